Context: an optimization exercise on an open-source flow, tuned for small area, a short achievable clock period and few clock cycles per item. The choices shown serve that exercise and are no tape-out recipe. Where RTL was checked, it was by simulation tests only, not by an equivalence proof against the original. Order is by start time. A run may have started before the one above it ended, and the first run may already hold edits. Not every run is shown, and edits may drop behaviour that the tests do not exercise. Only the layout flow was run in run 3; the RTL was not checked for function there. Power and IR drop assume default switching activity.

<file path="flow/config.mk">
export PLATFORM = sky130hd
export DESIGN_NAME = nocRouter
export DESIGN_NICKNAME = nocRouter
export VERILOG_FILES = /design/flow/design.v
export SDC_FILE = /design/flow/constraint.sdc
export NUM_CORES = 4
export LEC_CHECK = 0
export CAP_MARGIN = 20
export CORE_MARGIN = 2
export CORE_UTILIZATION = 40
export SLEW_MARGIN = 20
</file>
<file path="flow/constraint.sdc">
create_clock -name core_clock -period 6.0 [get_ports {clk}]
set_input_delay 1.2000 -clock core_clock [delete_from_list [all_inputs] [get_ports {clk}]]
set_output_delay 1.2000 -clock core_clock [all_outputs]
set_load 0.01 [all_outputs]
</file>
<file path="flow/design.v">
`timescale 1ns/1ps
module flitFifo (
  input  logic         clk,
  input  logic         rst,
  input  logic         wrEn,
  input  logic [16-1:0] wrData,
  input  logic         rdEn,
  output logic [16-1:0] rdData,
  output logic         full,
  output logic         empty
);
  localparam int AddrW = (4 > 1) ? $clog2(4) : 1;
  localparam int CntW = $clog2(4 + 1);
  logic [16-1:0] mem [0:4-1];
  logic [AddrW-1:0] wrPtr;
  logic [AddrW-1:0] rdPtr;
  logic [CntW-1:0] count;
  always_ff @(posedge clk) begin
    if (wrEn) begin
      mem[wrPtr] <= wrData;
    end
  end
  always_ff @(posedge clk) begin
    if (rst) begin
      wrPtr <= '0;
      rdPtr <= '0;
      count <= '0;
    end else begin
      if (wrEn) begin
        wrPtr <= (wrPtr == AddrW'(4 - 1)) ? '0 : wrPtr + 1'b1;
      end
      if (rdEn) begin
        rdPtr <= (rdPtr == AddrW'(4 - 1)) ? '0 : rdPtr + 1'b1;
      end
      if (wrEn && !rdEn) begin
        count <= count + 1'b1;
      end else if (rdEn && !wrEn) begin
        count <= count - 1'b1;
      end
    end
  end
  assign rdData = mem[rdPtr];
  assign full = (count == CntW'(4));
  assign empty = (count == '0);
endmodule
`timescale 1ns/1ps
module lbdrRoute (
  input  logic                  clk,
  input  logic                  rst,
  input  logic                  empty,
  input  logic [7:0]            rxyInit,
  input  logic [3:0]            cxInit,
  input  logic [4-1:0]    curAddrInit,
  input  logic [16-1:0] headFlit,
  output logic [5-1:0] ports
);
  logic [7:0] rxy;
  logic [3:0] cx;
  logic [4-1:0] curAddr;
  logic [1:0] xCur;
  logic [1:0] yCur;
  logic [4-1:0] dstAddr;
  logic [1:0] xDst;
  logic [1:0] yDst;
  logic goN;
  logic goE;
  logic goW;
  logic goS;
  logic [5-1:0] nextPorts;
  always_ff @(posedge clk) begin
    if (rst) begin
      rxy <= rxyInit;
      cx <= cxInit;
      curAddr <= curAddrInit;
    end
  end
  assign xCur = curAddr[1:0];
  assign yCur = curAddr[3:2];
  assign dstAddr = headFlit[16-4 -: 4];
  assign xDst = dstAddr[1:0];
  assign yDst = dstAddr[3:2];
  assign goN = (yDst < yCur);
  assign goE = (xCur < xDst);
  assign goW = (xDst < xCur);
  assign goS = (yCur < yDst);
  always_comb begin
    nextPorts = '0;
    nextPorts[0] = ((goN & ~goE & ~goW) | (goN & goE & rxy[0])
                        | (goN & goW & rxy[1])) & cx[0];
    nextPorts[1] = ((goE & ~goN & ~goS) | (goE & goN & rxy[2])
                        | (goE & goS & rxy[3])) & cx[1];
    nextPorts[2] = ((goW & ~goN & ~goS) | (goW & goN & rxy[4])
                        | (goW & goS & rxy[5])) & cx[2];
    nextPorts[3] = ((goS & ~goE & ~goW) | (goS & goE & rxy[6])
                        | (goS & goW & rxy[7])) & cx[3];
    nextPorts[4] = ~goN & ~goE & ~goW & ~goS;
  end
  always_ff @(posedge clk) begin
    if (rst || empty) begin
      ports <= '0;
    end else if (headFlit[16-1 -: 3] == 3'd1) begin
      ports <= nextPorts;
    end
  end
endmodule
`timescale 1ns/1ps
module inputPort (
  input  logic                  clk,
  input  logic                  rst,
  input  logic                  inValid,
  input  logic [16-1:0] inFlit,
  input  logic                  grantIn,
  input  logic [7:0]            rxyInit,
  input  logic [3:0]            cxInit,
  input  logic [4-1:0]    curAddrInit,
  output logic                  inReady,
  output logic [16-1:0] headFlit,
  output logic [5-1:0] portReq
);
  logic full;
  logic empty;
  logic wrEn;
  logic pop;
  logic [5-1:0] lbdrPorts;
  logic [5-1:0] routeReg;
  logic routePending;
  logic routeValid;
  logic routeZero;
  logic reqAny;
  assign inReady = ~full;
  assign wrEn = inValid & ~full;
  flitFifo fifo0 (
    .clk(clk), .rst(rst),
    .wrEn(wrEn), .wrData(inFlit),
    .rdEn(pop), .rdData(headFlit),
    .full(full), .empty(empty)
  );
  lbdrRoute lbdr0 (
    .clk(clk), .rst(rst), .empty(empty),
    .rxyInit(rxyInit), .cxInit(cxInit), .curAddrInit(curAddrInit),
    .headFlit(headFlit), .ports(lbdrPorts)
  );
  assign routeZero = routeValid & (routeReg == '0);
  assign reqAny = routeValid & ~routeZero & ~empty;
  assign portReq = reqAny ? routeReg : '0;
  assign pop = (routeZero & ~empty) | (grantIn & reqAny);
  always_ff @(posedge clk) begin
    if (rst) begin
      routePending <= 1'b0;
      routeValid <= 1'b0;
      routeReg <= '0;
    end else begin
      routePending <= !routeValid && !routePending && !empty
                      && (headFlit[16-1 -: 3] == 3'd1);
      if (routePending) begin
        routeValid <= 1'b1;
        routeReg <= lbdrPorts;
      end else if (pop && headFlit[16-1 -: 3] == 3'd3) begin
        routeValid <= 1'b0;
      end
    end
  end
endmodule
`timescale 1ns/1ps
module outArbiter (
  input  logic                  clk,
  input  logic                  rst,
  input  logic [5-1:0] req,
  input  logic [2:0]    fwdFlitId,
  output logic [5-1:0] grant
);
  localparam int PtrW = $clog2(5);
  logic [PtrW-1:0] lastWin;
  logic [PtrW-1:0] nextWin;
  logic [5-1:0] nextGrant;
  logic locked;
  always_comb begin
    logic [PtrW:0] idx;
    logic found;
    nextGrant = '0;
    nextWin = lastWin;
    found = 1'b0;
    for (int k = 1; k <= 5; k++) begin
      idx = ({1'b0, lastWin} + (PtrW+1)'(k)) % (PtrW+1)'(5);
      if (!found && req[idx]) begin
        found = 1'b1;
        nextGrant[idx] = 1'b1;
        nextWin = idx[PtrW-1:0];
      end
    end
  end
  always_ff @(posedge clk) begin
    if (rst) begin
      grant <= '0;
      locked <= 1'b0;
      lastWin <= PtrW'(5 - 1);
    end else if (locked) begin
      if (fwdFlitId == 3'd3) begin
        grant <= '0;
        locked <= 1'b0;
      end
    end else if (|req) begin
      grant <= nextGrant;
      locked <= 1'b1;
      lastWin <= nextWin;
    end
  end
endmodule
`timescale 1ns/1ps
module meshRouter (
  input  logic                           clk,
  input  logic                           rst,
  input  logic [7:0]                     rxyInit,
  input  logic [3:0]                     cxInit,
  input  logic [4-1:0]             curAddrInit,
  input  logic [5-1:0]          inValid,
  input  logic [5*16-1:0]  inFlit,
  output logic [5-1:0]          inReady,
  output logic [5-1:0]          outValid,
  output logic [5*16-1:0]  outFlit
);
  logic [5*5-1:0] portReq;
  logic [5*5-1:0] outReq;
  logic [5*5-1:0] grant;
  logic [5-1:0] grantIn;
  logic [5-1:0] xbarValid;
  logic [5*16-1:0] headFlit;
  logic [5*16-1:0] xbarFlit;
  logic [5*3-1:0] fwdFlitId;
  for (genvar g = 0; g < 5; g++) begin : gInPort
    inputPort inPort (
      .clk(clk), .rst(rst),
      .inValid(inValid[g]), .inFlit(inFlit[g*16 +: 16]),
      .grantIn(grantIn[g]),
      .rxyInit(rxyInit), .cxInit(cxInit), .curAddrInit(curAddrInit),
      .inReady(inReady[g]), .headFlit(headFlit[g*16 +: 16]),
      .portReq(portReq[g*5 +: 5])
    );
  end
  for (genvar g = 0; g < 5; g++) begin : gOutArb
    outArbiter arb (
      .clk(clk), .rst(rst),
      .req(outReq[g*5 +: 5]), .fwdFlitId(fwdFlitId[g*3 +: 3]),
      .grant(grant[g*5 +: 5])
    );
  end
  always_comb begin
    for (int o = 0; o < 5; o++) begin
      for (int i = 0; i < 5; i++) begin
        outReq[o*5 + i] = portReq[i*5 + o];
      end
    end
  end
  always_comb begin
    grantIn = '0;
    for (int o = 0; o < 5; o++) begin
      grantIn = grantIn | grant[o*5 +: 5];
    end
  end
  always_comb begin
    for (int o = 0; o < 5; o++) begin
      xbarFlit[o*16 +: 16] = '0;
      xbarValid[o] = |(grant[o*5 +: 5] & outReq[o*5 +: 5]);
      for (int i = 0; i < 5; i++) begin
        if (grant[o*5 + i]) begin
          xbarFlit[o*16 +: 16] = headFlit[i*16 +: 16];
        end
      end
      fwdFlitId[o*3 +: 3] = xbarValid[o] ? xbarFlit[o*16 + 16 - 3 +: 3]
                                         : 3'd2;
    end
  end
  always_ff @(posedge clk) begin
    if (rst) begin
      outValid <= '0;
    end else begin
      outValid <= xbarValid;
    end
  end
  always_ff @(posedge clk) begin
    outFlit <= xbarFlit;
  end
endmodule
`timescale 1ns/1ps
module nocRouter (
  input  logic                           clk,
  input  logic                           rst,
  input  logic [7:0]                     rxyInit,
  input  logic [3:0]                     cxInit,
  input  logic [4-1:0]             curAddrInit,
  input  logic [5-1:0]          inValid,
  input  logic [5*16-1:0]  inFlit,
  output logic [5-1:0]          inReady,
  output logic [5-1:0]          outValid,
  output logic [5*16-1:0]  outFlit
);
  meshRouter router0 (
    .clk(clk), .rst(rst),
    .rxyInit(rxyInit), .cxInit(cxInit), .curAddrInit(curAddrInit),
    .inValid(inValid), .inFlit(inFlit),
    .inReady(inReady), .outValid(outValid), .outFlit(outFlit)
  );
endmodule
</file>
<file path="flow/run.sh">
#!/bin/bash
# synth_recipe.tcl (not shown) runs the flow's synth.tcl, then flattens the netlist and writes it again
# the make line also repeats each setting of config.mk as NAME=value (left out here)
make -C /OpenROAD-flow-scripts/flow DESIGN_CONFIG=/design/flow/config.mk WORK_HOME=/design/flow/orfs CLKGATE_MAP_FILE= SYNTH_SCRIPT=/design/flow/synth_recipe.tcl finish
</file>
==> summary.txt, run 1 <==
Clock tree
  • TritonCTS Sinks: 571
  • Clock slew at reported path FFs: roughly 0.060 ns
  • Skew-Pair Late Insertion Delay: 0.63 ns
  • CTS tree: done
  • Postcts setup bufs: 0
  • H-tree depth: 3
  • Max Root-Sink Buffers: 3
  • Number of gates resized after cts: 0
  • CTS root buf: clkbuf_16
  • CTS Buf Count: 66
  • Hold Buf Count CTS: 0

Global routing
  • First-pass GRT wire length: 174 mm
  • All-Layer GR Usage: 0.237
  • GRT overflow: 0
  • Initial antenna violation count: 6
  • Largest net degree at the start of global routing: 66
  • Vias in the first global route: 28,900

Synthesis
  • YS warnings: 5
  • Post-Syn Nets: 4,202
  • Synth top area share: 0.274
  • Largest cells by area after synthesis: edfxtp_1 27%, dfxtp_1 13%, ha_1 9.2%
  • Largest family of logic cells by synthesized area: compound AO/OA/AOI/OAI gates
  • Synth Register Bits: 571
  • Cell Area, Synth: about 0.037 mm²
  • Sequential element share of the synthesized area: 0.402
  • Synth Area per Inst: about 9.6 µm²
  • Post-synthesis xor/xnor area fraction: 0.0223
  • Primary FF master, synth: edfxtp_1
  • Syn Inst Count: 3,822
  • Compound-gate portion of the synthesized area: 0.200
  • Number of synthesized flops with an enable pin: 336
  • Cell taking the most area after synthesis: edfxtp_1
  • Synth cell types: 107
  • Mux cell area share after synthesis: 0.0815
  • Adder-Cell Fraction of Synth Area: 0.0957
  • Post-synthesis simple-gate area fraction: 0.157
  • Asr flop ratio synth: 0

Floorplan
  • Die height: 307 µm
  • Site row count: 111
  • Die area: 0.0945 mm²
  • Initial core utilization: 0.403
  • Die Wd: 307 µm
  • Core Box Area: 0.0914 mm²
  • Ports: 193

Pwr
  • Part of the power in the clock network: 0.383
  • P_leak: roughly 15 nW
  • Switching share of power: 0.296
  • Internal power: 0.00742 W
  • Switching pwr: just over 0.003 W
  • Sequential power share: 0.434
  • Combinational share of power: 0.183
  • Power Dens Cells: 250 mW/mm²
  • Max IR drop VDD: around 0.20 mV

STA
  • Hold Vio Cnt, Final: 0
  • Clk_skew: 0.0276 ns
  • Setup Viol. Count Final: 0
  • Minimum clock period: 5.39 ns
  • Post-Route Setup TNS: 0 ns
  • Rel. slew slack: 0.172
  • Slew @ Worst Pin: 1.23 ns
  • Max Slew Vio Count: 0
  • Maximum clock rate: ~190 MHz
  • RSZ-0062 raised after global routing: no
  • Period utilization: 0.898

Placed design
  • I/O Buffers: 192
  • Global placement routability congestion: between 0.9 and 1
  • HPWL Detailed: 84.6 mm

Worst setup path
  • Reg2Reg Setup Slack: 0.61 ns
  • CP required: about 6.5 ns
  • RR Endpoint: router0.gOutArb[2].arb.grant[2]
  • Worst path arrival time: ~5.9 ns
  • Endpoint class of the critical path: register
  • CP startpoint kind: register
  • CP Max Fanout: 12
  • Worst Reg-to-Reg Cells: 21
  • Worst r2r src: router0.gOutArb[2].arb.lastWin[1]
  • WS Path Type: reg2reg

Routing
  • Final ANT Viol Nets: 0
  • DR vias/cell: 5.99
  • Via count: 31,100
  • # DRC: 0
  • 1st-pass router iterations: 8
  • 1st-iter DRT viols: 3,109
  • Post-Route WL: around 120 mm
  • DR WL/cell: ~22 µm

Layout
  • Final core occ: 0.461
  • Layout cell share with drive strength beyond 1: 0.0890
  • Leading cell type in the layout, fill and taps excluded: nor2_1
  • Area growth syn-to-layout: 14.5%
  • Fill cells: around 8,600
  • Post-layout nets: 4,327
  • Commonest cells after routing, fill and taps aside: 413 x nor2_1, 336 x a21oi_1, 336 x edfxtp_1

Run
  • Reported max-cap violation count: 0

Hold path
  • WHS Path Cells: 1
  • Endpoint, Worst Hold: router0.gInPort[4].inPort.routePending
  • Hold Startpoint: router0.gInPort[4].inPort.routeValid
  • Tightest Hold Check Type: reg2reg

Run status
  • Outcome: complete, no violations
-- worst max path at each step --
stage | start | endpoint
final | router0.gOutArb[2].arb.lastWin[1] | router0.gOutArb[2].arb.grant[2]
after global routing | router0.gOutArb[2].arb.lastWin[1] | router0.gOutArb[2].arb.grant[2]
after CTS | router0.gOutArb[2].arb.lastWin[1] | router0.gOutArb[2].arb.grant[2]
after detailed placement | router0.gOutArb[2].arb.lastWin[1] | router0.gOutArb[2].arb.grant[2]
after global placement | router0.gOutArb[3].arb.lastWin[2] | router0.gOutArb[3].arb.lastWin[0]
after floorplan | router0.gOutArb[0].arb.lastWin[0] | router0.gOutArb[0].arb.grant[1]
-- state kept, by name, indices dropped and copies added (netlist names), named ones only --
register and flops:
router0.gInPort.inPort.lbdr0.cx 4, router0.gInPort.inPort.fifo0.wrPtr 10, router0.outValid 5, router0.gInPort.inPort.lbdr0.rxy 8, router0.gOutArb.arb.lastWin 15, router0.gOutArb.arb.locked 5, router0.gInPort.inPort.lbdr0.curAddr 4, router0.gInPort.inPort.routePending 5
router0.gInPort.inPort.fifo0.mem 320, router0.gOutArb.arb.grant 25, router0.gInPort.inPort.routeValid 5, router0.gInPort.inPort.fifo0.count 15, router0.outFlit 80, router0.gInPort.inPort.routeReg 25, router0.gInPort.inPort.lbdr0.ports 25, router0.gInPort.inPort.fifo0.rdPtr 10
-- cell usage after synthesis, types with 34 or more instances --
cell	n
inv_1	163
a21oi_1	336
nor2_1	413
o21ai_0	177
a21o_1	34
edfxtp_1	336
mux4_2	88
clkbuf_1	156
and3_1	39
a221oi_1	45
nor2b_1	37
nor3_1	102
nand3_1	66
a22oi_1	85
a211oi_1	55
nand2_1	284
o31ai_1	36
nand2b_1	36
xnor2_1	61
mux2i_1	87
dfxtp_1	235
ha_1	271
-- routing by layer --
layer	part of all wire	up-vias	global-route usage	routed length, µm
met2	0.46	1205	0.379	52400
met3	0.074	218	0.0376	8560
met4	0.039	0	0.0913	4470
met5	0	-	0	0
li1	-	14600	-	-
met1	0.43	15000	0.322	49700
-- logic make-up (layout without fill, tap and decap cells) --
logic type               after synthesis  count (layout)
AND/OR/NAND/NOR                     1208            1208
XOR/XNOR                              89              89
flip-flops                           571             571
AO/OA/AOI/OAI                       1102            1102
buffers and inverters                386             565
multiplexers                         188             188
other                                  0               2
adder cells (fa/ha/maj)              278             278
-- critical path, stage by stage, from the launching register on --
cell and delay [ns]:
dfxtp_1 0.30, buf_4 0.18, inv_1 0.18, ha_1 0.26, xnor2_1 0.36, clkinv_1 0.16, ha_1 0.22, nor2_1 0.32
a21oi_1 0.18, xnor2_1 0.24, ha_1 0.27, nand2b_1 0.13, a21o_1 0.26, nor2_1 0.14, o21ai_0 0.09, o21ai_0 0.45
inv_1 0.14, ha_1 0.26, or3_1 0.38, a21oi_1 0.31, a221oi_1 0.18, a311oi_1 0.28
-- power groups by stage --
stage	sequential (W)	combinational, W	clock (W)
floorplan	0.00459	0.00133	0
global placement	0.00464	0.00190	0
detailed placement	0.00465	0.00191	0
CTS	0.00457	0.00192	0.00410
global route	0.00460	0.00211	0.00427
finish	0.00457	0.00193	0.00403
-- layout make-up --
class                           count  area [µm²]  share of cell area
Timing Repair Buffer              268        2490              0.0591
Antenna cell                        2        5.00            0.000119
Clock buffer                       92        1870              0.0444
Clock inverter                     30         310             0.00737
Multi-Input combinational cell   2865       20500               0.487
Sequential cell                   571       14800               0.351
Inverter                          175         657              0.0156
Tap cell                         1186        1480              0.0352
-- per-stage QoR --
stage                     power [W]  setup slack, ns  hold slack (ns)  instances  cell area [µm²]
after global routing         0.0110            0.166            0.498       5188            42100
after CTS                    0.0106            0.660            0.477       5187            42100
after detailed placement    0.00656            0.693            0.466       5065            39900
final                        0.0105            0.609            0.480       5189            42100
after floorplan             0.00593            0.313            0.440       3822            36800
after global placement      0.00654            0.847            0.467       5065            39900
Testbench counts, summed over its fixed seeds: cycles 1,748, flits 5,366.
==> inputs of run 2 (changes only) <==
==> flow/design.v (replaced) <==
`timescale 1ns/1ps
module lbdrRoute (
  input  logic [7:0]            rxy,
  input  logic [3:0]            cx,
  input  logic [4-1:0]    curAddr,
  input  logic [4-1:0]    dstAddr,
  output logic [5-1:0] ports
);
  logic [1:0] xCur;
  logic [1:0] yCur;
  logic [1:0] xDst;
  logic [1:0] yDst;
  logic goN;
  logic goE;
  logic goW;
  logic goS;
  assign xCur = curAddr[1:0];
  assign yCur = curAddr[3:2];
  assign xDst = dstAddr[1:0];
  assign yDst = dstAddr[3:2];
  assign goN = (yDst < yCur);
  assign goE = (xCur < xDst);
  assign goW = (xDst < xCur);
  assign goS = (yCur < yDst);
  always_comb begin
    ports = '0;
    ports[0] = ((goN & ~goE & ~goW) | (goN & goE & rxy[0])
                    | (goN & goW & rxy[1])) & cx[0];
    ports[1] = ((goE & ~goN & ~goS) | (goE & goN & rxy[2])
                    | (goE & goS & rxy[3])) & cx[1];
    ports[2] = ((goW & ~goN & ~goS) | (goW & goN & rxy[4])
                    | (goW & goS & rxy[5])) & cx[2];
    ports[3] = ((goS & ~goE & ~goW) | (goS & goE & rxy[6])
                    | (goS & goW & rxy[7])) & cx[3];
    ports[4] = ~goN & ~goE & ~goW & ~goS;
  end
endmodule
`timescale 1ns/1ps
module meshRouter (
  input  logic                           clk,
  input  logic                           rst,
  input  logic [7:0]                     rxyInit,
  input  logic [3:0]                     cxInit,
  input  logic [4-1:0]             curAddrInit,
  input  logic [5-1:0]          inValid,
  input  logic [5*16-1:0]  inFlit,
  output logic [5-1:0]          inReady,
  output logic [5-1:0]          outValid,
  output logic [5*16-1:0]  outFlit
);
  localparam int NP = 5;
  localparam int FW = 16;
  logic [7:0] rxy;
  logic [3:0] cx;
  logic [4-1:0] curAddr;
  logic [NP*FW-1:0] dat;
  logic [NP-1:0] vld;
  logic [NP*NP-1:0] rte;
  logic [NP-1:0] drp;
  logic [NP*NP-1:0] sel;
  logic [NP-1:0] rdy;
  logic [NP*NP-1:0] newRte;
  logic [NP-1:0] acc;
  logic [NP-1:0] hdrIn;
  logic [NP-1:0] tailIn;
  logic [NP-1:0] bnd;
  logic [NP-1:0] waiting;
  logic [NP-1:0] tailOut;
  logic [NP-1:0] rel;
  logic [NP-1:0] busy;
  logic [NP*NP-1:0] req;
  logic [NP*NP-1:0] gnt;
  logic [NP*NP-1:0] selNext;
  logic [NP-1:0] bndNext;
  logic [NP-1:0] vldNext;
  logic [NP-1:0] drpNext;
  always_ff @(posedge clk) begin
    if (rst) begin
      rxy <= rxyInit;
      cx <= cxInit;
      curAddr <= curAddrInit;
    end
  end
  for (genvar g = 0; g < NP; g++) begin : gRoute
    lbdrRoute lbdr (
      .rxy(rxy), .cx(cx), .curAddr(curAddr),
      .dstAddr(inFlit[g*FW + FW-4 -: 4]),
      .ports(newRte[g*NP +: NP])
    );
  end
  always_comb begin
    for (int i = 0; i < NP; i++) begin
      acc[i] = inValid[i] & rdy[i];
      hdrIn[i] = (inFlit[i*FW + FW-1 -: 3] == 3'd1);
      tailIn[i] = (inFlit[i*FW + FW-1 -: 3] == 3'd3);
      tailOut[i] = (dat[i*FW + FW-1 -: 3] == 3'd3);
      bnd[i] = 1'b0;
      for (int o = 0; o < NP; o++) bnd[i] = bnd[i] | sel[o*NP + i];
      waiting[i] = vld[i] & ~bnd[i];
    end
    for (int i = 0; i < NP; i++) begin
      for (int o = 0; o < NP; o++) begin
        req[o*NP + i] = (acc[i] & hdrIn[i] & newRte[i*NP + o]) | (waiting[i] & rte[i*NP + o]);
      end
    end
    for (int o = 0; o < NP; o++) begin
      busy[o] = |sel[o*NP +: NP];
      rel[o] = |(sel[o*NP +: NP] & vld & tailOut);
    end
    for (int o = 0; o < NP; o++) begin
      for (int i = 0; i < NP; i++) begin
        gnt[o*NP + i] = req[o*NP + i] & (~busy[o] | rel[o]);
        for (int j = 0; j < i; j++) begin
          gnt[o*NP + i] = gnt[o*NP + i] & ~req[o*NP + j];
        end
      end
      selNext[o*NP +: NP] = (rel[o] ? '0 : sel[o*NP +: NP]) | gnt[o*NP +: NP];
    end
    for (int i = 0; i < NP; i++) begin
      bndNext[i] = 1'b0;
      for (int o = 0; o < NP; o++) bndNext[i] = bndNext[i] | selNext[o*NP + i];
      if (acc[i]) begin
        if (hdrIn[i]) begin
          drpNext[i] = ~|newRte[i*NP +: NP];
        end else begin
          drpNext[i] = drp[i] & ~tailIn[i];
        end
        vldNext[i] = ~drpNext[i] & ~(drp[i] & ~hdrIn[i]);
      end else begin
        drpNext[i] = drp[i];
        vldNext[i] = waiting[i];
      end
    end
  end
  always_ff @(posedge clk) begin
    if (rst) begin
      vld <= '0;
      drp <= '0;
      sel <= '0;
      rdy <= '1;
    end else begin
      vld <= vldNext;
      drp <= drpNext;
      sel <= selNext;
      rdy <= ~vldNext | bndNext;
    end
  end
  always_ff @(posedge clk) begin
    for (int i = 0; i < NP; i++) begin
      if (rdy[i]) begin
        dat[i*FW +: FW] <= inFlit[i*FW +: FW];
        rte[i*NP +: NP] <= newRte[i*NP +: NP];
      end
    end
  end
  assign inReady = rdy;
  always_comb begin
    for (int o = 0; o < NP; o++) begin
      outValid[o] = |(sel[o*NP +: NP] & vld);
      outFlit[o*FW +: FW] = '0;
      for (int i = 0; i < NP; i++) begin
        outFlit[o*FW +: FW] = outFlit[o*FW +: FW] | ({FW{sel[o*NP + i]}} & dat[i*FW +: FW]);
      end
    end
  end
endmodule
`timescale 1ns/1ps
module nocRouter (
  input  logic                           clk,
  input  logic                           rst,
  input  logic [7:0]                     rxyInit,
  input  logic [3:0]                     cxInit,
  input  logic [4-1:0]             curAddrInit,
  input  logic [5-1:0]          inValid,
  input  logic [5*16-1:0]  inFlit,
  output logic [5-1:0]          inReady,
  output logic [5-1:0]          outValid,
  output logic [5*16-1:0]  outFlit
);
  meshRouter router0 (
    .clk(clk), .rst(rst),
    .rxyInit(rxyInit), .cxInit(cxInit), .curAddrInit(curAddrInit),
    .inValid(inValid), .inFlit(inFlit),
    .inReady(inReady), .outValid(outValid), .outFlit(outFlit)
  );
endmodule
==> summary.txt, run 2 <==
STA
  • Period utilization: 0.641
  • Maximum clock rate: between 200 and 300 MHz
  • Minimum clock period: between 3 and 4 ns
  • Rel. slew slack: 0.167
  • Clk_skew: 0.0101 ns
  • Hold Vio Cnt, Final: 0
  • Setup Viol. Count Final: 0
  • Post-Route Setup TNS: 0 ns
  • Slew @ Worst Pin: ~1.2 ns
  • RSZ-0062 raised after global routing: no
  • Max Slew Vio Count: 0

Synthesis
  • Number of synthesized flops with an enable pin: 121
  • Syn Inst Count: 874
  • Largest cells by area after synthesis: edfxtp_1 40%, a222oi_1 9.6%, dfxtp_1 8.8%
  • Sequential element share of the synthesized area: 0.488
  • Commonest cells in the netlist: 123 x nand2_1, 121 x edfxtp_1, 105 x a22oi_1, 87 x a222oi_1, 49 x nor2_1
  • Asr flop ratio synth: 0
  • Synth Register Bits: 161
  • Primary FF master, synth: edfxtp_1
  • Synth top area share: 0.400
  • Synth cell types: 67
  • Synth Area per Inst: 10.4 µm²
  • Post-Syn Nets: 997
  • Most frequent cell after synthesis: nand2_1
  • Cell Area, Synth: 0.00909 mm²
  • Cell taking the most area after synthesis: edfxtp_1
  • YS warnings: 2

Layout
  • Post-layout nets: 1,167
  • Number of flip-flops in the largest register: 80
  • Fill cells: 2,018
  • Leading cell type in the layout, fill and taps excluded: clkdlybuf4s50_1
  • Top reg by flops: router0.dat
  • Commonest cells after routing, fill and taps aside: 191 x clkdlybuf4s50_1, 123 x nand2_1, 121 x edfxtp_1
  • Final instance area: 0.0119 mm²
  • Final core occ: 0.527
  • Top Registers: router0.dat x80, router0.rte x25, router0.sel x25
  • Area growth syn-to-layout: 30.5%
  • Layout cell share with drive strength beyond 1: 0.0728

Clock tree
  • CTS Buf Count: 17
  • H-tree depth: 4
  • Postcts setup bufs: 0
  • TritonCTS Sinks: 161
  • Clock slew at reported path FFs: 0.07 ns
  • Number of gates resized after cts: 0
  • CTS tree: done
  • Max Root-Sink Buffers: 2
  • Hold Buf Count CTS: 0
  • Skew-Pair Late Insertion Delay: between 0.4 and 0.5 ns
  • CTS root buf: clkbuf_16

Worst setup path
  • Worst Reg-to-Reg Cells: 9
  • CP Max Fanout: 5
  • Endpoint class of the critical path: register
  • Worst r2r src: router0.curAddr[1]
  • Bufs and invs on worst path: 1
  • RR Endpoint: router0.rdy[2]
  • CP required: roughly 6.3 ns
  • CP Cell Sequence: clkdlybuf4s50_1 > ha_1 > nor2b_1 > o21ai_0 > nor4bb_1 > a22o_1 > o31ai_1 > a2111oi_1 > nand4_1
  • Worst Setup EP: router0.rdy[2]
  • Crit-path max cell delay: 0.65 ns
  • Reg2Reg Setup Slack: between 2 and 3 ns
  • Max stage delay cell, worst path: nor4bb_1
  • CP startpoint: inFlit[26]
  • CP startpoint kind: primary input
  • CP Depth: 9
  • WS Path Type: in2reg
  • Crit-path leading delay family: simple AND/OR/NAND/NOR gates
  • Worst path arrival time: 4.15 ns

Floorplan
  • Core Box Area: between 0.02 and 0.025 mm²
  • Ports: 193
  • Site row count: 55
  • Die height: 155 µm
  • Initial core utilization: 0.404
  • Die area: 0.0240 mm²
  • Die Wd: 155 µm

Hold path
  • Tightest Hold Check Type: reg2reg

Global routing
  • GRT overflow: 0
  • Largest net degree at the start of global routing: 52
  • All-Layer GR Usage: 0.311
  • First-pass GRT wire length: roughly 55 mm
  • Initial antenna violation count: 0
  • Vias in the first global route: 8,798

Pwr
  • Switching pwr: between 0.0015 and 0.002 W
  • Sequential power share: 0.421
  • Part of the power in the clock network: 0.222
  • Combinational share of power: 0.357
  • P_leak: 4.56 nW
  • Max IR drop VDD: 0.176 mV
  • Internal power: 0.00302 W
  • Switching share of power: 0.397
  • Power Dens Cells: 422 mW/mm²

Routing
  • # DRC: 0
  • DR WL/cell: 28.1 µm
  • Final ANT Viol Nets: 0
  • 1st-iter DRT viols: 1,664
  • Post-Route WL: about 38 mm
  • DR vias/cell: roughly 6.7
  • Via count: ~9,000
  • 1st-pass router iterations: 13

Placed design
  • I/O Buffers: 192
  • Global placement routability congestion: about 0.99
  • Post-Place Cell Area: between 0.01 and 0.015 mm²
  • HPWL Detailed: roughly 25 mm

Run
  • Reported max-cap violation count: 0

Run status
  • Outcome: complete, no violations
-- run 2: how the worst min path moves through the flow --
| stage | slack [ns] | cells after the start | from | endpoint |
|---|---|---|---|---|
| global route | 0.52 | 2 | router0.drp[1] | router0.drp[1] |
| finish | 0.48 | 2 | router0.drp[1] | router0.drp[1] |
| CTS | 0.48 | 2 | router0.drp[1] | router0.drp[1] |
| floorplan | 0.45 | 2 | router0.drp[4] | router0.drp[4] |
| global placement | 0.46 | 2 | router0.drp[4] | router0.drp[4] |
| detailed placement | 0.47 | 2 | router0.drp[1] | router0.drp[1] |
-- run 2: logic make-up (layout without fill, tap and decap cells) --
| family | count (synthesis) | in the layout | synth area share |
|---|---|---|---|
| AOI/OAI and AO/OA | 309 | 309 | 0.279 |
| and+or+nand+nor | 292 | 292 | 0.167 |
| DFF | 161 | 161 | 0.488 |
| buffers and inverters | 92 | 275 | 0.0395 |
| adders and majority gates | 20 | 20 | 0.0275 |
| other | 0 | 1 | 0 |
-- run 2: tightest hold or removal path: cells and delay by family (launching register included) --
kind,cells,cell delay [ns]
AO/OA/AOI/OAI,2,0.12
flip-flops,1,0.31
-- run 2: power groups by stage --
stage | combinational [W] | clock, W | sequential [W]
after floorplan | 0.000914 | 0 | 0.00186
after global placement | 0.00176 | 0 | 0.00209
after detailed placement | 0.00177 | 0 | 0.00209
after CTS | 0.00177 | 0.00113 | 0.00207
after global routing | 0.00190 | 0.00117 | 0.00213
final | 0.00179 | 0.00111 | 0.00211
-- run 2: metal layers --
layer	GRT usage	up-vias	routed length, µm
met2	0.503	731	17100
met1	0.392	4211	14200
met5	0	-	0
met4	0.150	0	1980
li1	-	3939	-
met3	0.0765	148	4530
-- run 2: cell type report --
| cell class | count | area [µm²] | area share |
|---|---|---|---|
| Antenna cell | 1 | 2.50 | 0.000211 |
| Clock buffer | 19 | 464 | 0.0391 |
| Clock inverter | 13 | 126 | 0.0107 |
| Inverter | 33 | 124 | 0.0104 |
| Multi-Input combinational cell | 621 | 4300 | 0.363 |
| Sequential cell | 161 | 4440 | 0.374 |
| Tap cell | 285 | 357 | 0.0301 |
| Timing Repair Buffer | 210 | 2050 | 0.173 |
-- run 2: metrics by stage --
| stage | hold slack [ns] | setup WS, ns | power [W] | instances |
|---|---|---|---|---|
| 5_1_grt | 0.521 | 2.02 | 0.00520 | 1342 |
| 4_1_cts | 0.481 | 2.26 | 0.00497 | 1342 |
| 3_3_place_gp | 0.463 | 1.80 | 0.00385 | 1310 |
| 3_5_place_dp | 0.472 | 1.81 | 0.00386 | 1310 |
| 2_1_floorplan | 0.449 | 2.80 | 0.00278 | 874 |
| 6_report | 0.479 | 2.16 | 0.00500 | 1343 |
Testbench counts for the RTL of run 2, summed over its fixed seeds: cycles 1,164, flits 5,366.
==> inputs of run 3 (changes only) <==
--- a/flow/design.v
+++ b/flow/design.v
@@ -18,10 +18,10 @@
   assign yCur = curAddr[3:2];
   assign xDst = dstAddr[1:0];
   assign yDst = dstAddr[3:2];
-  assign goN = (yDst < yCur);
-  assign goE = (xCur < xDst);
-  assign goW = (xDst < xCur);
-  assign goS = (yCur < yDst);
+  assign goN = (~yDst[1] & yCur[1]) | (~yDst[1] & ~yDst[0] & yCur[0]) | (~yDst[0] & yCur[1] & yCur[0]);
+  assign goE = (~xCur[1] & xDst[1]) | (~xCur[1] & ~xCur[0] & xDst[0]) | (~xCur[0] & xDst[1] & xDst[0]);
+  assign goW = (~xDst[1] & xCur[1]) | (~xDst[1] & ~xDst[0] & xCur[0]) | (~xDst[0] & xCur[1] & xCur[0]);
+  assign goS = (~yCur[1] & yDst[1]) | (~yCur[1] & ~yCur[0] & yDst[0]) | (~yCur[0] & yDst[1] & yDst[0]);
   always_comb begin
     ports = '0;
     ports[0] = ((goN & ~goE & ~goW) | (goN & goE & rxy[0])
@@ -55,10 +55,10 @@
   logic [4-1:0] curAddr;
   logic [NP*FW-1:0] dat;
   logic [NP-1:0] vld;
-  logic [NP*NP-1:0] rte;
   logic [NP-1:0] drp;
   logic [NP*NP-1:0] sel;
   logic [NP-1:0] rdy;
+  logic [NP*NP-1:0] rte;
   logic [NP*NP-1:0] newRte;
   logic [NP-1:0] acc;
   logic [NP-1:0] hdrIn;
@@ -71,8 +71,10 @@
   logic [NP*NP-1:0] req;
   logic [NP*NP-1:0] gnt;
   logic [NP*NP-1:0] selNext;
+  logic [NP-1:0] vldNext;
   logic [NP-1:0] bndNext;
-  logic [NP-1:0] vldNext;
+  logic [NP-1:0] xbarValid;
+  logic [NP*FW-1:0] xbarFlit;
   logic [NP-1:0] drpNext;
   always_ff @(posedge clk) begin
     if (rst) begin
@@ -87,16 +89,21 @@
       .dstAddr(inFlit[g*FW + FW-4 -: 4]),
       .ports(newRte[g*NP +: NP])
     );
+    lbdrRoute lbdrHeld (
+      .rxy(rxy), .cx(cx), .curAddr(curAddr),
+      .dstAddr(dat[g*FW + FW-4 -: 4]),
+      .ports(rte[g*NP +: NP])
+    );
   end
   always_comb begin
     for (int i = 0; i < NP; i++) begin
-      acc[i] = inValid[i] & rdy[i];
       hdrIn[i] = (inFlit[i*FW + FW-1 -: 3] == 3'd1);
       tailIn[i] = (inFlit[i*FW + FW-1 -: 3] == 3'd3);
       tailOut[i] = (dat[i*FW + FW-1 -: 3] == 3'd3);
       bnd[i] = 1'b0;
       for (int o = 0; o < NP; o++) bnd[i] = bnd[i] | sel[o*NP + i];
       waiting[i] = vld[i] & ~bnd[i];
+      acc[i] = inValid[i] & rdy[i];
     end
     for (int i = 0; i < NP; i++) begin
       for (int o = 0; o < NP; o++) begin
@@ -138,30 +145,34 @@
       drp <= '0;
       sel <= '0;
       rdy <= '1;
+      outValid <= '0;
     end else begin
       vld <= vldNext;
       drp <= drpNext;
       sel <= selNext;
       rdy <= ~vldNext | bndNext;
+      outValid <= xbarValid;
     end
   end
   always_ff @(posedge clk) begin
     for (int i = 0; i < NP; i++) begin
       if (rdy[i]) begin
         dat[i*FW +: FW] <= inFlit[i*FW +: FW];
-        rte[i*NP +: NP] <= newRte[i*NP +: NP];
       end
     end
   end
   assign inReady = rdy;
   always_comb begin
     for (int o = 0; o < NP; o++) begin
-      outValid[o] = |(sel[o*NP +: NP] & vld);
-      outFlit[o*FW +: FW] = '0;
+      xbarValid[o] = |(sel[o*NP +: NP] & vld);
+      xbarFlit[o*FW +: FW] = '0;
       for (int i = 0; i < NP; i++) begin
-        outFlit[o*FW +: FW] = outFlit[o*FW +: FW] | ({FW{sel[o*NP + i]}} & dat[i*FW +: FW]);
+        xbarFlit[o*FW +: FW] = xbarFlit[o*FW +: FW] | ({FW{sel[o*NP + i]}} & dat[i*FW +: FW]);
       end
     end
+  end
+  always_ff @(posedge clk) begin
+    outFlit <= xbarFlit;
   end
 endmodule
 `timescale 1ns/1ps
==> summary.txt, run 3 <==
Run status
  • Outcome: complete, no violations

Placed design
  • I/O Buffers: 192
  • Global placement routability congestion: 1.00
  • Post-Place Cell Area: 0.0132 mm²
  • HPWL Detailed: 31.3 mm

Clock tree
  • Hold Buf Count CTS: 0
  • Skew-Pair Late Insertion Delay: 0.55 ns
  • CTS root buf: clkbuf_16
  • Number of gates resized after cts: 0
  • CTS Buf Count: 25
  • H-tree depth: 1
  • TritonCTS Sinks: 221
  • Postcts setup bufs: 0
  • Max Root-Sink Buffers: 3
  • CTS tree: done
  • Clock slew at reported path FFs: around 0.060 ns

Worst setup path
  • Worst r2r src: router0.curAddr[0]
  • CP Max Fanout: 14
  • Reg2Reg Setup Slack: 2.58 ns
  • CP startpoint kind: register
  • WS Path Type: reg2out
  • Worst Reg-to-Reg Cells: 8
  • Endpoint class of the critical path: primary output
  • Worst path arrival time: 2.35 ns
  • CP required: about 4.8 ns
  • RR Endpoint: router0.rdy[4]

Synthesis
  • YS warnings: 2
  • Synth top area share: 0.263
  • Post-Syn Nets: roughly 1,200
  • Syn Inst Count: 1,091
  • Synth cell types: 77
  • Asr flop ratio synth: 0
  • Commonest cells in the netlist: 129 x nand2_1, 125 x dfxtp_1, 96 x edfxtp_1, 95 x a22oi_1, 89 x a222oi_1
  • Number of synthesized flops with an enable pin: 96
  • Primary FF master, synth: dfxtp_1
  • Sequential element share of the synthesized area: 0.491
  • Largest cells by area after synthesis: edfxtp_1 26%, dfxtp_1 23%, a222oi_1 8.1%
  • Synth Register Bits: 221
  • Cell taking the most area after synthesis: edfxtp_1
  • Cell Area, Synth: 0.0110 mm²
  • Synth Area per Inst: 10.1 µm²
  • Most frequent cell after synthesis: nand2_1

Layout
  • Multi-input gate area: ~0.0051 mm²
  • Leading cell type in the layout, fill and taps excluded: clkdlybuf4s50_1
  • Final instance area: 0.0140 mm²
  • Layout cell share with drive strength beyond 1: 0.0786
  • Top Registers: router0.dat x80, router0.outFlit x80, router0.sel x25
  • Commonest cells after routing, fill and taps aside: 191 x clkdlybuf4s50_1, 129 x nand2_1, 125 x dfxtp_1
  • Register area: 0.00539 mm²
  • Area growth syn-to-layout: 27.5%
  • Fill cells: approximately 2,400
  • Post-layout nets: 1,356

Pwr
  • P_leak: 5.21 nW
  • Max IR drop VDD: 0.246 mV
  • Power Dens Cells: 328 mW/mm²

Floorplan
  • Core Box Area: 0.0270 mm²
  • Die area: around 0.029 mm²
  • Ports: 193
  • Die Wd: 170 µm
  • Initial core utilization: 0.407
  • Die height: 170 µm
  • Site row count: 60

Routing
  • Post-Route WL: 45.4 mm
  • # DRC: 0
  • DR vias/cell: 6.60
  • 1st-pass router iterations: 9
  • 1st-iter DRT viols: 1,958
  • Final ANT Viol Nets: 0
  • DR WL/cell: roughly 28 µm
  • Via count: 10,700

Global routing
  • Initial antenna violation count: 1
  • First-pass GRT wire length: 64.8 mm
  • Largest net degree at the start of global routing: 57
  • GRT overflow: 0
  • All-Layer GR Usage: 0.304
  • Vias in the first global route: between 10,000 and 15,000

STA
  • Period utilization: 0.592
  • Maximum clock rate: 282 MHz
  • Setup Viol. Count Final: 0
  • Hold Vio Cnt, Final: 0
  • Rel. slew slack: 0.270
  • Minimum clock period: roughly 3.6 ns
  • Post-Route Setup TNS: 0 ns
  • RSZ-0062 raised after global routing: no
  • Slew @ Worst Pin: between 1 and 1.5 ns
  • Max Slew Vio Count: 0
  • Clk_skew: 0.0233 ns

Hold path
  • WHS Path Cells: 2
  • Endpoint, Worst Hold: router0.sel[3]
  • Hold Startpoint: router0.sel[3]
  • Tightest Hold Check Type: reg2reg

Run
  • Reported max-cap violation count: 0
## run 3: cell families (layout without fill, tap and decap cells)
group	count (synthesis)	count (layout)	share of synthesized area
and+or+nand+nor	359	359	0.168
other	0	1	0
adders and majority gates	33	33	0.0307
AOI/OAI and AO/OA	330	330	0.242
buffers and inverters	116	297	0.0436
xor gates and xnor gates	32	32	0.0255
DFF	221	221	0.491
## run 3: worst max path at each step
stage	from	slack, ns	cells after the start	to
floorplan	inFlit[30]	2.97	8	router0.rdy[4]
global placement	inFlit[25]	2.13	9	router0.rdy[4]
detailed placement	inFlit[26]	2.04	9	router0.rdy[4]
CTS	router0.rdy[1]	2.42	2	inReady[1]
global route	router0.curAddr[0]	2.37	8	router0.rdy[4]
finish	router0.rdy[1]	2.45	2	inReady[1]
## run 3: area by class of cell
type,instances,share of cell area
antenna,1,0.000179
clock buffer,38,0.0512
clock inverter,8,0.00617
inverter,26,0.00698
multi-input combinational,754,0.365
sequential,221,0.385
tap,341,0.0305
timing repair buffer,225,0.155
## run 3: routing by layer
metal | GRT usage | up-vias | wire length [µm]
li1 | - | 4597 | -
met1 | 0.404 | 5109 | 18000
met2 | 0.486 | 797 | 20300
met3 | 0.0494 | 149 | 5180
met4 | 0.142 | 0 | 1910
met5 | 0 | - | 0
## run 3: metrics by stage
step	hold WS, ns	setup slack, ns	utilization	power [W]	std cells
3_3_place_gp	0.468	2.13	0.489	0.00308	1567
5_1_grt	0.499	2.37	0.519	0.00474	1613
4_1_cts	0.478	2.42	0.519	0.00457	1613
2_1_floorplan	0.454	2.97	-	0.00251	1091
6_report	0.477	2.45	0.519	0.00459	1614
3_5_place_dp	0.470	2.04	0.489	0.00308	1567
## run 3: worst max-delay path: stages, from the launching register on
cell             delay (ns)
dfxtp_1                0.91
buf_4                  0.34
clkdlybuf4s50_1        0.56
## run 3: where the power goes
part	total, W	internal [W]	leakage (nW)	switching [W]
sequential	0.00210	0.00181	2.00	0.000291
combinational	0.000983	0.000451	2.82	0.000532
clock	0.00150	0.000871	0.390	0.000631
==> inputs of run 4 (changes only) <==
--- a/flow/design.v
+++ b/flow/design.v
@@ -72,9 +72,6 @@
   logic [NP*NP-1:0] gnt;
   logic [NP*NP-1:0] selNext;
   logic [NP-1:0] vldNext;
-  logic [NP-1:0] bndNext;
-  logic [NP-1:0] xbarValid;
-  logic [NP*FW-1:0] xbarFlit;
   logic [NP-1:0] drpNext;
   always_ff @(posedge clk) begin
     if (rst) begin
@@ -103,6 +100,7 @@
       bnd[i] = 1'b0;
       for (int o = 0; o < NP; o++) bnd[i] = bnd[i] | sel[o*NP + i];
       waiting[i] = vld[i] & ~bnd[i];
+      rdy[i] = ~waiting[i];
       acc[i] = inValid[i] & rdy[i];
     end
     for (int i = 0; i < NP; i++) begin
@@ -124,8 +122,6 @@
       selNext[o*NP +: NP] = (rel[o] ? '0 : sel[o*NP +: NP]) | gnt[o*NP +: NP];
     end
     for (int i = 0; i < NP; i++) begin
-      bndNext[i] = 1'b0;
-      for (int o = 0; o < NP; o++) bndNext[i] = bndNext[i] | selNext[o*NP + i];
       if (acc[i]) begin
         if (hdrIn[i]) begin
           drpNext[i] = ~|newRte[i*NP +: NP];
@@ -144,14 +140,10 @@
       vld <= '0;
       drp <= '0;
       sel <= '0;
-      rdy <= '1;
-      outValid <= '0;
     end else begin
       vld <= vldNext;
       drp <= drpNext;
       sel <= selNext;
-      rdy <= ~vldNext | bndNext;
-      outValid <= xbarValid;
     end
   end
   always_ff @(posedge clk) begin
@@ -164,15 +156,12 @@
   assign inReady = rdy;
   always_comb begin
     for (int o = 0; o < NP; o++) begin
-      xbarValid[o] = |(sel[o*NP +: NP] & vld);
-      xbarFlit[o*FW +: FW] = '0;
+      outValid[o] = |(sel[o*NP +: NP] & vld);
+      outFlit[o*FW +: FW] = '0;
       for (int i = 0; i < NP; i++) begin
-        xbarFlit[o*FW +: FW] = xbarFlit[o*FW +: FW] | ({FW{sel[o*NP + i]}} & dat[i*FW +: FW]);
+        outFlit[o*FW +: FW] = outFlit[o*FW +: FW] | ({FW{sel[o*NP + i]}} & dat[i*FW +: FW]);
       end
     end
-  end
-  always_ff @(posedge clk) begin
-    outFlit <= xbarFlit;
   end
 endmodule
 `timescale 1ns/1ps
==> flow/flow/run.sh (new file) <==
#!/bin/bash
# Standard layout, with plain buf_1 cells as the port buffers instead of the default choice
export BUFFER_PORTS_ARGS="-buffer_cell sky130_fd_sc_hd__buf_1"
bash standard.sh > standard.log 2>&1
==> flow/standard.sh (new file) <==
#!/bin/bash
# synth_recipe.tcl (not shown) runs the flow's synth.tcl, then flattens the netlist and writes it again
# the make line also repeats each setting of config.mk as NAME=value (left out here)
make -C /OpenROAD-flow-scripts/flow DESIGN_CONFIG=/design/flow/config.mk WORK_HOME=/design/flow/orfs CLKGATE_MAP_FILE= SYNTH_SCRIPT=/design/flow/synth_recipe.tcl "${@:-finish}"
--- a/flow/config.mk
+++ b/flow/config.mk
@@ -8,4 +8,5 @@
 export CAP_MARGIN = 20
 export CORE_MARGIN = 2
 export CORE_UTILIZATION = 40
+export SETUP_SLACK_MARGIN = 3.0
 export SLEW_MARGIN = 20
removed: flow/run.sh
==> summary.txt, run 4 <==
Routing
  • Via count: a little over 10,000
  • 1st-pass router iterations: 12
  • Final ANT Viol Nets: 0
  • 1st-iter DRT viols: 2,084
  • DR WL/cell: roughly 28 µm
  • Post-Route WL: roughly 42 mm
  • DR vias/cell: 7.00
  • # DRC: 0

Synthesis
  • Synth Register Bits: between 100 and 150
  • Largest cells by area after synthesis: edfxtp_1 32%, a222oi_1 9.7%, a22oi_1 8.2%
  • Post-Syn Nets: 1,117
  • Most frequent cell after synthesis: nand2_1
  • YS warnings: 2
  • Cell Area, Synth: 0.00910 mm²
  • Syn Inst Count: roughly 1,000
  • Commonest cells in the netlist: 146 x nand2_1, 99 x a22oi_1, 96 x edfxtp_1, 88 x a222oi_1, 64 x clkbuf_1
  • Sequential element share of the synthesized area: 0.394
  • Cell taking the most area after synthesis: edfxtp_1
  • Synth cell types: 69
  • Synth Area per Inst: about 9 µm²
  • Number of synthesized flops with an enable pin: 96
  • Synth top area share: 0.317
  • Primary FF master, synth: edfxtp_1
  • Asr flop ratio synth: 0

Layout
  • Top Registers: router0.dat x80, router0.sel x25, router0.rxy x8
  • Non-Filler Instances: about 1,500
  • Number of flip-flops in the largest register: 80
  • Top reg by flops: router0.dat
  • Commonest cells after routing, fill and taps aside: 191 x buf_1, 144 x nand2_1, 98 x a22oi_1
  • Layout cell share with drive strength beyond 1: 0.101
  • Area growth syn-to-layout: 20.0%
  • Final instance area: between 0.01 and 0.015 mm²
  • Antenna fix cells: 0
  • Leading cell type in the layout, fill and taps excluded: buf_1
  • Post-layout nets: 1,284

Worst setup path
  • Crit-path leading delay family: simple AND/OR/NAND/NOR gates
  • CP required: 4.80 ns
  • Crit-path max cell delay: approximately 0.45 ns
  • CP startpoint kind: register
  • Bufs and invs on worst path: 2
  • Worst path arrival time: 1.79 ns
  • Endpoint class of the critical path: primary output
  • WS Path Type: reg2out
  • CP Cell Sequence: nor4_4 > nand2_2 > buf_6 > buf_1
  • CP Max Fanout: 21
  • Max stage delay cell, worst path: dfxtp_4

Placed design
  • Global placement routability congestion: roughly 1.0
  • Post-Place Cell Area: roughly 0.010 mm²
  • DP Worst Slack: 2.57 ns
  • HPWL Detailed: 27.7 mm
  • Dpl cells: 1,428
  • I/O Buffers: 192

Pwr
  • Power Dens Cells: roughly 320 mW/mm²
  • Max IR drop VDD: about 0.18 mV
  • P_leak: about 3.9 nW
  • Total power: 0.00347 W

Clock tree
  • CTS root buf: clkbuf_16
  • Max Root-Sink Buffers: 2
  • CTS Buf Count: 17
  • H-tree depth: 4
  • Clock slew at reported path FFs: 0.06 ns
  • TritonCTS Sinks: 131
  • Skew-Pair Late Insertion Delay: 0.43 ns
  • CTS tree: done

Global routing
  • GRT overflow: 0
  • Initial antenna violation count: 0
  • Vias in the first global route: 9,670
  • First-pass GRT wire length: 60.5 mm
  • All-Layer GR Usage: 0.334
  • Largest net degree at the start of global routing: 43

Run status
  • Outcome: complete, no violations

Hold path
  • Tightest Hold Check Type: reg2reg

Floorplan
  • Initial core utilization: 0.404
  • Die Wd: around 150 µm
  • Die height: 155 µm
  • Die area: 0.0240 mm²
  • Core Box Area: 0.0225 mm²
  • Site row count: 55
  • Ports: 193

STA
  • Slew @ Worst Pin: 0.950 ns
  • Period utilization: 0.499
  • Rel. slew slack: 0.359
  • Setup Viol. Count Final: 0
  • Clk_skew: approximately 0.013 ns
  • Hold Vio Cnt, Final: 0
  • RSZ-0062 raised after global routing: no
  • Maximum clock rate: 334 MHz
  • Post-Route Setup TNS: 0 ns
  • Minimum clock period: 2.99 ns
  • Worst setup margin: approximately 3.0 ns
  • Max Slew Vio Count: 0

Run
  • Reported max-cap violation count: 0
run 4: cell type report:
class	count	area [µm²]
fill	2166	11600
multi-input combinational	769	5150
sequential	131	3620
timing repair buffer	236	1100
clock buffer	22	497
tap	285	357
inverter	26	101
clock inverter	10	93.8
run 4: repair_timing:
| action | 4_1_cts | 5_1_grt |
|---|---|---|
| resized for setup | 33 | 12 |
| setup buffers | 9 | 9 |
| hold buffers | 0 | 0 |
| pin swaps | 1 | 3 |
| gates cloned | 0 | 1 |
| endpoints found under the setup margin | 76 | 13 |
run 4: final timing paths:
path,cells past startpoint,slack [ns],endpoint,start
max,4,3.01,inReady[0],router0.sel[5]
min,2,0.48,router0.drp[2],router0.drp[2]
max reg2reg,7,3.17,router0.vld[3],router0.curAddr[2]
min reg2reg,2,0.48,router0.drp[2],router0.drp[2]
run 4: worst reg2reg max path, delay by kind of cell, from the launching register on:
family | cells | cell delay [ns]
flip-flops | 1 | 0.70
AND/OR/NAND/NOR | 3 | 0.91
AO/OA/AOI/OAI | 2 | 0.36
adder cells (fa/ha/maj) | 1 | 0.41
buffers and inverters | 1 | 0.30
run 4: logic make-up after synthesis:
logic type	Yosys count	share of synthesized area
xor gates and xnor gates	23	0.0221
buffers and inverters	114	0.0499
adders and majority gates	25	0.0282
DFF	131	0.394
and+or+nand+nor	385	0.217
AOI/OAI and AO/OA	336	0.289
run 4: power by group:
part           switching (W)  total, W  leakage [nW]  internal, W
registers           0.000291   0.00142          1.26      0.00113
clock network       0.000427   0.00106         0.291     0.000633
logic               0.000625  0.000993          2.40     0.000368
run 4: through the flow:
stage	hold slack, ns	utilization
2_1_floorplan	0.449	-
3_3_place_gp	0.460	0.445
3_5_place_dp	0.472	0.445
4_1_cts	0.481	0.479
5_1_grt	0.508	0.485
6_report	0.481	0.485
run 4: routing by layer:
metal	global-route usage	routed length, µm	vias up
li1	-	-	4406
met1	0.437	15400	4869
met2	0.514	18500	933
met3	0.0866	5650	152
met4	0.163	2110	0
met5	0	0	-
Testbench counts for the RTL of run 4, summed over its fixed seeds: cycles 1,164, flits 5,366.
==> inputs of run 5 (changes only) <==
--- a/flow/design.v
+++ b/flow/design.v
@@ -54,25 +54,28 @@
   logic [3:0] cx;
   logic [4-1:0] curAddr;
   logic [NP*FW-1:0] dat;
+  logic [NP*NP-1:0] heldRte;
   logic [NP-1:0] vld;
+  logic [NP-1:0] lastFlit;
   logic [NP-1:0] drp;
+  logic [NP-1:0] waiting;
+  logic [NP-1:0] rdy;
   logic [NP*NP-1:0] sel;
-  logic [NP-1:0] rdy;
-  logic [NP*NP-1:0] rte;
+  logic [NP-1:0] busy;
   logic [NP*NP-1:0] newRte;
-  logic [NP-1:0] acc;
   logic [NP-1:0] hdrIn;
   logic [NP-1:0] tailIn;
-  logic [NP-1:0] bnd;
-  logic [NP-1:0] waiting;
-  logic [NP-1:0] tailOut;
-  logic [NP-1:0] rel;
-  logic [NP-1:0] busy;
-  logic [NP*NP-1:0] req;
-  logic [NP*NP-1:0] gnt;
-  logic [NP*NP-1:0] selNext;
-  logic [NP-1:0] vldNext;
-  logic [NP-1:0] drpNext;
+  logic [NP-1:0] acc;
+  logic [NP-1:0] arrHdr;
+  logic [NP-1:0] free;
+  logic [NP-1:0] prefArr;
+  logic [NP*NP-1:0] ok;
+  logic [NP*NP-1:0] gntArr;
+  logic [NP*NP-1:0] reqWait;
+  logic [NP*NP-1:0] gntWait;
+  logic [NP-1:0] turnTo;
+  logic [NP-1:0] gntAny;
+  logic [NP-1:0] stall;
   always_ff @(posedge clk) begin
     if (rst) begin
       rxy <= rxyInit;
@@ -86,77 +89,82 @@
       .dstAddr(inFlit[g*FW + FW-4 -: 4]),
       .ports(newRte[g*NP +: NP])
     );
-    lbdrRoute lbdrHeld (
-      .rxy(rxy), .cx(cx), .curAddr(curAddr),
-      .dstAddr(dat[g*FW + FW-4 -: 4]),
-      .ports(rte[g*NP +: NP])
-    );
   end
   always_comb begin
     for (int i = 0; i < NP; i++) begin
       hdrIn[i] = (inFlit[i*FW + FW-1 -: 3] == 3'd1);
       tailIn[i] = (inFlit[i*FW + FW-1 -: 3] == 3'd3);
-      tailOut[i] = (dat[i*FW + FW-1 -: 3] == 3'd3);
-      bnd[i] = 1'b0;
-      for (int o = 0; o < NP; o++) bnd[i] = bnd[i] | sel[o*NP + i];
-      waiting[i] = vld[i] & ~bnd[i];
-      rdy[i] = ~waiting[i];
-      acc[i] = inValid[i] & rdy[i];
+      acc[i] = inValid[i] & ~waiting[i];
+      arrHdr[i] = acc[i] & hdrIn[i];
     end
-    for (int i = 0; i < NP; i++) begin
-      for (int o = 0; o < NP; o++) begin
-        req[o*NP + i] = (acc[i] & hdrIn[i] & newRte[i*NP + o]) | (waiting[i] & rte[i*NP + o]);
+    for (int o = 0; o < NP; o++) begin
+      free[o] = ~busy[o] | |(sel[o*NP +: NP] & lastFlit);
+      prefArr[o] = |(sel[o*NP +: NP] & arrHdr);
+      for (int i = 0; i < NP; i++) begin
+        ok[o*NP + i] = free[o] & sel[o*NP + i];
+        gntArr[o*NP + i] = arrHdr[i] & newRte[i*NP + o] & ok[o*NP + i];
+        reqWait[o*NP + i] = waiting[i] & heldRte[i*NP + o];
       end
     end
     for (int o = 0; o < NP; o++) begin
-      busy[o] = |sel[o*NP +: NP];
-      rel[o] = |(sel[o*NP +: NP] & vld & tailOut);
-    end
-    for (int o = 0; o < NP; o++) begin
       for (int i = 0; i < NP; i++) begin
-        gnt[o*NP + i] = req[o*NP + i] & (~busy[o] | rel[o]);
+        gntWait[o*NP + i] = reqWait[o*NP + i] & free[o] & ~prefArr[o];
         for (int j = 0; j < i; j++) begin
-          gnt[o*NP + i] = gnt[o*NP + i] & ~req[o*NP + j];
+          gntWait[o*NP + i] = gntWait[o*NP + i] & ~reqWait[o*NP + j];
         end
       end
-      selNext[o*NP +: NP] = (rel[o] ? '0 : sel[o*NP +: NP]) | gnt[o*NP +: NP];
+      turnTo[o] = |gntWait[o*NP +: NP];
+      gntAny[o] = turnTo[o] | |gntArr[o*NP +: NP];
     end
     for (int i = 0; i < NP; i++) begin
-      if (acc[i]) begin
-        if (hdrIn[i]) begin
-          drpNext[i] = ~|newRte[i*NP +: NP];
-        end else begin
-          drpNext[i] = drp[i] & ~tailIn[i];
-        end
-        vldNext[i] = ~drpNext[i] & ~(drp[i] & ~hdrIn[i]);
-      end else begin
-        drpNext[i] = drp[i];
-        vldNext[i] = waiting[i];
+      stall[i] = 1'b0;
+      for (int o = 0; o < NP; o++) begin
+        stall[i] = stall[i] | (arrHdr[i] & newRte[i*NP + o] & ~ok[o*NP + i])
+                            | (reqWait[o*NP + i] & ~gntWait[o*NP + i]);
       end
     end
   end
   always_ff @(posedge clk) begin
     if (rst) begin
       vld <= '0;
+      lastFlit <= '0;
       drp <= '0;
-      sel <= '0;
+      waiting <= '0;
+      rdy <= '1;
+      busy <= '0;
+      for (int o = 0; o < NP; o++) begin
+        sel[o*NP +: NP] <= NP'(1) << o;
+      end
     end else begin
-      vld <= vldNext;
-      drp <= drpNext;
-      sel <= selNext;
+      for (int i = 0; i < NP; i++) begin
+        vld[i] <= acc[i] ? (hdrIn[i] | ~drp[i]) : waiting[i];
+        lastFlit[i] <= acc[i] & tailIn[i] & ~drp[i];
+        if (acc[i]) begin
+          drp[i] <= hdrIn[i] ? ~|newRte[i*NP +: NP] : (drp[i] & ~tailIn[i]);
+        end
+      end
+      waiting <= stall;
+      rdy <= ~stall;
+      for (int o = 0; o < NP; o++) begin
+        busy[o] <= ~free[o] | gntAny[o];
+        if (turnTo[o]) begin
+          sel[o*NP +: NP] <= gntWait[o*NP +: NP];
+        end
+      end
     end
   end
   always_ff @(posedge clk) begin
     for (int i = 0; i < NP; i++) begin
-      if (rdy[i]) begin
+      if (!waiting[i]) begin
         dat[i*FW +: FW] <= inFlit[i*FW +: FW];
+        heldRte[i*NP +: NP] <= newRte[i*NP +: NP];
       end
     end
   end
   assign inReady = rdy;
   always_comb begin
     for (int o = 0; o < NP; o++) begin
-      outValid[o] = |(sel[o*NP +: NP] & vld);
+      outValid[o] = busy[o] & |(sel[o*NP +: NP] & vld);
       outFlit[o*FW +: FW] = '0;
       for (int i = 0; i < NP; i++) begin
         outFlit[o*FW +: FW] = outFlit[o*FW +: FW] | ({FW{sel[o*NP + i]}} & dat[i*FW +: FW]);
--- a/flow/config.mk
+++ b/flow/config.mk
@@ -8,5 +8,5 @@
 export CAP_MARGIN = 20
 export CORE_MARGIN = 2
 export CORE_UTILIZATION = 40
-export SETUP_SLACK_MARGIN = 3.0
+export SETUP_SLACK_MARGIN = 3.3
 export SLEW_MARGIN = 20
==> summary.txt, run 5 <==
Synthesis
  • Cell Area, Synth: 0.00995 mm²
  • YS warnings: 2
  • Primary FF master, synth: edfxtp_1
  • Most frequent cell after synthesis: nand2_1
  • Largest cells by area after synthesis: edfxtp_1 37%, dfxtp_1 11%, a222oi_1 8.8%
  • Sequential element share of the synthesized area: 0.476
  • Number of synthesized flops with an enable pin: 121
  • Post-Syn Nets: 1,116
  • Cell taking the most area after synthesis: edfxtp_1
  • Synth Register Bits: between 150 and 200
  • Synth Area per Inst: around 9.8 µm²
  • Synth cell types: 69
  • Asr flop ratio synth: 0
  • Synth top area share: 0.365
  • Commonest cells in the netlist: 171 x nand2_1, 121 x edfxtp_1, 108 x a22oi_1, 87 x a222oi_1, 56 x clkbuf_1
  • Syn Inst Count: roughly 1,000

Placed design
  • Post-Place Cell Area: 0.0110 mm²
  • HPWL Detailed: 28.4 mm
  • Global placement routability congestion: 0.992
  • DP Worst Slack: 2.28 ns
  • I/O Buffers: 192

Hold path
  • WHS Path Cells: 1
  • Endpoint, Worst Hold: router0.lastFlit[2]
  • Tightest Hold Check Type: reg2reg
  • Hold Startpoint: router0.drp[2]

Floorplan
  • Die area: 0.0261 mm²
  • Site row count: 57
  • Initial core utilization: 0.408
  • Die Wd: 162 µm
  • Ports: 193
  • Die height: 162 µm
  • Core Box Area: 0.0244 mm²

Clock tree
  • TritonCTS Sinks: approximately 180
  • Max Root-Sink Buffers: 2
  • CTS root buf: clkbuf_16
  • CTS Buf Count: 17
  • Clock slew at reported path FFs: 0.07 ns
  • Skew-Pair Late Insertion Delay: 0.45 ns
  • CTS tree: done
  • H-tree depth: 4

STA
  • Minimum clock period: 2.84 ns
  • Post-Route Setup TNS: 0 ns
  • Hold Vio Cnt, Final: 0
  • Max Slew Vio Count: 0
  • Period utilization: 0.473
  • Maximum clock rate: 352 MHz
  • Slew @ Worst Pin: approximately 0.7 ns
  • Clk_skew: 0.0195 ns
  • RSZ-0062 raised after global routing: yes
  • Rel. slew slack: 0.529
  • Setup Viol. Count Final: 0
  • Worst setup margin: ~3.2 ns

Layout
  • Layout cell share with drive strength beyond 1: 0.204
  • Antenna fix cells: 0
  • Leading cell type in the layout, fill and taps excluded: nand2_1
  • Post-layout nets: 1,323
  • Fill cells: 2,144
  • Final core occ: 0.526
  • Commonest cells after routing, fill and taps aside: 171 x nand2_1, 135 x buf_1, 121 x edfxtp_1
  • Top reg by flops: router0.dat
  • Top Registers: router0.dat x80, router0.heldRte x25, router0.sel x25
  • Number of flip-flops in the largest register: 80
  • Area growth syn-to-layout: 28.9%
  • Final instance area: 0.0128 mm²

Worst setup path
  • Worst Reg-to-Reg Cells: 7
  • Worst r2r src: router0.waiting[1]
  • RR Endpoint: router0.waiting[0]
  • Reg2Reg Setup Slack: 3.28 ns
  • Endpoint class of the critical path: primary output
  • WS Path Type: reg2out
  • CP startpoint kind: register
  • CP Max Fanout: 5
  • CP required: about 4.8 ns
  • Worst path arrival time: 1.64 ns

Global routing
  • GRT overflow: 0
  • Initial antenna violation count: 0
  • Largest net degree at the start of global routing: 41
  • All-Layer GR Usage: 0.325
  • Vias in the first global route: 10,200
  • First-pass GRT wire length: 63.4 mm

Run
  • Reported max-cap violation count: 0

Routing
  • Via count: 10,700
  • # DRC: 0
  • 1st-iter DRT viols: 2,202
  • Post-Route WL: 44.7 mm
  • DR vias/cell: a little under 7
  • DR WL/cell: approximately 29 µm
  • 1st-pass router iterations: 13
  • Final ANT Viol Nets: 0

Pwr
  • P_leak: 4.67 nW
  • Max IR drop VDD: 0.152 mV
  • Power Dens Cells: roughly 240 mW/mm²

Run status
  • Outcome: complete, no violations
[run 5: power by group]
part / internal, W / total (W) / switching, W
clock network: 0.000635 / 0.00119 / 0.000550
registers: 0.00136 / 0.00145 / 0.0000889
logic: 0.000173 / 0.000423 / 0.000250
[run 5: final cells by class]
class / count / area [µm²] / share of cell area
repair buffers: 266 / 1620 / 0.126
multi-input cells: 724 / 5290 / 0.413
clock inverters: 15 / 189 / 0.0147
clock buffers: 17 / 425 / 0.0332
flip-flops and latches: 176 / 4760 / 0.372
well taps: 324 / 405 / 0.0316
inverters: 35 / 131 / 0.0102
[run 5: how the worst max path moves through the flow]
stage | start | endpoint | depth (start not counted)
2_1_floorplan | inFlit[63] | router0.waiting[1] | 9
3_3_place_gp | inFlit[76] | router0.rdy[4] | 7
3_5_place_dp | inFlit[44] | router0.busy[1] | 8
4_1_cts | router0.dat[13] | outFlit[13] | 3
5_1_grt | router0.dat[13] | outFlit[45] | 3
6_report | router0.dat[13] | outFlit[13] | 3
[run 5: critical path: stages, from the launching register on]
cell      delay [ns]
edfxtp_1        0.52
a222oi_1        0.41
nand2_1         0.12
buf_6           0.14
[run 5: through the flow]
step	power, W	cells	hold slack, ns
finish	0.00306	1557	0.459
global route	0.00314	1557	0.479
detailed placement	0.00181	1480	0.447
global placement	0.00181	1480	0.440
CTS	0.00301	1537	0.453
floorplan	0.00165	1013	0.412
[run 5: cell families after synthesis]
| kind of cell | synth area share |
|---|---|
| buf+inv | 0.0469 |
| fa+ha+maj | 0.0141 |
| compound gates | 0.274 |
| flops | 0.476 |
| simple gates | 0.181 |
| xor+xnor | 0.00792 |
[run 5: repair_timing]
action	CTS	global route
resized for setup	148	73
endpoints found under the hold margin	0	0
setup endpoints to repair	130	102
setup buffers	24	19
gates cloned	1	1
hold buffers	0	0
pin swaps	51	77
[run 5: routing by layer]
layer / part of all wire / GRT usage / wire length, µm
met1: 0.36 / 0.405 / 16200
met2: 0.45 / 0.507 / 19900
met3: 0.12 / 0.0707 / 5520
met4: 0.069 / 0.222 / 3070
met5: 0 / 0 / 0
Testbench counts for the RTL of run 5, summed over its fixed seeds: cycles 1,169, flits 5,366.
==> inputs of run 6 (changes only) <==
--- a/flow/design.v
+++ b/flow/design.v
@@ -54,28 +54,28 @@
   logic [3:0] cx;
   logic [4-1:0] curAddr;
   logic [NP*FW-1:0] dat;
-  logic [NP*NP-1:0] heldRte;
   logic [NP-1:0] vld;
-  logic [NP-1:0] lastFlit;
   logic [NP-1:0] drp;
-  logic [NP-1:0] waiting;
+  logic [NP*NP-1:0] sel;
   logic [NP-1:0] rdy;
-  logic [NP*NP-1:0] sel;
-  logic [NP-1:0] busy;
+  logic [NP*NP-1:0] rte;
+  logic [NP-1:0] scan;
+  logic [4-1:0] scanDst;
+  logic [NP-1:0] scanRte;
   logic [NP*NP-1:0] newRte;
+  logic [NP-1:0] acc;
   logic [NP-1:0] hdrIn;
   logic [NP-1:0] tailIn;
-  logic [NP-1:0] acc;
-  logic [NP-1:0] arrHdr;
-  logic [NP-1:0] free;
-  logic [NP-1:0] prefArr;
-  logic [NP*NP-1:0] ok;
-  logic [NP*NP-1:0] gntArr;
-  logic [NP*NP-1:0] reqWait;
-  logic [NP*NP-1:0] gntWait;
-  logic [NP-1:0] turnTo;
-  logic [NP-1:0] gntAny;
-  logic [NP-1:0] stall;
+  logic [NP-1:0] bnd;
+  logic [NP-1:0] waiting;
+  logic [NP-1:0] tailOut;
+  logic [NP-1:0] rel;
+  logic [NP-1:0] busy;
+  logic [NP*NP-1:0] req;
+  logic [NP*NP-1:0] gnt;
+  logic [NP*NP-1:0] selNext;
+  logic [NP-1:0] vldNext;
+  logic [NP-1:0] drpNext;
   always_ff @(posedge clk) begin
     if (rst) begin
       rxy <= rxyInit;
@@ -90,81 +90,94 @@
       .ports(newRte[g*NP +: NP])
     );
   end
+  always_ff @(posedge clk) begin
+    if (rst) begin
+      scan <= NP'(1);
+    end else begin
+      scan <= {scan[NP-2:0], scan[NP-1]};
+    end
+  end
+  always_comb begin
+    scanDst = '0;
+    for (int i = 0; i < NP; i++) begin
+      scanDst = scanDst | ({4{scan[i]}} & dat[i*FW + FW-4 -: 4]);
+    end
+  end
+  lbdrRoute lbdrHeld (
+    .rxy(rxy), .cx(cx), .curAddr(curAddr),
+    .dstAddr(scanDst),
+    .ports(scanRte)
+  );
+  always_comb begin
+    for (int i = 0; i < NP; i++) begin
+      rte[i*NP +: NP] = scan[i] ? scanRte : '0;
+    end
+  end
   always_comb begin
     for (int i = 0; i < NP; i++) begin
       hdrIn[i] = (inFlit[i*FW + FW-1 -: 3] == 3'd1);
       tailIn[i] = (inFlit[i*FW + FW-1 -: 3] == 3'd3);
-      acc[i] = inValid[i] & ~waiting[i];
-      arrHdr[i] = acc[i] & hdrIn[i];
+      tailOut[i] = (dat[i*FW + FW-1 -: 3] == 3'd3);
+      bnd[i] = 1'b0;
+      for (int o = 0; o < NP; o++) bnd[i] = bnd[i] | sel[o*NP + i];
+      waiting[i] = vld[i] & ~bnd[i];
+      rdy[i] = ~waiting[i];
+      acc[i] = inValid[i] & rdy[i];
+    end
+    for (int i = 0; i < NP; i++) begin
+      for (int o = 0; o < NP; o++) begin
+        req[o*NP + i] = (acc[i] & hdrIn[i] & newRte[i*NP + o]) | (waiting[i] & rte[i*NP + o]);
+      end
     end
     for (int o = 0; o < NP; o++) begin
-      free[o] = ~busy[o] | |(sel[o*NP +: NP] & lastFlit);
-      prefArr[o] = |(sel[o*NP +: NP] & arrHdr);
-      for (int i = 0; i < NP; i++) begin
-        ok[o*NP + i] = free[o] & sel[o*NP + i];
-        gntArr[o*NP + i] = arrHdr[i] & newRte[i*NP + o] & ok[o*NP + i];
-        reqWait[o*NP + i] = waiting[i] & heldRte[i*NP + o];
-      end
+      busy[o] = |sel[o*NP +: NP];
+      rel[o] = |(sel[o*NP +: NP] & vld & tailOut);
     end
     for (int o = 0; o < NP; o++) begin
       for (int i = 0; i < NP; i++) begin
-        gntWait[o*NP + i] = reqWait[o*NP + i] & free[o] & ~prefArr[o];
+        gnt[o*NP + i] = req[o*NP + i] & (~busy[o] | rel[o]);
         for (int j = 0; j < i; j++) begin
-          gntWait[o*NP + i] = gntWait[o*NP + i] & ~reqWait[o*NP + j];
+          gnt[o*NP + i] = gnt[o*NP + i] & ~req[o*NP + j];
         end
       end
-      turnTo[o] = |gntWait[o*NP +: NP];
-      gntAny[o] = turnTo[o] | |gntArr[o*NP +: NP];
-    end
-    for (int i = 0; i < NP; i++) begin
-      stall[i] = 1'b0;
-      for (int o = 0; o < NP; o++) begin
-        stall[i] = stall[i] | (arrHdr[i] & newRte[i*NP + o] & ~ok[o*NP + i])
-                            | (reqWait[o*NP + i] & ~gntWait[o*NP + i]);
+      selNext[o*NP +: NP] = (rel[o] ? '0 : sel[o*NP +: NP]) | gnt[o*NP +: NP];
+    end
+    for (int i = 0; i < NP; i++) begin
+      if (acc[i]) begin
+        if (hdrIn[i]) begin
+          drpNext[i] = ~|newRte[i*NP +: NP];
+        end else begin
+          drpNext[i] = drp[i] & ~tailIn[i];
+        end
+        vldNext[i] = ~drpNext[i] & ~(drp[i] & ~hdrIn[i]);
+      end else begin
+        drpNext[i] = drp[i];
+        vldNext[i] = waiting[i];
       end
     end
   end
   always_ff @(posedge clk) begin
     if (rst) begin
       vld <= '0;
-      lastFlit <= '0;
       drp <= '0;
-      waiting <= '0;
-      rdy <= '1;
-      busy <= '0;
-      for (int o = 0; o < NP; o++) begin
-        sel[o*NP +: NP] <= NP'(1) << o;
-      end
+      sel <= '0;
     end else begin
-      for (int i = 0; i < NP; i++) begin
-        vld[i] <= acc[i] ? (hdrIn[i] | ~drp[i]) : waiting[i];
-        lastFlit[i] <= acc[i] & tailIn[i] & ~drp[i];
-        if (acc[i]) begin
-          drp[i] <= hdrIn[i] ? ~|newRte[i*NP +: NP] : (drp[i] & ~tailIn[i]);
-        end
-      end
-      waiting <= stall;
-      rdy <= ~stall;
-      for (int o = 0; o < NP; o++) begin
-        busy[o] <= ~free[o] | gntAny[o];
-        if (turnTo[o]) begin
-          sel[o*NP +: NP] <= gntWait[o*NP +: NP];
-        end
-      end
-    end
-  end
-  always_ff @(posedge clk) begin
-    for (int i = 0; i < NP; i++) begin
-      if (!waiting[i]) begin
+      vld <= vldNext;
+      drp <= drpNext;
+      sel <= selNext;
+    end
+  end
+  always_ff @(posedge clk) begin
+    for (int i = 0; i < NP; i++) begin
+      if (acc[i]) begin
         dat[i*FW +: FW] <= inFlit[i*FW +: FW];
-        heldRte[i*NP +: NP] <= newRte[i*NP +: NP];
       end
     end
   end
   assign inReady = rdy;
   always_comb begin
     for (int o = 0; o < NP; o++) begin
-      outValid[o] = busy[o] & |(sel[o*NP +: NP] & vld);
+      outValid[o] = |(sel[o*NP +: NP] & vld);
       outFlit[o*FW +: FW] = '0;
       for (int i = 0; i < NP; i++) begin
         outFlit[o*FW +: FW] = outFlit[o*FW +: FW] | ({FW{sel[o*NP + i]}} & dat[i*FW +: FW]);
--- a/flow/config.mk
+++ b/flow/config.mk
@@ -8,5 +8,5 @@
 export CAP_MARGIN = 20
 export CORE_MARGIN = 2
 export CORE_UTILIZATION = 40
-export SETUP_SLACK_MARGIN = 3.3
+export SETUP_SLACK_MARGIN = 3.0
 export SLEW_MARGIN = 20
==> summary.txt, run 6 <==
Run status
  • Outcome: complete, no violations

Worst setup path
  • Endpoint class of the critical path: register
  • Worst r2r src: router0.curAddr[3]
  • CP required: between 6 and 7 ns
  • WS Path Type: in2reg
  • CP startpoint kind: primary input
  • Worst Reg-to-Reg Cells: 8
  • Reg2Reg Setup Slack: 3.01 ns
  • Worst path arrival time: ~3.4 ns
  • RR Endpoint: router0.sel[8]
  • CP Max Fanout: 4

Synthesis
  • Primary FF master, synth: edfxtp_1
  • Most frequent cell after synthesis: nand2_1
  • Synth Register Bits: 136
  • Cell Area, Synth: 0.00845 mm²
  • Syn Inst Count: between 900 and 1,000
  • Asr flop ratio synth: 0
  • YS warnings: 2
  • Synth top area share: 0.341
  • Largest cells by area after synthesis: edfxtp_1 34%, a222oi_1 11%, a22oi_1 9.6%
  • Synth cell types: 59
  • Commonest cells in the netlist: 140 x nand2_1, 108 x a22oi_1, 96 x edfxtp_1, 91 x a222oi_1, 66 x nor2_1
  • Number of synthesized flops with an enable pin: 96
  • Synth Area per Inst: 9.24 µm²
  • Cell taking the most area after synthesis: edfxtp_1
  • Post-Syn Nets: about 1,000
  • Sequential element share of the synthesized area: 0.436

STA
  • Clk_skew: 0.00698 ns
  • Rel. slew slack: 0.250
  • Period utilization: 0.499
  • Minimum clock period: 2.99 ns
  • Setup Viol. Count Final: 0
  • Slew @ Worst Pin: approximately 1.1 ns
  • Maximum clock rate: 334 MHz
  • Hold Slack: between 0.4 and 0.5 ns
  • Max Slew Vio Count: 0
  • Hold Vio Cnt, Final: 0
  • Post-Route Setup TNS: 0 ns
  • RSZ-0062 raised after global routing: yes
  • Worst setup margin: 3.01 ns

Hold path
  • Endpoint, Worst Hold: router0.drp[4]
  • Tightest Hold Check Type: reg2reg
  • WHS Path Cells: 2
  • Hold Startpoint: router0.drp[4]

Floorplan
  • Site row count: 53
  • Die Wd: 149 µm
  • Core Box Area: 0.0209 mm²
  • Die height: 149 µm
  • Initial core utilization: 0.404
  • Die area: roughly 0.022 mm²
  • Ports: 193

Pwr
  • P_leak: 3.66 nW
  • Internal power: 0.00195 W
  • Sequential power share: 0.433
  • Switching pwr: a little over 0.0008 W
  • Part of the power in the clock network: 0.426
  • Switching share of power: 0.293
  • Max IR drop VDD: 0.159 mV
  • Power Dens Cells: 271 mW/mm²
  • Combinational share of power: 0.141

Layout
  • Top Registers: router0.dat x80, router0.sel x25, router0.rxy x8
  • Final core occ: 0.487
  • Register area: 0.00371 mm²
  • Fill cells: 2,064
  • Post-layout nets: 1,185
  • Final instance area: 0.0102 mm²
  • Area growth syn-to-layout: 20.5%
  • Number of flip-flops in the largest register: 80
  • Top reg by flops: router0.dat
  • Layout cell share with drive strength beyond 1: 0.0822
  • Leading cell type in the layout, fill and taps excluded: buf_1
  • Multi-input gate area: 0.00449 mm²
  • Commonest cells after routing, fill and taps aside: 190 x buf_1, 140 x nand2_1, 108 x a22oi_1

Placed design
  • Global placement routability congestion: 1.00
  • Post-Place Cell Area: 0.00940 mm²
  • HPWL Detailed: 25.8 mm
  • I/O Buffers: 192
  • DP Worst Slack: 2.55 ns

Clock tree
  • Hold Buf Count CTS: 0
  • CTS tree: done
  • CTS root buf: clkbuf_16
  • Clock slew at reported path FFs: 0.06 ns
  • TritonCTS Sinks: 136
  • H-tree depth: 4
  • CTS Buf Count: 17
  • Skew-Pair Late Insertion Delay: about 0.43 ns
  • Max Root-Sink Buffers: 2

Routing
  • 1st-iter DRT viols: 2,037
  • Final ANT Viol Nets: 0
  • Via count: between 9,000 and 10,000
  • DR WL/cell: about 27 µm
  • # DRC: 0
  • Post-Route WL: 37.5 mm
  • DR vias/cell: roughly 6.7
  • 1st-pass router iterations: 12

Global routing
  • All-Layer GR Usage: 0.332
  • Vias in the first global route: 8,587
  • Largest net degree at the start of global routing: 28
  • Initial antenna violation count: 0
  • GRT overflow: 0
  • First-pass GRT wire length: 54.4 mm

Run
  • Reported max-cap violation count: 0
-- run 6: cell count changes after synthesis, moves of 8 or more --
cell and change:
o32ai_1 -10, nand2_1 -31, edfxtp_1 -25, nor4b_1 -8, clkbuf_1 -12, a21boi_0 -10, nor4_1 +12, a21oi_1 +8
nor2_1 +18, a32oi_1 -8, dfxtp_1 -15
-- run 6: layout make-up --
class,count,area share
repair buffers,212,0.0866
inverters,31,0.0114
well taps,275,0.0338
clock inverters,12,0.0196
multi-input cells,684,0.441
flip-flops and latches,136,0.364
clock buffers,20,0.0429
diodes,1,0.000246
-- run 6: worst max-delay path, stage by stage --
cell       delay, ns
buf_1           0.13
nand2b_1        0.17
maj3_1          0.43
o221ai_1        0.30
nor3_1          0.16
nor2_1          0.18
nand2_1         0.10
a2111oi_1       0.54
a21o_1          0.15
-- run 6: stage by stage --
step                      cells  total power (W)
after floorplan             914          0.00138
after global placement     1332          0.00157
after detailed placement   1333          0.00157
after CTS                  1368          0.00274
after global routing       1370          0.00283
final                      1371          0.00276
-- run 6: logic make-up after synthesis --
logic type,Yosys count,synth area share
buffers and inverters,94,0.0431
adders and majority gates,23,0.0276
xor gates and xnor gates,11,0.0114
AOI/OAI and AO/OA,301,0.281
DFF,136,0.436
and+or+nand+nor,349,0.200
-- run 6: power by group through the flow --
| stage | clock (W) | combinational (W) | sequential (W) |
|---|---|---|---|
| 3_3_place_gp | 0 | 0.000362 | 0.00121 |
| 6_report | 0.00118 | 0.000388 | 0.00119 |
| 4_1_cts | 0.00118 | 0.000374 | 0.00119 |
| 3_5_place_dp | 0 | 0.000365 | 0.00121 |
| 5_1_grt | 0.00122 | 0.000417 | 0.00120 |
| 2_1_floorplan | 0 | 0.000237 | 0.00115 |
-- run 6: worst max-delay path by stage --
| stage | end | slack [ns] | from |
|---|---|---|---|
| 5_1_grt | router0.sel[8] | 2.84 | router0.dat[44] |
| 6_report | router0.sel[8] | 3.01 | inFlit[27] |
| 4_1_cts | inReady[0] | 2.97 | router0.sel[0] |
| 3_5_place_dp | router0.sel[18] | 2.55 | inFlit[13] |
| 2_1_floorplan | router0.sel[18] | 3.10 | inFlit[14] |
| 3_3_place_gp | router0.sel[8] | 2.50 | inFlit[27] |
-- run 6: metal layers --
| layer | global-route usage | up-vias | part of all wire |
|---|---|---|---|
| met5 | 0 | - | 0 |
| met3 | 0.0838 | 129 | 0.12 |
| met2 | 0.520 | 788 | 0.45 |
| met4 | 0.165 | 0 | 0.046 |
| li1 | - | 3997 | - |
| met1 | 0.428 | 4329 | 0.38 |
-- run 6: what timing repair did --
item / 4_1_cts / 5_1_grt
setup buffers: 3 / 2
pin swaps: 1 / 2
hold endpoints to repair: 0 / 0
setup endpoints to repair: 98 / 12
resized for setup: 19 / 12
Testbench counts for the RTL of run 6, summed over its fixed seeds: cycles 1,164, flits 5,366.
==> inputs of run 7 (changes only) <==
--- a/flow/config.mk
+++ b/flow/config.mk
@@ -8,5 +8,6 @@
 export CAP_MARGIN = 20
 export CORE_MARGIN = 2
 export CORE_UTILIZATION = 40
+export PLACE_DENSITY = 0.5
 export SETUP_SLACK_MARGIN = 3.0
 export SLEW_MARGIN = 20
==> summary.txt, run 7 <==
Pwr
  • Combinational share of power: 0.137
  • P_leak: 3.60 nW
  • Part of the power in the clock network: 0.426
  • Total power: 0.00274 W
  • Internal power: 0.00194 W
  • Max IR drop VDD: 0.166 mV
  • Switching pwr: 0.000796 W
  • Switching share of power: 0.291
  • Sequential power share: 0.437
  • Power Dens Cells: 271 mW/mm²

Clock tree
  • CTS Buf Count: 17
  • CTS tree: done
  • Skew-Pair Late Insertion Delay: ~0.43 ns
  • Hold Buf Count CTS: 0
  • TritonCTS Sinks: 136
  • H-tree depth: 4
  • Max Root-Sink Buffers: 2
  • Clock slew at reported path FFs: 0.06 ns
  • CTS root buf: clkbuf_16

Layout
  • Leading cell type in the layout, fill and taps excluded: buf_1
  • Number of flip-flops in the largest register: 80
  • Layout cell share with drive strength beyond 1: 0.0755
  • Top reg by flops: router0.dat
  • Top Registers: router0.dat x80, router0.sel x25, router0.rxy x8
  • Post-layout nets: 1,177
  • Final instance area: 0.0101 mm²
  • Area growth syn-to-layout: 19.5%
  • Commonest cells after routing, fill and taps aside: 191 x buf_1, 139 x nand2_1, 108 x a22oi_1

Floorplan
  • Initial core utilization: 0.404
  • Site row count: 53
  • Die Wd: 149 µm
  • Ports: 193
  • Die area: 0.0223 mm²
  • Core Box Area: 0.0209 mm²
  • Die height: 149 µm

Synthesis
  • Synth top area share: 0.341
  • Post-synthesis xor/xnor area fraction: 0.0114
  • Most frequent cell after synthesis: nand2_1
  • Number of synthesized flops with an enable pin: 96
  • Primary FF master, synth: edfxtp_1
  • Adder-Cell Fraction of Synth Area: 0.0276
  • Syn Inst Count: just over 900
  • Sequential element share of the synthesized area: 0.436
  • Cell Area, Synth: 0.00845 mm²
  • Mux cell area share after synthesis: 0
  • Largest cells by area after synthesis: edfxtp_1 34%, a222oi_1 11%, a22oi_1 9.6%
  • Asr flop ratio synth: 0
  • Post-Syn Nets: approximately 1,000
  • Synth Area per Inst: 9.24 µm²
  • Synth cell types: 59
  • Largest family of logic cells by synthesized area: compound AO/OA/AOI/OAI gates
  • Compound-gate portion of the synthesized area: 0.281
  • Commonest cells in the netlist: 140 x nand2_1, 108 x a22oi_1, 96 x edfxtp_1, 91 x a222oi_1, 66 x nor2_1
  • YS warnings: 2
  • Cell taking the most area after synthesis: edfxtp_1
  • Synth Register Bits: 136
  • Post-synthesis simple-gate area fraction: 0.200

STA
  • Clk_skew: between 0.009 and 0.01 ns
  • Period utilization: 0.502
  • Maximum clock rate: between 300 and 400 MHz
  • Slew @ Worst Pin: roughly 1.1 ns
  • Max Slew Vio Count: 0
  • Setup Viol. Count Final: 0
  • Worst setup margin: between 2 and 3 ns
  • Hold Vio Cnt, Final: 0
  • RSZ-0062 raised after global routing: yes
  • Rel. slew slack: 0.255
  • Minimum clock period: 3.01 ns
  • Post-Route Setup TNS: 0 ns
  • Hold Slack: 0.478 ns

Global routing
  • Global Route met2 Usage: 0.519
  • All-Layer GR Usage: 0.336
  • GRT overflow: 0
  • Initial antenna violation count: 2
  • Vias in the first global route: 8,356
  • Largest net degree at the start of global routing: 32
  • GR Layer Usage met3: 0.0618
  • First-pass GRT wire length: 54.5 mm
  • GRT busiest layer: met2
  • Met1 Resource Use GR: 0.454

Routing
  • Via count: 9,066
  • 1st-pass router iterations: 12
  • DR WL/cell: 27.9 µm
  • Post-Route WL: 38.1 mm
  • Final ANT Viol Nets: 0
  • DR vias/cell: 6.65
  • 1st-iter DRT viols: 1,421
  • # DRC: 0

Worst setup path
  • Worst path arrival time: 1.81 ns
  • WS Path Type: reg2out
  • CP required: 4.80 ns
  • Endpoint class of the critical path: primary output
  • CP Max Fanout: 21
  • CP startpoint kind: register

Placed design
  • Post-Place Cell Area: 0.00934 mm²
  • DP Worst Slack: 2.66 ns
  • I/O Buffers: around 190
  • HPWL Detailed: 25.6 mm
  • Global placement routability congestion: 0.934

Run
  • Reported max-cap violation count: 0

Run status
  • Outcome: complete, no violations

Hold path
  • Tightest Hold Check Type: reg2reg
==> run 7: cell counts after synthesis <==
No cell type changed its count.
==> run 7: kinds of logic (layout without fill, tap and decap cells) <==
kind of cell             Yosys count  count (layout)
AO/OA/AOI/OAI                    301             301
XOR/XNOR                          11              11
adder cells (fa/ha/maj)           23              23
buffers and inverters             94             266
flip-flops                       136             136
other                              0               3
AND/OR/NAND/NOR                  349             349
==> run 7: critical path: stages (launching register included) <==
cell	delay (ns)
dfxtp_2	0.80
a222oi_1	0.23
nand2_1	0.09
buf_1	0.24
==> run 7: what timing repair did <==
item / 4_1_cts / 5_1_grt
endpoints found under the setup margin: 90 / 20
endpoints found under the hold margin: 0 / 0
setup buffers: 1 / 2
gates resized for setup: 20 / 14
pin swaps: 1 / 1
gates cloned: 0 / 0
==> run 7: worst paths after layout <==
path	startpoint	cells past startpoint	to	slack [ns]
setup reg to reg	router0.curAddr[3]	8	router0.sel[9]	3.10
hold / removal	router0.drp[4]	2	router0.drp[4]	0.48
setup / recovery	router0.sel[3]	3	outValid[0]	2.99
hold reg to reg	router0.drp[4]	2	router0.drp[4]	0.48
==> run 7: layout make-up <==
cell class	instances	area [µm²]
clock buffer	18	429
clock inverter	13	203
sequential	136	3720
multi-input combinational	684	4450
antenna	3	7.51
inverter	31	116
tap	275	344
fill	2078	10800
timing repair buffer	204	816
==> run 7: per-layer routing <==
layer  wire (µm)  up-vias
met5           0        -
met4        1660        0
met1       15300     4327
li1            -     3972
met3        4070      103
met2       17000      664
==> run 7: power groups by stage <==
stage          clock (W)  combinational (W)  sequential [W]
5_1_grt          0.00120           0.000407         0.00120
3_5_place_dp           0           0.000360         0.00121
6_report         0.00116           0.000375         0.00120
4_1_cts          0.00117           0.000362         0.00119
3_3_place_gp           0           0.000359         0.00121
2_1_floorplan          0           0.000237         0.00115
==> run 7: stage by stage <==
stage,util,cells
2_1_floorplan,-,914
3_3_place_gp,0.447,1327
3_5_place_dp,0.447,1327
4_1_cts,0.479,1359
5_1_grt,0.483,1363
6_report,0.483,1364
==> inputs of run 8 (changes only) <==
--- a/flow/config.mk
+++ b/flow/config.mk
@@ -9,5 +9,6 @@
 export CORE_MARGIN = 2
 export CORE_UTILIZATION = 40
 export PLACE_DENSITY = 0.5
-export SETUP_SLACK_MARGIN = 3.0
+export SETUP_SLACK_MARGIN = 3.4
 export SLEW_MARGIN = 20
+export TNS_END_PERCENT = 0
==> summary.txt, run 8 <==
Routing
  • Uppermost routed layer: met5
  • 1st-pass router iterations: 15
  • Final ANT Viol Nets: 0
  • # DRC: 0
  • Met2 routed WL: 17.3 mm
  • Post-Route WL: 37.7 mm
  • 1st-iter DRT viols: between 1,000 and 1,500
  • Met3 Routed Length: ~4.3 mm
  • DR vias/cell: 6.60
  • Via count: 9,050
  • DR WL/cell: 27.5 µm
  • WL met1: approximately 15 mm

Synthesis
  • Post-synthesis xor/xnor area fraction: 0.0114
  • Most frequent cell after synthesis: nand2_1
  • Post-synthesis simple-gate area fraction: 0.200
  • Compound-gate portion of the synthesized area: 0.281
  • Sequential element share of the synthesized area: 0.436
  • Syn Inst Count: 914
  • Commonest cells in the netlist: 140 x nand2_1, 108 x a22oi_1, 96 x edfxtp_1, 91 x a222oi_1, 66 x nor2_1
  • Cell Area, Synth: about 0.0084 mm²
  • Largest cells by area after synthesis: edfxtp_1 34%, a222oi_1 11%, a22oi_1 9.6%
  • Synth top area share: 0.341
  • Number of synthesized flops with an enable pin: 96
  • Adder-Cell Fraction of Synth Area: 0.0276
  • Synth cell types: slightly below 60
  • Asr flop ratio synth: 0
  • Mux cell area share after synthesis: 0
  • Largest family of logic cells by synthesized area: compound AO/OA/AOI/OAI gates
  • Synth Area per Inst: 9.24 µm²
  • Primary FF master, synth: edfxtp_1
  • Synth Register Bits: approximately 140
  • YS warnings: 2
  • Cell taking the most area after synthesis: edfxtp_1
  • Post-Syn Nets: 1,017

STA
  • Setup Viol. Count Final: 0
  • Worst setup margin: 3.17 ns
  • Maximum clock rate: 354 MHz
  • Rel. slew slack: 0.246
  • Period utilization: 0.471
  • RSZ-0062 raised after global routing: yes
  • Post-Route Setup TNS: 0 ns
  • Hold Vio Cnt, Final: 0
  • Minimum clock period: 2.83 ns
  • Slew @ Worst Pin: 1.12 ns
  • Clk_skew: between 0.01 and 0.015 ns
  • Max Slew Vio Count: 0

Layout
  • Top Registers: router0.dat x80, router0.sel x25, router0.rxy x8
  • Antenna fix cells: 0
  • Layout cell share with drive strength beyond 1: 0.103
  • Fill cells: 2,088
  • Post-layout nets: 1,187
  • Number of flip-flops in the largest register: 80
  • Top reg by flops: router0.dat
  • Leading cell type in the layout, fill and taps excluded: buf_1
  • Area growth syn-to-layout: 21.6%
  • Commonest cells after routing, fill and taps aside: 187 x buf_1, 138 x nand2_1, 108 x a22oi_1

Clock tree
  • Max Root-Sink Buffers: 2
  • Clock slew at reported path FFs: 0.06 ns
  • TritonCTS Sinks: 136
  • CTS root buf: clkbuf_16
  • Skew-Pair Late Insertion Delay: 0.43 ns
  • CTS Buf Count: 17
  • H-tree depth: 4
  • CTS tree: done

Worst setup path
  • Worst Reg-to-Reg Cells: 5
  • CP startpoint kind: register
  • Worst Setup EP: outFlit[10]
  • Crit-path max cell delay: approximately 0.5 ns
  • Bufs and invs on worst path: 1
  • CP startpoint: router0.dat[58]
  • WS Path Type: reg2out
  • Worst path arrival time: roughly 1.6 ns
  • CP required: approximately 4.8 ns
  • CP Cell Sequence: a222oi_1 > nand2_1 > buf_1
  • Worst r2r src: router0.sel[9]
  • Endpoint class of the critical path: primary output
  • Max stage delay cell, worst path: edfxtp_1
  • RR Endpoint: router0.dat[76]
  • CP Max Fanout: 6
  • Crit-path leading delay family: flip-flops
  • Reg2Reg Setup Slack: approximately 3.3 ns
  • CP Depth: 3

Global routing
  • Vias in the first global route: 8,484
  • Initial antenna violation count: 1
  • GRT overflow: 0
  • First-pass GRT wire length: 53.8 mm
  • All-Layer GR Usage: 0.332
  • Largest net degree at the start of global routing: 28

Floorplan
  • Initial core utilization: 0.404
  • Die height: 149 µm
  • Ports: 193
  • Site row count: 53
  • Die Wd: 149 µm
  • Die area: 0.0223 mm²
  • Core Box Area: 0.0209 mm²

Placed design
  • HPWL Detailed: 25.6 mm
  • DP Worst Slack: 2.70 ns
  • I/O Buffers: roughly 190
  • Global placement routability congestion: 0.929

Pwr
  • Max IR drop VDD: approximately 0.15 mV
  • Total power: 0.00267 W
  • Power Dens Cells: about 260 mW/mm²
  • P_leak: 3.70 nW

Hold path
  • Tightest Hold Check Type: reg2reg
  • WHS Path Cells: 2

Run
  • Reported max-cap violation count: 0

Run status
  • Outcome: complete, no violations
[run 8: cell counts after synthesis]
Identical to the previous run, type by type.
[run 8: layer usage]
layer  up-vias  global-route usage
li1       4001                   -
met1      4305               0.427
met2       656               0.530
met3        86              0.0700
met4         2               0.166
met5         -                   0
[run 8: repair_timing]
action / CTS / global route
gates resized for setup: 53 / 13
setup endpoints to repair: 178 / 140
setup buffers: 7 / 5
endpoints found under the hold margin: 0 / 0
gates cloned: 0 / 0
pin swaps: 13 / 10
hold buffers: 0 / 0
[run 8: power by group]
group,internal [W],switching [W],leakage [nW]
clock network,0.000667,0.000422,0.309
logic,0.000142,0.000254,2.13
registers,0.00107,0.000113,1.26
total,0.00188,0.000789,3.70
[run 8: area by class of cell]
class                   instances  area [µm²]  share of cell area
clock buffers                  23         532              0.0518
clock inverters                 9        82.6             0.00804
inverters                      31         116              0.0113
multi-input cells             684        4530               0.441
flip-flops and latches        136        3760               0.366
well taps                     275         344              0.0335
repair buffers                214         911              0.0887
[run 8: kinds of logic (layout without fill, tap and decap cells)]
kind of cell | count (synthesis) | after routing
DFF | 136 | 136
AOI/OAI and AO/OA | 301 | 301
adders and majority gates | 23 | 23
and+or+nand+nor | 349 | 349
buffers and inverters | 94 | 277
xor gates and xnor gates | 11 | 11
[run 8: how the worst min path moves through the flow]
stage                               start  slack (ns)              end
final                      router0.drp[4]        0.48   router0.drp[4]
after global routing      router0.sel[17]        0.50  router0.sel[17]
after CTS                  router0.drp[4]        0.48   router0.drp[4]
after detailed placement  router0.sel[18]        0.47  router0.sel[18]
after global placement    router0.sel[18]        0.46  router0.sel[18]
after floorplan            router0.drp[4]        0.45   router0.drp[4]
[run 8: through the flow]
| stage | hold slack (ns) | area, µm² | cells | utilization |
|---|---|---|---|---|
| finish | 0.478 | 10300 | 1372 | 0.492 |
| floorplan | 0.450 | 8480 | 914 | - |
| global route | 0.503 | 10300 | 1372 | 0.492 |
| detailed placement | 0.465 | 9380 | 1328 | 0.449 |
| global placement | 0.458 | 9380 | 1328 | 0.449 |
| CTS | 0.477 | 10200 | 1367 | 0.488 |
[run 8: worst reg2reg max path, stage by stage, from the launching register on]
cell      delay, ns
dfxtp_4        0.47
nor4_1         0.31
nand3b_1       0.15
buf_4          0.20
nand2_1        0.10
clkinv_1       0.88
==> inputs of run 9 (changes only) <==
--- a/flow/config.mk
+++ b/flow/config.mk
@@ -7,7 +7,7 @@
 export LEC_CHECK = 0
 export CAP_MARGIN = 20
 export CORE_MARGIN = 2
-export CORE_UTILIZATION = 40
+export CORE_UTILIZATION = 55
 export PLACE_DENSITY = 0.5
 export SETUP_SLACK_MARGIN = 3.4
 export SLEW_MARGIN = 20
==> summary.txt, run 9 <==
Run status
  • Outcome: complete, no violations

Clock tree
  • CTS root buf: clkbuf_16
  • Skew-Pair Late Insertion Delay: between 0.4 and 0.5 ns
  • TritonCTS Sinks: ~140
  • CTS Buf Count: 17
  • Clock slew at reported path FFs: 0.06 ns
  • CTS tree: done
  • H-tree depth: 4
  • Max Root-Sink Buffers: 2
  • Hold Buf Count CTS: 0

Routing
  • # DRC: 0
  • Final ANT Viol Nets: 0
  • DR vias/cell: 7.28
  • DR WL/cell: 27.1 µm
  • Via count: 9,325
  • 1st-iter DRT viols: 1,949
  • Post-Route WL: 34.8 mm
  • 1st-pass router iterations: 15

Layout
  • Leading cell type in the layout, fill and taps excluded: buf_1
  • Layout cell share with drive strength beyond 1: 0.0970
  • Commonest cells after routing, fill and taps aside: 188 x buf_1, 140 x nand2_1, 108 x a22oi_1
  • Top Registers: router0.dat x80, router0.sel x25, router0.rxy x8
  • Fill cells: around 1,200
  • Post-layout nets: 1,183
  • Antenna fix cells: 0
  • Multi-input gate area: roughly 0.0045 mm²
  • Number of flip-flops in the largest register: 80
  • Area growth syn-to-layout: 20.7%
  • Top reg by flops: router0.dat
  • Register area: 0.00376 mm²

Pwr
  • Internal power: ~0.002 W
  • Switching pwr: 0.000770 W
  • Switching share of power: 0.278
  • Combinational share of power: 0.140
  • Power Dens Cells: ~270 mW/mm²
  • Max IR drop VDD: 0.186 mV
  • P_leak: 3.69 nW
  • Part of the power in the clock network: 0.431
  • Sequential power share: 0.429

Synthesis
  • Largest cells by area after synthesis: edfxtp_1 34%, a222oi_1 11%, a22oi_1 9.6%
  • Synth Register Bits: approximately 140
  • Post-Syn Nets: just over 1,000
  • Synth Area per Inst: 9.24 µm²
  • Most frequent cell after synthesis: nand2_1
  • Commonest cells in the netlist: 140 x nand2_1, 108 x a22oi_1, 96 x edfxtp_1, 91 x a222oi_1, 66 x nor2_1
  • Number of synthesized flops with an enable pin: 96
  • Synth top area share: 0.341
  • YS warnings: 2
  • Asr flop ratio synth: 0
  • Primary FF master, synth: edfxtp_1
  • Synth cell types: 59
  • Syn Inst Count: 914
  • Cell Area, Synth: 0.00845 mm²
  • Cell taking the most area after synthesis: edfxtp_1
  • Sequential element share of the synthesized area: 0.436

STA
  • Post-Route Setup TNS: 0 ns
  • Period utilization: 0.477
  • Setup Viol. Count Final: 0
  • RSZ-0062 raised after global routing: yes
  • Hold Vio Cnt, Final: 0
  • Hold Slack: 0.480 ns
  • Clk_skew: 0.00946 ns
  • Slew @ Worst Pin: 1.05 ns
  • Max Slew Vio Count: 0
  • Maximum clock rate: 349 MHz
  • Minimum clock period: 2.86 ns
  • Rel. slew slack: 0.299

Global routing
  • GRT overflow: 0
  • First-pass GRT wire length: around 51 mm
  • Vias in the first global route: 8,683
  • Initial antenna violation count: 0
  • All-Layer GR Usage: 0.417
  • Largest net degree at the start of global routing: 40

Floorplan
  • Site row count: 45
  • Die Wd: 128 µm
  • Initial core utilization: 0.560
  • Die area: ~0.016 mm²
  • Die height: roughly 130 µm
  • Core Box Area: 0.0151 mm²
  • Ports: 193

Worst setup path
  • Reg2Reg Setup Slack: 3.23 ns
  • Crit-path max cell delay: 0.42 ns
  • WS Path Type: reg2out
  • CP Cell Sequence: buf_12 > a222oi_1 > nand2_1 > buf_2
  • CP required: around 4.8 ns
  • Endpoint class of the critical path: primary output
  • Max stage delay cell, worst path: a222oi_1
  • Worst path arrival time: 1.66 ns
  • CP Max Fanout: 21
  • CP startpoint kind: register

Hold path
  • Tightest Hold Check Type: reg2reg

Run
  • Reported max-cap violation count: 0

Placed design
  • HPWL Detailed: about 23 mm
  • I/O Buffers: 192
  • Global placement routability congestion: approximately 0.95
## run 9: cell counts after synthesis
No cell type changed its count.
## run 9: repair_timing
item                                    in CTS  in global routing
endpoints found under the setup margin     173                125
pin swaps                                    9                  7
resized for setup                           54                 13
setup buffers                                6                  7
## run 9: final timing paths
kind,from,end,cells after the start
worst max-delay path,router0.sel[3],outFlit[4],4
worst min register to register,router0.drp[4],router0.drp[4],2
worst max register to register,router0.dat[9],router0.sel[24],8
worst min-delay path,router0.drp[4],router0.drp[4],2
## run 9: area by class of cell
type | count | share of cell area
clock inverter | 14 | 0.0222
multi-input combinational | 684 | 0.445
tap | 188 | 0.0231
clock buffer | 18 | 0.0431
inverter | 31 | 0.0114
timing repair buffer | 210 | 0.0864
sequential | 136 | 0.369
## run 9: worst max-delay path: cells and delay by family (launching register included)
kind / cells / cell delay, ns
AND/OR/NAND/NOR: 1 / 0.15
flip-flops: 1 / 0.32
AO/OA/AOI/OAI: 1 / 0.42
buffers and inverters: 2 / 0.34
## run 9: kinds of logic after synthesis
family                     synth area share
buffers and inverters                0.0431
adders and majority gates            0.0276
and+or+nand+nor                       0.200
DFF                                   0.436
xor gates and xnor gates             0.0114
AOI/OAI and AO/OA                     0.281
## run 9: power by group through the flow
stage	Sequential [W]	Clock [W]	Combinational [W]
CTS	0.00118	0.00119	0.000362
detailed placement	0.00121	0	0.000348
finish	0.00119	0.00119	0.000387
global placement	0.00121	0	0.000347
global route	0.00119	0.00123	0.000416
floorplan	0.00115	0	0.000239
## run 9: routing by layer
metal / wire length (µm) / track usage
met5: 0 / 0
met4: 1680 / 0.221
met3: 5170 / 0.108
met2: 15600 / 0.647
met1: 12300 / 0.538
## run 9: metrics by stage
step	cells	cell area, µm²	setup slack [ns]	power (W)	utilization
after global placement	1236	9230	2.83	0.00156	0.612
after global routing	1281	10200	3.08	0.00284	0.675
after detailed placement	1236	9230	2.80	0.00156	0.612
after CTS	1274	10100	3.21	0.00273	0.667
final	1281	10200	3.14	0.00277	0.675
after floorplan	914	8480	3.22	0.00139	-

## static timing again, ports no longer ideal
No port has a modelled driver above. Below, the same layouts with a new extraction and two added sets of constraints.
Step 1 sets driving cells, clkbuf_16 on the clock port and buf_2 on the other inputs (assumed; they add their load-dependent delay and slew).
Step 2 also shifts input and output timing later by t, the mid clock arrival at the registers, as if the neighbouring blocks saw the same clock.
Slacks: ideal / step 1 / step 2; pairs: ideal / step 1.
| run | t (ns) | setup slack, ns | worst hold slack (ns) | worst setup path after step 2 | clock arrival spread, ns |
|---|---|---|---|---|---|
| run 1 | 0.687 | 0.609 / 0.609 / 0.609 | 0.480 / 0.480 / 0.480 | register to register | 0.028 / 0.028 |
| run 2 | 0.481 | 2.155 / 2.140 / 1.697 | 0.479 / 0.479 / 0.479 | input to register | 0.012 / 0.012 |
| run 3 | 0.591 | 2.448 / 2.399 / 1.959 | 0.477 / 0.477 / 0.477 | input to register | 0.024 / 0.024 |
| run 4 | 0.477 | 3.007 / 2.958 / 2.786 | 0.481 / 0.481 / 0.481 | input to register | 0.013 / 0.013 |
| run 5 | 0.487 | 3.161 / 3.114 / 2.784 | 0.459 / 0.459 / 0.459 | input to register | 0.020 / 0.020 |
| run 6 | 0.475 | 3.006 / 2.963 / 2.557 | 0.491 / 0.491 / 0.491 | input to register | 0.007 / 0.007 |
| run 7 | 0.475 | 2.990 / 2.943 / 2.593 | 0.478 / 0.478 / 0.478 | input to register | 0.010 / 0.010 |
| run 8 | 0.472 | 3.175 / 3.128 / 2.741 | 0.478 / 0.478 / 0.478 | input to register | 0.010 / 0.010 |
| run 9 | 0.467 | 3.137 / 3.094 / 2.780 | 0.480 / 0.480 / 0.480 | input to register | 0.010 / 0.009 |
After both steps every run listed still meets setup and hold. The setup slack of run 3, which loses most, moves by -0.049 ns with the drivers and by -0.489 ns with both steps.
